Background: an optimization exercise with open tools, aiming at small area, a short achievable clock period and few clock cycles per item. Do not read the settings as production practice. Where RTL was checked, it was by simulation tests only, not by an equivalence proof against the original. Runs are listed by start time; runs that overlapped did not see each other's results, and the first one shown may already differ from the original design. Not every run is shown, and edits may drop behaviour that the tests do not exercise. The RTL of run 3 was laid out without a check of its function. Power figures rest on the tool's default switching activity, not on a simulated workload.

===== design/flow/run.sh =====
#!/bin/bash
# synth_recipe.tcl (not shown) runs the flow's synth.tcl, then flattens the netlist and writes it again
# the make line also repeats each setting of config.mk as NAME=value (left out here)
make -C /OpenROAD-flow-scripts/flow DESIGN_CONFIG=/design/flow/config.mk WORK_HOME=/design/flow/orfs CLKGATE_MAP_FILE= SYNTH_SCRIPT=/design/flow/synth_recipe.tcl finish

===== design/flow/config.mk =====
export PLATFORM = sky130hd
export DESIGN_NAME = stack_unit
export DESIGN_NICKNAME = stack_unit
export VERILOG_FILES = /design/flow/design.v
export SDC_FILE = /design/flow/constraint.sdc
export NUM_CORES = 4
export LEC_CHECK = 0
export CAP_MARGIN = 20
export CORE_MARGIN = 2
export CORE_UTILIZATION = 35
export SETUP_SLACK_MARGIN = 0.3
export SLEW_MARGIN = 20

===== design/flow/constraint.sdc =====
create_clock -name core_clock -period 10.0 [get_ports {clk}]
set_input_delay 2.0000 -clock core_clock [delete_from_list [all_inputs] [get_ports {clk}]]
set_output_delay 2.0000 -clock core_clock [all_outputs]
set_load 0.01 [all_outputs]

===== design/flow/design.v =====
module stack_unit #(
  parameter int WIDTH = 16,
  parameter int DEPTH = 256
) (
  input  logic             clk,
  input  logic             reset,
  input  logic             op_valid,
  output logic             op_ready,
  input  logic [3:0]       op_code,
  input  logic [WIDTH-1:0] op_imm,
  input  logic             err_clr,
  output logic [WIDTH-1:0] tos,
  output logic [WIDTH-1:0] nos,
  output logic [$clog2(DEPTH):0] sp,
  output logic             torf,
  output logic             err
);
  localparam int SPW = $clog2(DEPTH);
  localparam bit CHK = 1'b1;
  localparam logic [SPW:0] SP_FULL = (SPW+1)'(DEPTH);
  typedef enum logic {IDLE, XFER} state_t;
  state_t           state_q, state_d;
  logic             op_ready_q, op_ready_d;
  logic [SPW:0]     sp_q, sp_d, sp_nxt;
  logic             torf_q, torf_d;
  logic             err_q, err_d;
  logic [WIDTH-1:0] xfer_word_q, xfer_word_d;
  logic [SPW-1:0]   xfer_idx_q, xfer_idx_d;
  logic             xfer_push_q, xfer_push_d;
  logic [WIDTH-1:0] mem_q [DEPTH];
  logic             mem_we;
  logic [SPW-1:0]   mem_widx;
  logic [WIDTH-1:0] mem_wdata;
  logic             accept, fault;
  logic [SPW:0]     k;
  logic [SPW-1:0]   sp_lo, idx_m1, idx_m2, idx_k;
  logic             sp_empty, sp_lt2, sp_full;
  logic [WIDTH-1:0] tos_w, nos_w, alu;
  assign accept   = op_valid && op_ready_q;
  assign k        = op_imm[SPW:0];
  assign sp_lo    = sp_q[SPW-1:0];
  assign idx_m1   = sp_lo - SPW'(1);
  assign idx_m2   = sp_lo - SPW'(2);
  assign idx_k    = sp_lo - SPW'(1) - k[SPW-1:0];
  assign sp_empty = (sp_q == '0);
  assign sp_lt2   = (sp_q < (SPW+1)'(2));
  assign sp_full  = (sp_q == SP_FULL);
  assign tos_w = sp_empty ? '0 : mem_q[idx_m1];
  assign nos_w = sp_lt2   ? '0 : mem_q[idx_m2];
  always_comb begin
    alu = '0;
    case (op_code)
      4'h6:    alu = nos_w + tos_w;
      4'h7:    alu = nos_w - tos_w;
      4'h8:    alu = nos_w & tos_w;
      4'h9:    alu = nos_w | tos_w;
      4'hA:    alu = nos_w ^ tos_w;
      4'hB:    alu = {{(WIDTH-1){1'b0}}, (nos_w < tos_w)};
      default: alu = '0;
    endcase
  end
  always_comb begin
    state_d     = state_q;
    op_ready_d  = op_ready_q;
    sp_nxt      = sp_q;
    torf_d      = torf_q;
    err_d       = err_q;
    xfer_word_d = xfer_word_q;
    xfer_idx_d  = xfer_idx_q;
    xfer_push_d = xfer_push_q;
    mem_we      = 1'b0;
    mem_widx    = sp_lo;
    mem_wdata   = op_imm;
    fault       = 1'b0;
    if (err_clr) err_d = 1'b0;
    if (state_q == XFER) begin
      mem_we     = 1'b1;
      mem_widx   = xfer_idx_q;
      mem_wdata  = xfer_word_q;
      if (xfer_push_q) sp_nxt = sp_q + (SPW+1)'(1);
      state_d    = IDLE;
      op_ready_d = 1'b1;
    end else if (accept) begin
      case (op_code)
        4'h1: begin
          if (CHK && sp_full) fault = 1'b1;
          else begin
            mem_we = 1'b1;
            sp_nxt = sp_q + (SPW+1)'(1);
          end
        end
        4'h2: begin
          if (CHK && (k > sp_q)) begin
            fault  = 1'b1;
            sp_nxt = '0;
          end else begin
            sp_nxt = sp_q - k;
          end
        end
        4'h3: begin
          if (CHK && (sp_full || sp_empty)) fault = 1'b1;
          else begin
            mem_we    = 1'b1;
            mem_wdata = tos_w;
            sp_nxt    = sp_q + (SPW+1)'(1);
          end
        end
        4'h4: begin
          if (CHK && (sp_full || (k >= sp_q))) fault = 1'b1;
          else begin
            xfer_word_d = mem_q[idx_k];
            xfer_idx_d  = sp_lo;
            xfer_push_d = 1'b1;
            state_d     = XFER;
            op_ready_d  = 1'b0;
          end
        end
        4'h5: begin
          if (CHK && (k >= sp_q)) fault = 1'b1;
          else begin
            xfer_word_d = tos_w;
            xfer_idx_d  = idx_k;
            xfer_push_d = 1'b0;
            state_d     = XFER;
            op_ready_d  = 1'b0;
          end
        end
        4'h6, 4'h7, 4'h8, 4'h9, 4'hA, 4'hB: begin
          if (CHK && sp_lt2) fault = 1'b1;
          else begin
            mem_we    = 1'b1;
            mem_widx  = idx_m2;
            mem_wdata = alu;
            sp_nxt    = sp_q - (SPW+1)'(1);
          end
        end
        4'hC: begin
          if (CHK && sp_empty) fault = 1'b1;
          else begin
            torf_d = (tos_w != '0);
            sp_nxt = sp_q - (SPW+1)'(1);
          end
        end
        4'hD:    sp_nxt = '0;
        4'hE,
        4'hF:    fault = 1'b1;
        default: ;
      endcase
    end
    if (fault) err_d = 1'b1;
    sp_d = sp_nxt;
  end
  always_ff @(posedge clk or negedge reset) begin
    if (!reset) begin
      state_q     <= IDLE;
      op_ready_q  <= 1'b1;
      sp_q        <= '0;
      torf_q      <= 1'b0;
      err_q       <= 1'b0;
      xfer_word_q <= '0;
      xfer_idx_q  <= '0;
      xfer_push_q <= 1'b0;
    end else begin
      state_q     <= state_d;
      op_ready_q  <= op_ready_d;
      sp_q        <= sp_d;
      torf_q      <= torf_d;
      err_q       <= err_d;
      xfer_word_q <= xfer_word_d;
      xfer_idx_q  <= xfer_idx_d;
      xfer_push_q <= xfer_push_d;
    end
  end
  always_ff @(posedge clk) begin
    if (mem_we) mem_q[mem_widx] <= mem_wdata;
  end
  assign op_ready = op_ready_q;
  assign tos      = tos_w;
  assign nos      = nos_w;
  assign sp       = sp_q;
  assign torf     = torf_q;
  assign err      = err_q;
endmodule

==> summary.txt, run 1 <==
----------------------------------------------------
[GRT]
  Antenna violations before repair ... 86
  GRT Util Overall ... 0.2681
  Via count of the first global-routing pass ... 137088
  First-pass GRT wire length ... 1218000 um
  Pin count of the biggest net entering global routing ... 161
  Sum of overflow across all layers after global routing ... 0

[Finish]
  Number of fillers in the final layout ... 56839
  Share of final-layout standard cells stronger than drive strength 1 ... 0.4985
  Area growth from synthesis to layout ... 13.44%
  Net count reported at finish ... 11207
  Count of placed standard cells in the final layout, fillers left out ... 20191

[STA]
  Setup-failing EPs final ... 0
  Worst slew margin ... 0.1041
  Post-layout minimum cycle time ... 9556 ps
  Number of hold violations in the final report ... 0
  Achievable Freq ... 104.7 MHz
  Final clock period utilization by the worst path ... 0.9556
  Post-route clock skew ... 80.60 ps
  Fin Hold WS ... 488.1 ps
  Pins over their slew limit ... 0
  RSZ-0062 raised after global routing ... no
  Worst slew pin tran ... 1344 ps

[Logic synthesis]
  Synth Net Count ... 10986
  Post-synthesis register bit count ... 4134
  Top area cells in the synthesized netlist ... sky130_fd_sc_hd__edfxtp_1, sky130_fd_sc_hd__mux4_2, sky130_fd_sc_hd__clkbuf_1
  Synth top area share ... 0.5394
  Avg Synthesized Cell Area ... 20.94 um^2
  Instance count of the mapped netlist ... 10888
  Number of enable flip-flop cells after synthesis ... 4096
  Cell type contributing the most total cell area after synthesis ... sky130_fd_sc_hd__edfxtp_1
  Top FF cell, synth ... sky130_fd_sc_hd__edfxtp_1
  Part of the Yosys area used for sequential elements ... 0.5436
  Fraction of synthesis flops using an asynchronous set or reset pin ... 0.009192
  Count of different cell masters after synthesis ... 90
  Synthesis Warnings ... 1
  Synthesized cell area ... 228000 um^2

[Routing]
  Total via count after detailed routing ... 141829
  DRT antenna net count ... 0
  TritonRoute pass-1 iters ... 9
  Drt drc ... 0
  Total detailed-routing wirelength ... 902100 um
  Vias per std cell ... 7.024
  Iteration-0 DRC count of the detailed router ... 23975
  Wire length per cell ... 44.68 um

[CTS]
  CTS tree ... built
  Cts repair resizes ... 0
  CTS Root Buffer Type ... sky130_fd_sc_hd__clkbuf_16
  Clock buffers created by TritonCTS ... 441
  Latest clock arrival within the worst-skew pair ... 1080 ps
  Clock H-tree levels ... 5
  Clk pin slew, worst setup/hold paths ... 60 ps
  Max clock buf depth ... 4
  Total clock sinks ... 4134

[Flow run]
  MaxCap Viol Count ... 0

[Worst hold path]
  Type of the tightest min-delay check ... reg -> reg

[Floorplanning]
  IO Count ... 68
  Row cnt ... 296
  Die span in x ... 811.2 um
  Effective utilization at floorplan ... 0.3510
  Die Outline Area ... 658000 um^2
  Floorplan die height ... 811.2 um
  Core Region ... 649600 um^2

[Critical path]
  Startpoint-to-endpoint class of the critical path ... reg -> out
  Slowest cell on the critical path ... sky130_fd_sc_hd__xnor2_2
  Critical path peak fanout ... 22
  CP most frequent cell ... sky130_fd_sc_hd__buf_4
  Sort of element at the start of the critical path ... register
  Required time worst endpoint ... 8000 ps
  WP data arrival ... 7560 ps
  Delay of the slowest cell on the worst path ... 880 ps
  Endpoint type of the worst setup path ... output port
  Cells along the critical path ... clkinv_8 > ha_1 > xnor2_2 > inv_2 > buf_4 > buf_4 > mux4_2 > nand2_1 > nand3_1 > a221oi_1 > a311oi_1 > o31ai_2 > buf_4 > nor2_1 > clkdlybuf4s50_1

[Placement]
  IO Port Bufs ... 67
  Cell count after placement ... 19301
  Routability congestion estimate from global placement ... 0.9879
  HPWL reported at the end of detailed placement ... 573300 um

[Run status]
  Result of the run ... no timing/DRC/antenna violations

----------------------------------------------------
==> timing repair <==
action,CTS,global route
gates cloned,0,0
setup buffers,1,2
pin swaps,0,1
hold buffers,0,0
setup endpoints to repair,1,1
hold endpoints to repair,0,0
==> Yosys cell counts (all sizes together) (5+ instances only) <==
| library cell | number |
|---|---|
| nor3 | 25 |
| nor3b | 8 |
| edfxtp | 4096 |
| xor2 | 10 |
| o311ai | 5 |
| o221ai | 8 |
| clkbuf | 536 |
| mux4 | 3941 |
| nand2b | 13 |
| nand2 | 291 |
| o21ai | 73 |
| a211o | 16 |
| mux2 | 35 |
| and2 | 16 |
| ha | 71 |
| o21bai | 8 |
| o22ai | 8 |
| a221oi | 16 |
| nor2b | 46 |
| nand4 | 29 |
| a21oi | 116 |
| o211ai | 39 |
| inv | 85 |
| dfrtp | 37 |
| nor4 | 14 |
| a2111oi | 5 |
| or2 | 5 |
| a21boi | 6 |
| o21a | 5 |
| a221o | 5 |
| and3 | 13 |
| nand3 | 81 |
| a31oi | 36 |
| mux2i | 108 |
| xnor2 | 31 |
| a211oi | 65 |
| buf | 496 |
| nor2 | 395 |
| a21o | 18 |
| a22oi | 14 |
| a311oi | 7 |
==> area by class of cell <==
cell class / instances / area (um^2) / share of cell area
diodes: 63 / 157.7 / 0.0006094
clock buffers: 522 / 11490 / 0.04441
clock inverters: 298 / 3050 / 0.01179
inverters: 86 / 347.8 / 0.001345
multi-input cells: 5636 / 100500 / 0.3885
flip-flops and latches: 4134 / 124000 / 0.4792
well taps: 8642 / 10810 / 0.04180
repair buffers: 810 / 8364 / 0.03233
==> final timing paths <==
kind | start | end | slack [ps] | cells past startpoint
hold reg to reg | xfer_word_q[6]$_DFFE_PN0P_ | xfer_word_q[6]$_DFFE_PN0P_ | 490 | 2
min in group asynchronous | reset | err_q$_DFFE_PN0P_ | 1070 | 2
max in group asynchronous | reset | sp_q[1]$_DFFE_PN0P_ | 8280 | 2
setup / recovery | sp_q[0]$_DFFE_PN0P_ | tos[13] | 440 | 15
setup reg to reg | sp_q[0]$_DFFE_PN0P_ | mem_q[214][14]$_DFFE_PP_ | 550 | 28
hold / removal | xfer_word_q[6]$_DFFE_PN0P_ | xfer_word_q[6]$_DFFE_PN0P_ | 490 | 2
==> cells by family after synthesis <==
logic type | share of synthesized area
DFF | 0.5436
muxes | 0.3957
buffers and inverters | 0.02185
and+or+nand+nor | 0.01812
AOI/OAI and AO/OA | 0.01470
adders and majority gates | 0.004159
xor gates and xnor gates | 0.001920
==> metrics by stage <==
stage | setup slack (ps) | area [um^2] | utilization | setup TNS (ps)
final | 444.4 | 258700 | 0.3982 | 0
after global routing | 331.7 | 258600 | 0.3981 | 0
after CTS | 311.9 | 258400 | 0.3978 | 0
after detailed placement | 808.9 | 243900 | 0.3754 | 0
after global placement | 560.5 | 243600 | 0.3750 | 0
after floorplan | -519.5 | 229000 | - | -683180
==> placed cells by master, fill, tap and decap left out, types with 13 or more instances in the layout <==
master / count
sky130_fd_sc_hd__ha_1: 67
sky130_fd_sc_hd__nand3_2: 17
sky130_fd_sc_hd__bufinv_16: 53
sky130_fd_sc_hd__mux4_2: 3941
sky130_fd_sc_hd__clkbuf_16: 448
sky130_fd_sc_hd__a21o_1: 17
sky130_fd_sc_hd__a22oi_1: 14
sky130_fd_sc_hd__inv_1: 77
sky130_fd_sc_hd__nor2b_1: 46
sky130_fd_sc_hd__buf_12: 159
sky130_fd_sc_hd__and2_1: 15
sky130_fd_sc_hd__nand3_1: 64
sky130_fd_sc_hd__nand4_1: 29
sky130_fd_sc_hd__clkdlybuf4s50_1: 66
sky130_fd_sc_hd__buf_4: 575
sky130_fd_sc_hd__diode_2: 63
sky130_fd_sc_hd__a31oi_1: 34
sky130_fd_sc_hd__nand2_1: 290
sky130_fd_sc_hd__nor2_2: 217
sky130_fd_sc_hd__nor2_4: 44
sky130_fd_sc_hd__a221oi_1: 14
sky130_fd_sc_hd__o21ai_0: 63
sky130_fd_sc_hd__nor3_1: 25
sky130_fd_sc_hd__a211oi_1: 55
sky130_fd_sc_hd__a21oi_1: 112
sky130_fd_sc_hd__nor2_1: 134
sky130_fd_sc_hd__mux2_2: 34
sky130_fd_sc_hd__edfxtp_1: 4096
sky130_fd_sc_hd__mux2i_1: 108
sky130_fd_sc_hd__clkinvlp_4: 34
sky130_fd_sc_hd__xnor2_1: 15
sky130_fd_sc_hd__clkbuf_1: 74
sky130_fd_sc_hd__clkinv_1: 107
sky130_fd_sc_hd__a211o_1: 16
sky130_fd_sc_hd__dfrtp_1: 33
sky130_fd_sc_hd__clkinv_2: 74
sky130_fd_sc_hd__o211ai_1: 39
sky130_fd_sc_hd__and3_1: 13
==> layer usage <==
metal | global-route usage | wire length [um]
met5 | 0 | 311
met4 | 0.1382 | 58660
met3 | 0.1014 | 139300
met2 | 0.3876 | 389600
met1 | 0.3535 | 314200
==> worst max-delay path: cells and delay by family, from the launching register on <==
family / cells / cell delay, ps
AO/OA/AOI/OAI: 3 / 850
XOR/XNOR: 1 / 880
adder cells (fa/ha/maj): 1 / 330
buffers and inverters: 6 / 2370
flip-flops: 1 / 770
multiplexers: 1 / 250
AND/OR/NAND/NOR: 3 / 940
==> registers in the layout, indices dropped and copies added (netlist names) <==
| name | flops |
|---|---|
| mem_q | 4096 |
| torf_q | 1 |
| err_q | 1 |
| op_ready_q | 1 |
| xfer_idx_q | 8 |
| xfer_push_q | 1 |
| xfer_word_q | 16 |
| sp_q | 9 |
| state_q | 1 |
Testbench counts, summed over its fixed seeds: cycles 28,740, ops 24,000.
Power of run 1 is not shown: default switching activity piles up to over one toggle a cycle in this logic, so the estimate is an artifact.
==> run 2: changes to the inputs <==
==> design/flow/design.v (replaced) <==
module stack_unit #(
  parameter int WIDTH = 16,
  parameter int DEPTH = 256
) (
  input  logic             clk,
  input  logic             reset,
  input  logic             op_valid,
  output logic             op_ready,
  input  logic [3:0]       op_code,
  input  logic [WIDTH-1:0] op_imm,
  input  logic             err_clr,
  output logic [WIDTH-1:0] tos,
  output logic [WIDTH-1:0] nos,
  output logic [$clog2(DEPTH):0] sp,
  output logic             torf,
  output logic             err
);
  localparam int SPW   = $clog2(DEPTH);       
  localparam int CACHE = 16;
  localparam int CW    = $clog2(CACHE);       
  localparam int RW    = DEPTH - CACHE;       
  logic [SPW:0]     sp_q, sp_d;
  logic [SPW:0]     lo_q, lo_d;
  logic [CW:0]      cnt_q, cnt_d;
  logic             sget_q, sget_d;
  logic [SPW-1:0]   gaddr_q, gaddr_d;
  logic             torf_q, torf_d;
  logic             err_q, err_d;
  logic             pv_q, pv_d;
  logic [SPW-1:0]   pa_q, pa_d;
  logic [WIDTH-1:0] pd_q, pd_d;
  logic [WIDTH-1:0] slot_q [CACHE];
  logic [WIDTH-1:0] ram_q  [RW];
  logic             ready, acc;
  logic [SPW:0]     k;
  logic             sp_empty, sp_lt2, sp_full, cfull;
  logic [CW-1:0]    s_lo, tpos, npos, apos, rpos;
  logic [WIDTH-1:0] T, N, A, E, W, alu, rdata;
  logic [SPW-1:0]   raddr;
  logic [SPW:0]     sp_m1k;
  assign ready    = !sget_q && ((cnt_q >= (CW+1)'(2)) || (lo_q == '0));
  assign acc      = op_valid && ready;
  assign k        = op_imm[SPW:0];
  assign sp_empty = (sp_q == '0);
  assign sp_lt2   = (sp_q < (SPW+1)'(2));
  assign sp_full  = sp_q[SPW];
  assign cfull    = cnt_q[CW];
  assign s_lo  = sp_q[CW-1:0];
  assign tpos  = s_lo - CW'(1);
  assign npos  = s_lo - CW'(2);
  assign apos  = s_lo - CW'(1) - k[CW-1:0];
  assign rpos  = lo_q[CW-1:0] - CW'(1);
  assign T = slot_q[tpos];
  assign N = slot_q[npos];
  assign A = slot_q[apos];
  assign E = slot_q[s_lo];
  assign sp_m1k = sp_q - (SPW+1)'(1) - k;
  assign raddr = sget_q ? gaddr_q : (lo_q[SPW-1:0] - SPW'(1));
  assign rdata = (pv_q && (pa_q == raddr)) ? pd_q : ram_q[raddr];
  always_comb begin
    case (op_code)
      4'h6:    alu = N + T;
      4'h7:    alu = N - T;
      4'h8:    alu = N & T;
      4'h9:    alu = N | T;
      4'hA:    alu = N ^ T;
      default: alu = {{(WIDTH-1){1'b0}}, (N < T)};
    endcase
  end
  logic is_push, is_pop, is_dup, is_get, is_put, is_alu, is_test, is_clr, is_ill;
  assign is_push = (op_code == 4'h1);
  assign is_pop  = (op_code == 4'h2);
  assign is_dup  = (op_code == 4'h3);
  assign is_get  = (op_code == 4'h4);
  assign is_put  = (op_code == 4'h5);
  assign is_alu  = (op_code >= 4'h6) && (op_code <= 4'hB);
  assign is_test = (op_code == 4'hC);
  assign is_clr  = (op_code == 4'hD);
  assign is_ill  = (op_code >= 4'hE);
  logic k_lt_sp, k_gt_sp, k_lt_cnt, k_gt_cnt;
  assign k_lt_sp  = (k < sp_q);
  assign k_gt_sp  = (k > sp_q);
  assign k_lt_cnt = (k < (SPW+1)'(cnt_q));
  assign k_gt_cnt = (k > (SPW+1)'(cnt_q));
  logic pushw, aluw, putw, putslow, getslow, pop1, popk, zero, fault, evict, r;
  always_comb begin
    pushw   = sget_q;
    aluw    = 1'b0;
    putw    = 1'b0;
    putslow = 1'b0;
    getslow = 1'b0;
    pop1    = 1'b0;
    popk    = 1'b0;
    zero    = 1'b0;
    fault   = 1'b0;
    if (acc) begin
      if (is_push) begin
        if (sp_full) fault = 1'b1; else pushw = 1'b1;
      end
      if (is_pop) begin
        if (k_gt_sp) begin fault = 1'b1; zero = 1'b1; end else popk = 1'b1;
      end
      if (is_dup) begin
        if (sp_full || sp_empty) fault = 1'b1; else pushw = 1'b1;
      end
      if (is_get) begin
        if (sp_full || !k_lt_sp) fault = 1'b1;
        else if (k_lt_cnt) pushw = 1'b1;
        else getslow = 1'b1;
      end
      if (is_put) begin
        if (!k_lt_sp) fault = 1'b1;
        else if (k_lt_cnt) putw = 1'b1;
        else putslow = 1'b1;
      end
      if (is_alu) begin
        if (sp_lt2) fault = 1'b1; else begin aluw = 1'b1; pop1 = 1'b1; end
      end
      if (is_test) begin
        if (sp_empty) fault = 1'b1; else pop1 = 1'b1;
      end
      if (is_clr) zero = 1'b1;
      if (is_ill) fault = 1'b1;
    end
  end
  assign evict = pushw && cfull;
  assign r = !sget_q && !cfull && (lo_q != '0) &&
             !(acc && (((is_push || is_dup || is_get) && (cnt_q == (CW+1)'(CACHE-1))) || is_put));
  always_comb begin
    if (sget_q)      W = rdata;
    else if (is_put) W = T;
    else if (is_alu) W = alu;
    else if (is_dup) W = T;
    else if (is_get) W = A;
    else             W = op_imm;
  end
  always_comb begin
    sp_d    = sp_q;
    lo_d    = lo_q;
    cnt_d   = cnt_q;
    if (zero) begin
      sp_d  = '0;
      lo_d  = '0;
      cnt_d = '0;
    end else if (pushw) begin
      sp_d = sp_q + (SPW+1)'(1);
      if (evict) begin
        lo_d = lo_q + (SPW+1)'(1);
      end else begin
        lo_d  = lo_q - (SPW+1)'(r);
        cnt_d = cnt_q + (CW+1)'(1) + (CW+1)'(r);
      end
    end else if (pop1) begin
      sp_d  = sp_q - (SPW+1)'(1);
      lo_d  = lo_q - (SPW+1)'(r);
      cnt_d = cnt_q - (CW+1)'(1) + (CW+1)'(r);
    end else if (popk) begin
      sp_d = sp_q - k;
      if (k_gt_cnt) begin
        lo_d  = sp_q - k;
        cnt_d = '0;
      end else begin
        lo_d  = lo_q - (SPW+1)'(r);
        cnt_d = cnt_q - (CW+1)'(k) + (CW+1)'(r);
      end
    end else begin
      lo_d  = lo_q - (SPW+1)'(r);
      cnt_d = cnt_q + (CW+1)'(r);
    end
  end
  always_comb begin
    torf_d  = torf_q;
    if (acc && is_test && !sp_empty) torf_d = (T != '0);
    err_d = err_q;
    if (err_clr) err_d = 1'b0;
    if (fault)   err_d = 1'b1;
    sget_d  = getslow;
    gaddr_d = sp_m1k[SPW-1:0];
    pv_d    = evict || putslow;
    pa_d    = evict ? lo_q[SPW-1:0] : sp_m1k[SPW-1:0];
    pd_d    = evict ? E : T;
  end
  always_ff @(posedge clk or negedge reset) begin
    if (!reset) begin
      sp_q   <= '0;
      lo_q   <= '0;
      cnt_q  <= '0;
      sget_q <= 1'b0;
      torf_q <= 1'b0;
      err_q  <= 1'b0;
      pv_q   <= 1'b0;
    end else begin
      sp_q   <= sp_d;
      lo_q   <= lo_d;
      cnt_q  <= cnt_d;
      sget_q <= sget_d;
      torf_q <= torf_d;
      err_q  <= err_d;
      pv_q   <= pv_d;
    end
  end
  always_ff @(posedge clk) begin
    gaddr_q <= gaddr_d;
    pa_q    <= pa_d;
    pd_q    <= pd_d;
  end
  for (genvar j = 0; j < CACHE; j++) begin : g_slot
    logic wsel, rsel;
    assign wsel = (pushw && (s_lo == CW'(j))) ||
                  (aluw  && (npos == CW'(j))) ||
                  (putw  && (apos == CW'(j)));
    assign rsel = r && (rpos == CW'(j));
    always_ff @(posedge clk) begin
      if (wsel)      slot_q[j] <= W;
      else if (rsel) slot_q[j] <= rdata;
    end
  end
  always_ff @(posedge clk) begin
    if (pv_q) ram_q[pa_q] <= pd_q;
  end
  assign op_ready = ready;
  assign tos      = sp_empty ? '0 : T;
  assign nos      = sp_lt2   ? '0 : N;
  assign sp       = sp_q;
  assign torf     = torf_q;
  assign err      = err_q;
endmodule
==> summary.txt, run 2 <==
----------------------------------------------------
[Floorplanning]
  Die span in x ... 727.3 um
  Die Outline Area ... 529000 um^2
  Effective utilization at floorplan ... 0.3516
  Floorplan die height ... 727.3 um
  Core Region ... 520900 um^2
  Row cnt ... 265
  IO Count ... 68

[STA]
  Post-route clock skew ... 139.0 ps
  Total negative slack ... 0 ps
  Worst slew pin tran ... 1233 ps
  Setup-failing EPs final ... 0
  Number of hold violations in the final report ... 0
  Achievable Freq ... 125.7 MHz
  RSZ-0062 raised after global routing ... no
  Post-layout minimum cycle time ... 7954 ps
  Fin Hold WS ... 541.4 ps
  Pins over their slew limit ... 0
  Worst slew margin ... 0.1738
  Final clock period utilization by the worst path ... 0.7954

[Finish]
  Top library cells by usage in the layout, fill and taps aside ... sky130_fd_sc_hd__edfxtp_1, sky130_fd_sc_hd__nand2_1, sky130_fd_sc_hd__buf_4
  Number of fillers in the final layout ... 47258
  Post-Route Utilization ... 0.3975
  Largest registers ... ram_q: 3840 flops, slot_q: 256 flops, pd_q: 16 flops
  Non-Filler Cell Area, Final ... 207000 um^2
  Register bank with the most flops ... ram_q
  Area growth from synthesis to layout ... 13.06%
  Net count reported at finish ... 12349
  Flip-flop count of the largest register after layout ... 3840
  Leading cell type in the layout, fill and taps excluded ... sky130_fd_sc_hd__edfxtp_1
  Share of final-layout standard cells stronger than drive strength 1 ... 0.1849

[CTS]
  Cts repair resizes ... 0
  CTS Root Buffer Type ... sky130_fd_sc_hd__clkbuf_16
  Post-CTS setup buffer count ... 0
  Clk pin slew, worst setup/hold paths ... 60 ps
  Latest clock arrival within the worst-skew pair ... 1070 ps
  Max clock buf depth ... 4
  CTS tree ... built
  CTS Hold Bufs ... 0
  Clock H-tree levels ... 5
  Total clock sinks ... 4155
  Clock buffers created by TritonCTS ... 416

[Routing]
  TritonRoute pass-1 iters ... 11
  Iteration-0 DRC count of the detailed router ... 20350
  Drt drc ... 0
  Total via count after detailed routing ... 122009
  Wire length per cell ... 34.52 um
  DRT antenna net count ... 0
  Total detailed-routing wirelength ... 674600 um
  Vias per std cell ... 6.244

[Logic synthesis]
  Avg Synthesized Cell Area ... 15.16 um^2
  Instance count of the mapped netlist ... 12077
  Top area cells in the synthesized netlist ... sky130_fd_sc_hd__edfxtp_1, sky130_fd_sc_hd__mux4_2, sky130_fd_sc_hd__nand2_1
  Synthesized cell area ... 183100 um^2
  Top FF cell, synth ... sky130_fd_sc_hd__edfxtp_1
  Post-synthesis register bit count ... 4155
  Commonest cells in the synthesized netlist ... sky130_fd_sc_hd__edfxtp_1, sky130_fd_sc_hd__nand2_1, sky130_fd_sc_hd__a21oi_1, sky130_fd_sc_hd__mux4_2, sky130_fd_sc_hd__nor2_1
  Cell type contributing the most total cell area after synthesis ... sky130_fd_sc_hd__edfxtp_1
  Fraction of synthesis flops using an asynchronous set or reset pin ... 0.006498
  Synth top area share ... 0.6717
  Synthesis Warnings ... 2
  Number of enable flip-flop cells after synthesis ... 4096
  Synth Net Count ... 12205
  Count of different cell masters after synthesis ... 132
  Part of the Yosys area used for sequential elements ... 0.6789
  Dominant cell by count in the synthesized netlist ... sky130_fd_sc_hd__edfxtp_1

[GRT]
  GRT Util Overall ... 0.2453
  Antenna violations before repair ... 43
  Pin count of the biggest net entering global routing ... 189
  First-pass GRT wire length ... 928400 um
  Via count of the first global-routing pass ... 114509
  Sum of overflow across all layers after global routing ... 0

[Critical path]
  Endpoint type of the worst setup path ... output port
  Bufs and invs on worst path ... 7
  Required time worst endpoint ... 8000 ps
  WP data arrival ... 5950 ps
  CP most frequent cell ... sky130_fd_sc_hd__buf_4
  Slowest cell on the critical path ... sky130_fd_sc_hd__ha_1
  Startpoint-to-endpoint class of the critical path ... reg -> out
  Sort of element at the start of the critical path ... register
  Delay of the slowest cell on the worst path ... 880 ps
  Cells along the critical path ... buf_4 > inv_1 > ha_1 > buf_4 > nor4b_1 > a22o_1 > buf_4 > buf_4 > nand2_1 > nand3_1 > or3_1 > inv_1 > nor2_1 > clkdlybuf4s50_1
  Family with the most delay on the worst path ... buffers and inverters
  Critical path peak fanout ... 23

[Worst hold path]
  Type of the tightest min-delay check ... reg -> reg

[Placement]
  HPWL reported at the end of detailed placement ... 416600 um
  IO Port Bufs ... 67
  Area after DPL ... 193500 um^2
  Routability congestion estimate from global placement ... 0.9897

[Flow run]
  MaxCap Viol Count ... 0

[Run status]
  Result of the run ... no timing/DRC/antenna violations

----------------------------------------------------
## run 2: changes by cell type in the layout (fill, tap and decap cells not counted), sizes merged, moves of 223 or more
cell | before | now
a21oi | 116 | 598
nand2 | 291 | 1107
a211oi | 65 | 356
nand3 | 81 | 348
mux4 | 3941 | 595
o21ai | 73 | 504
a22oi | 14 | 237
## run 2: per-stage QoR
stage               instances  worst slack, ps
floorplan               12077             3985
global placement        18739             2286
detailed placement      18743             2301
CTS                     19512             2121
global route            19521             1951
finish                  19540             2046
## run 2: cell type report
type / count / area, um^2 / share of cell area
Antenna cell: 26 / 65.06 / 0.0003143
Clock buffer: 495 / 10810 / 0.05223
Clock inverter: 274 / 2595 / 0.01253
Inverter: 117 / 464.2 / 0.002242
Multi-Input combinational cell: 6816 / 54020 / 0.2609
Sequential cell: 4155 / 124400 / 0.6008
Tap cell: 6942 / 8686 / 0.04195
Timing Repair Buffer: 715 / 6002 / 0.02899
## run 2: path summary, 6_finish.rpt
path                                           from  slack, ps                 endpoint  cells past startpoint
worst max-delay path            sp_q[2]$_DFFE_PN0P_       2050                  nos[10]                     14
worst min-delay path              err_q$_DFFE_PN0P_        540        err_q$_DFFE_PN0P_                      2
worst max register to register  sp_q[2]$_DFFE_PN0P_       2320  slot_q[1][15]$_DFFE_PP_                     20
worst min register to register    err_q$_DFFE_PN0P_        540        err_q$_DFFE_PN0P_                      2
max in group asynchronous                     reset       8110         sget_q$_DFF_PN0_                      2
min in group asynchronous                     reset       1460        err_q$_DFFE_PN0P_                      2
## run 2: kinds of logic after synthesis
kind of cell | Yosys count | share of synthesized area
compound gates | 3056 | 0.1166
mux | 1076 | 0.1007
fa+ha+maj | 106 | 0.007420
flops | 4155 | 0.6789
xor+xnor | 55 | 0.002870
simple gates | 2523 | 0.06163
buf+inv | 1106 | 0.03195
## run 2: layer usage
metal  track usage  wire length [um]  vias up
li1              -                 -    49096
met1        0.3329            262200    62797
met2        0.3648            293700     8451
met3       0.06496             80290     1643
met4        0.1210             38270       22
met5             0               138        -
## run 2: tightest hold or removal path, delay by kind of cell, from the launching register on
kind	cells	cell delay, ps
AO/OA/AOI/OAI	1	60
buffers and inverters	1	50
flip-flops	1	380
Testbench counts for the RTL of run 2, summed over its fixed seeds: cycles 24,030, ops 24,000.
Power of run 2 is not shown: the default activity estimate is doubtful for this run.
==> run 3: changes to the inputs <==
==> design/flow/design.v (replaced) <==
module stack_unit #(
  parameter int WIDTH = 16,
  parameter int DEPTH = 256
) (
  input  logic             clk,
  input  logic             reset,
  input  logic             op_valid,
  output logic             op_ready,
  input  logic [3:0]       op_code,
  input  logic [WIDTH-1:0] op_imm,
  input  logic             err_clr,
  output logic [WIDTH-1:0] tos,
  output logic [WIDTH-1:0] nos,
  output logic [$clog2(DEPTH):0] sp,
  output logic             torf,
  output logic             err
);
  localparam int SPW   = $clog2(DEPTH);       
  localparam int CACHE = 16;
  localparam int CW    = $clog2(CACHE);       
  localparam int RW    = DEPTH - CACHE - 2;   
  logic [SPW:0]     sp_q, sp_d;
  logic [SPW:0]     lo_q, lo_d;
  logic [CW:0]      cnt_q, cnt_d;
  logic             sget_q, sget_d;
  logic             needt_q, needt_d;
  logic             needn_q, needn_d;
  logic [SPW-1:0]   gaddr_q, gaddr_d;
  logic             torf_q, torf_d;
  logic             err_q, err_d;
  logic             pv_q, pv_d;
  logic [SPW-1:0]   pa_q, pa_d;
  logic [WIDTH-1:0] pd_q, pd_d;
  logic [WIDTH-1:0] t_q, t_d;
  logic [WIDTH-1:0] n_q, n_d;
  logic [WIDTH-1:0] slot_q [CACHE];
  logic [WIDTH-1:0] ram_q  [RW];
  logic             ready, acc;
  logic [SPW:0]     k;
  logic             sp_empty, sp_lt2, sp_ge3, sp_full, cfull;
  logic [CW-1:0]    s_lo, epos, cpos, apos, bpos, rpos;
  logic [WIDTH-1:0] A, B, C, E, G, H, W, alu, rdata;
  logic [SPW-1:0]   raddr;
  logic [SPW:0]     sp_m1k, sp_mk, sp_m1;
  logic busy_q, busy_d, ne0_q, ge2_q;
  assign ready    = !busy_q;
  assign acc      = op_valid && ready;
  assign k        = op_imm[SPW:0];
  assign sp_empty = (sp_q == '0);
  assign sp_lt2   = (sp_q < (SPW+1)'(2));
  assign sp_ge3   = (sp_q >= (SPW+1)'(3));
  assign sp_full  = sp_q[SPW];
  assign cfull    = cnt_q[CW];
  assign s_lo  = sp_q[CW-1:0];
  assign epos  = s_lo - CW'(2);
  assign cpos  = s_lo - CW'(3);
  assign apos  = s_lo - CW'(1) - k[CW-1:0];
  assign bpos  = s_lo - CW'(2) - k[CW-1:0];
  assign rpos  = lo_q[CW-1:0] - CW'(1);
  assign A = slot_q[apos];
  assign B = slot_q[bpos];
  assign C = slot_q[cpos];
  assign E = slot_q[epos];
  assign sp_m1k = sp_q - (SPW+1)'(1) - k;
  assign sp_mk  = sp_q - k;
  assign sp_m1  = sp_q - (SPW+1)'(1);
  assign G = (k == '0) ? t_q : (k == (SPW+1)'(1)) ? n_q : A;
  assign H = (k == '0) ? n_q : B;
  assign raddr = sget_q ? gaddr_q : (lo_q[SPW-1:0] - SPW'(1));
  logic [WIDTH-1:0] rram;
  always_comb begin
    rram = '0;
    for (int i = 0; i < RW; i++)
      rram = rram | ({WIDTH{raddr == SPW'(i)}} & ram_q[i]);
  end
  assign rdata = (pv_q && (pa_q == raddr)) ? pd_q : rram;
  always_comb begin
    case (op_code)
      4'h6:    alu = n_q + t_q;
      4'h7:    alu = n_q - t_q;
      4'h8:    alu = n_q & t_q;
      4'h9:    alu = n_q | t_q;
      4'hA:    alu = n_q ^ t_q;
      default: alu = {{(WIDTH-1){1'b0}}, (n_q < t_q)};
    endcase
  end
  logic is_push, is_pop, is_dup, is_get, is_put, is_alu, is_test, is_clr, is_ill;
  assign is_push = (op_code == 4'h1);
  assign is_pop  = (op_code == 4'h2);
  assign is_dup  = (op_code == 4'h3);
  assign is_get  = (op_code == 4'h4);
  assign is_put  = (op_code == 4'h5);
  assign is_alu  = (op_code >= 4'h6) && (op_code <= 4'hB);
  assign is_test = (op_code == 4'hC);
  assign is_clr  = (op_code == 4'hD);
  assign is_ill  = (op_code >= 4'hE);
  logic k_lt_sp, k_gt_sp, k_le_cnt, k_le_cnt1;
  assign k_lt_sp   = (k < sp_q);
  assign k_gt_sp   = (k > sp_q);
  assign k_le_cnt  = (k <= (SPW+1)'(cnt_q));
  assign k_le_cnt1 = (k <= (SPW+1)'(cnt_q) + (SPW+1)'(1));
  logic pushw, popw, pop1, popk, popdeep, getv, putn, putw, putslow, getslow;
  logic zero, fault, evict, r;
  always_comb begin
    pushw   = 1'b0;
    getv    = 1'b0;
    pop1    = 1'b0;
    popk    = 1'b0;
    popdeep = 1'b0;
    putn    = 1'b0;
    putw    = 1'b0;
    putslow = 1'b0;
    getslow = 1'b0;
    zero    = 1'b0;
    fault   = 1'b0;
    if (acc) begin
      if (is_push) begin
        if (sp_full) fault = 1'b1; else pushw = 1'b1;
      end
      if (is_pop) begin
        if (k_gt_sp) begin fault = 1'b1; zero = 1'b1; end
        else if (k_le_cnt) popk = 1'b1;
        else popdeep = 1'b1;
      end
      if (is_dup) begin
        if (sp_full || sp_empty) fault = 1'b1; else pushw = 1'b1;
      end
      if (is_get) begin
        if (sp_full || !k_lt_sp) fault = 1'b1;
        else if (k_le_cnt1) begin pushw = 1'b1; getv = 1'b1; end
        else getslow = 1'b1;
      end
      if (is_put) begin
        if (!k_lt_sp) fault = 1'b1;
        else if (k == (SPW+1)'(1)) putn = 1'b1;
        else if (k == '0) ;
        else if (k_le_cnt1) putw = 1'b1;
        else putslow = 1'b1;
      end
      if (is_alu) begin
        if (sp_lt2) fault = 1'b1; else pop1 = 1'b1;
      end
      if (is_test) begin
        if (sp_empty) fault = 1'b1; else pop1 = 1'b1;
      end
      if (is_clr) zero = 1'b1;
      if (is_ill) fault = 1'b1;
    end
    if (sget_q) pushw = 1'b1;
  end
  assign popw  = pushw && !sp_lt2;    
  assign evict = popw && cfull;
  assign r = !sget_q && !needt_q && !needn_q && !cfull && (lo_q != '0) &&
             !(acc && (((is_push || is_dup || is_get) && (cnt_q == (CW+1)'(CACHE-1))) || is_put));
  always_comb begin
    t_d = t_q;
    n_d = n_q;
    if (sget_q) begin
      t_d = rdata;
      n_d = t_q;
    end else if (needt_q) begin
      t_d = rdata;
    end else if (needn_q) begin
      n_d = rdata;
    end else if (pushw) begin
      n_d = t_q;
      if (is_push)     t_d = op_imm;
      else if (is_dup) t_d = t_q;
      else             t_d = G;
    end else if (pop1) begin
      t_d = is_alu ? alu : n_q;
      n_d = C;
    end else if (popk || popdeep) begin
      t_d = G;
      n_d = H;
    end else if (putn) begin
      n_d = t_q;
    end
  end
  logic dp_t, dp_n;
  assign dp_t = !k_le_cnt1 && (k != sp_q);
  assign dp_n = (k < sp_m1);
  always_comb begin
    sp_d    = sp_q;
    lo_d    = lo_q;
    cnt_d   = cnt_q;
    needt_d = 1'b0;
    needn_d = needn_q && needt_q;
    if (zero) begin
      sp_d  = '0;
      lo_d  = '0;
      cnt_d = '0;
      needn_d = 1'b0;
    end else if (needt_q || needn_q) begin
      lo_d = lo_q - (SPW+1)'(1);
    end else if (pushw) begin
      sp_d = sp_q + (SPW+1)'(1);
      if (evict) begin
        lo_d = lo_q + (SPW+1)'(1);
      end else begin
        lo_d  = lo_q - (SPW+1)'(r);
        cnt_d = cnt_q + (CW+1)'(popw) + (CW+1)'(r);
      end
    end else if (pop1) begin
      sp_d  = sp_q - (SPW+1)'(1);
      lo_d  = lo_q - (SPW+1)'(r);
      cnt_d = cnt_q - (CW+1)'(sp_ge3) + (CW+1)'(r);
    end else if (popk) begin
      sp_d  = sp_mk;
      lo_d  = lo_q - (SPW+1)'(r);
      cnt_d = cnt_q - (CW+1)'(k) + (CW+1)'(r);
    end else if (popdeep) begin
      sp_d    = sp_mk;
      cnt_d   = '0;
      needt_d = dp_t;
      needn_d = dp_n;
      lo_d    = dp_t ? sp_mk : (k == sp_q) ? '0 : sp_m1k;
    end else begin
      lo_d  = lo_q - (SPW+1)'(r);
      cnt_d = cnt_q + (CW+1)'(r);
    end
  end
  always_comb begin
    torf_d  = torf_q;
    if (acc && is_test && !sp_empty) torf_d = (t_q != '0);
    err_d = err_q;
    if (err_clr) err_d = 1'b0;
    if (fault)   err_d = 1'b1;
    sget_d  = getslow;
    busy_d  = getslow || needt_d || needn_d ||
              (needn_q && !needt_q && (lo_q != (SPW+1)'(1))) ||
              (popk && cfull && k[CW] && (lo_q != '0));
    gaddr_d = sp_m1k[SPW-1:0];
    pv_d    = evict || putslow;
    pa_d    = evict ? lo_q[SPW-1:0] : sp_m1k[SPW-1:0];
    pd_d    = evict ? E : t_q;
  end
  always_ff @(posedge clk or negedge reset) begin
    if (!reset) begin
      sp_q    <= '0;
      lo_q    <= '0;
      cnt_q   <= '0;
      sget_q  <= 1'b0;
      needt_q <= 1'b0;
      needn_q <= 1'b0;
      torf_q  <= 1'b0;
      err_q   <= 1'b0;
      pv_q    <= 1'b0;
      busy_q  <= 1'b0;
      ne0_q   <= 1'b0;
      ge2_q   <= 1'b0;
    end else begin
      sp_q    <= sp_d;
      lo_q    <= lo_d;
      cnt_q   <= cnt_d;
      sget_q  <= sget_d;
      needt_q <= needt_d;
      needn_q <= needn_d;
      torf_q  <= torf_d;
      err_q   <= err_d;
      pv_q    <= pv_d;
      busy_q  <= busy_d;
      ne0_q   <= (sp_d != '0);
      ge2_q   <= (sp_d >= (SPW+1)'(2));
    end
  end
  always_ff @(posedge clk) begin
    gaddr_q <= gaddr_d;
    pa_q    <= pa_d;
    pd_q    <= pd_d;
    t_q     <= t_d;
    n_q     <= n_d;
  end
  assign W = (acc && is_put) ? t_q : n_q;
  for (genvar j = 0; j < CACHE; j++) begin : g_slot
    logic wsel, rsel;
    assign wsel = (popw && (epos == CW'(j))) ||
                  (putw && (apos == CW'(j)));
    assign rsel = r && (rpos == CW'(j));
    always_ff @(posedge clk) begin
      if (wsel)      slot_q[j] <= W;
      else if (rsel) slot_q[j] <= rdata;
    end
  end
  always_ff @(posedge clk) begin
    if (pv_q) ram_q[pa_q] <= pd_q;
  end
  assign op_ready = ready;
  assign tos      = ne0_q ? t_q : '0;
  assign nos      = ge2_q ? n_q : '0;
  assign sp       = sp_q;
  assign torf     = torf_q;
  assign err      = err_q;
endmodule
--- a/design/flow/config.mk
+++ b/design/flow/config.mk
@@ -7,6 +7,7 @@
 export LEC_CHECK = 0
 export CAP_MARGIN = 20
 export CORE_MARGIN = 2
-export CORE_UTILIZATION = 35
-export SETUP_SLACK_MARGIN = 0.3
+export CORE_UTILIZATION = 60
+export SETUP_SLACK_MARGIN = 5
 export SLEW_MARGIN = 20
+export TNS_END_PERCENT = 100
==> summary.txt, run 3 <==
----------------------------------------------------
[GRT]
  Sum of overflow across all layers after global routing ... 5586
  Via count of the first global-routing pass ... 174053
  First-pass GRT wire length ... 1829000 um
  GRT Util Overall ... 0.9476
  Pin count of the biggest net entering global routing ... 146

[Placement]
  Cell count after placement ... 15701
  Routability congestion estimate from global placement ... 1.338
  HPWL reported at the end of detailed placement ... 802300 um
  IO Port Bufs ... 67
  DP Worst Slack ... 1431 ps

[Logic synthesis]
  Synth top area share ... 0.7186
  Fraction of synthesis flops using an asynchronous set or reset pin ... 0.007692
  Avg Synthesized Cell Area ... 14.80 um^2
  Instance count of the mapped netlist ... 11568
  Synthesized cell area ... 171200 um^2
  Dominant cell by count in the synthesized netlist ... sky130_fd_sc_hd__edfxtp_1
  Commonest cells in the synthesized netlist ... sky130_fd_sc_hd__edfxtp_1, sky130_fd_sc_hd__nand2_1, sky130_fd_sc_hd__a22oi_1, sky130_fd_sc_hd__clkbuf_1, sky130_fd_sc_hd__nor2_1
  Top FF cell, synth ... sky130_fd_sc_hd__edfxtp_1
  Part of the Yosys area used for sequential elements ... 0.7270
  Synthesis Warnings ... 2
  Post-synthesis register bit count ... 4160
  Count of different cell masters after synthesis ... 109
  Synth Net Count ... 11721
  Cell type contributing the most total cell area after synthesis ... sky130_fd_sc_hd__edfxtp_1
  Top area cells in the synthesized netlist ... sky130_fd_sc_hd__edfxtp_1, sky130_fd_sc_hd__a22oi_1, sky130_fd_sc_hd__a22o_1
  Number of enable flip-flop cells after synthesis ... 4096

[Floorplanning]
  Floorplan die height ... 538.1 um
  Die span in x ... 538.1 um
  Row cnt ... 196
  IO Count ... 68
  Effective utilization at floorplan ... 0.6017

[CTS]
  Clock buffers created by TritonCTS ... 415
  Clock H-tree levels ... 5
  Max clock buf depth ... 4
  Total clock sinks ... 4160
  CTS Root Buffer Type ... sky130_fd_sc_hd__clkbuf_16
  CTS Hold Bufs ... 0

[Run status]
  Halt Stage ... global routing
  Result of the run ... aborted with a tool error
  Tool error ... [ERROR GRT-0116] Global routing finished with congestion. Check the congestion regions in the DRC Viewer.

----------------------------------------------------
[run 3: logic make-up after synthesis]
logic type | after synthesis | synth area share
AND/OR/NAND/NOR | 2821 | 0.08017
AO/OA/AOI/OAI | 3378 | 0.1508
buffers and inverters | 890 | 0.02059
flip-flops | 4160 | 0.7270
adder cells (fa/ha/maj) | 129 | 0.009825
XOR/XNOR | 63 | 0.003304
multiplexers | 127 | 0.008275
[run 3: how the worst min path moves through the flow]
stage,startpoint,to,slack (ps)
floorplan,err_q$_DFFE_PN0P_,err_q$_DFFE_PN0P_,560
global placement,torf_q$_DFFE_PN0P_,torf_q$_DFFE_PN0P_,510
detailed placement,torf_q$_DFFE_PN0P_,torf_q$_DFFE_PN0P_,520
CTS,err_q$_DFFE_PN0P_,err_q$_DFFE_PN0P_,540
[run 3: repair_timing]
item / 4_1_cts
endpoints found under the hold margin: 0
setup endpoints to repair: 623
pin swaps: 362
resized for setup: 1498
cloned: 62
setup buffers: 625
[run 3: layer usage]
metal	GRT usage	overflow
met1	0.9463	941
met2	0.9976	2165
met3	0.9127	940
met4	0.9259	1398
met5	0.8283	142
[run 3: per-stage QoR]
| step | hold slack (ps) | instance area, um^2 | utilization |
|---|---|---|---|
| after floorplan | 557.8 | 171600 | - |
| after global placement | 512.0 | 185100 | 0.6505 |
| after detailed placement | 520.0 | 185900 | 0.6535 |
| after CTS | 535.4 | 213100 | 0.7489 |
==> run 4: changes to the inputs <==
--- a/design/flow/design.v
+++ b/design/flow/design.v
@@ -25,7 +25,7 @@
   logic             sget_q, sget_d;
   logic             needt_q, needt_d;
   logic             needn_q, needn_d;
-  logic [SPW-1:0]   gaddr_q, gaddr_d;
+  logic [SPW-1:0]   raddr_q;
   logic             torf_q, torf_d;
   logic             err_q, err_d;
   logic             pv_q, pv_d;
@@ -66,12 +66,23 @@
   assign sp_m1  = sp_q - (SPW+1)'(1);
   assign G = (k == '0) ? t_q : (k == (SPW+1)'(1)) ? n_q : A;
   assign H = (k == '0) ? n_q : B;
-  assign raddr = sget_q ? gaddr_q : (lo_q[SPW-1:0] - SPW'(1));
+  localparam int NHI = (RW + 15) / 16;
+  logic [SPW-1:0]   raddr_d;
+  logic [NHI-1:0]   rhi_q;
+  logic [15:0]      rlo_q;
   logic [WIDTH-1:0] rram;
+  assign raddr = raddr_q;
+  logic [WIDTH-1:0] gdata [NHI];
   always_comb begin
+    for (int g = 0; g < NHI; g++) begin
+      gdata[g] = '0;
+      for (int l = 0; l < 16; l++)
+        if (g * 16 + l < RW)
+          gdata[g] = gdata[g] | ({WIDTH{rlo_q[l]}} & ram_q[g * 16 + l]);
+    end
     rram = '0;
-    for (int i = 0; i < RW; i++)
-      rram = rram | ({WIDTH{raddr == SPW'(i)}} & ram_q[i]);
+    for (int g = 0; g < NHI; g++)
+      rram = rram | ({WIDTH{rhi_q[g]}} & gdata[g]);
   end
   assign rdata = (pv_q && (pa_q == raddr)) ? pd_q : rram;
   always_comb begin
@@ -220,6 +231,19 @@
       cnt_d = cnt_q + (CW+1)'(r);
     end
   end
+  logic [SPW-1:0] lo_m1, lo_m2, sp_m2k;
+  assign lo_m1  = lo_q[SPW-1:0] - SPW'(1);
+  assign lo_m2  = lo_q[SPW-1:0] - SPW'(2);
+  assign sp_m2k = sp_m1k[SPW-1:0] - SPW'(1);
+  always_comb begin
+    if (getslow)                          raddr_d = sp_m1k[SPW-1:0];
+    else if (zero)                        raddr_d = '1;
+    else if (needt_q || needn_q)          raddr_d = lo_m2;
+    else if (evict)                       raddr_d = lo_q[SPW-1:0];
+    else if (popdeep)                     raddr_d = dp_t ? sp_m1k[SPW-1:0] :
+                                                    (k == sp_q) ? '1 : sp_m2k;
+    else                                  raddr_d = r ? lo_m2 : lo_m1;
+  end
   always_comb begin
     torf_d  = torf_q;
     if (acc && is_test && !sp_empty) torf_d = (t_q != '0);
@@ -230,7 +254,6 @@
     busy_d  = getslow || needt_d || needn_d ||
               (needn_q && !needt_q && (lo_q != (SPW+1)'(1))) ||
               (popk && cfull && k[CW] && (lo_q != '0));
-    gaddr_d = sp_m1k[SPW-1:0];
     pv_d    = evict || putslow;
     pa_d    = evict ? lo_q[SPW-1:0] : sp_m1k[SPW-1:0];
     pd_d    = evict ? E : t_q;
@@ -265,7 +288,9 @@
     end
   end
   always_ff @(posedge clk) begin
-    gaddr_q <= gaddr_d;
+    raddr_q <= raddr_d;
+    for (int h = 0; h < NHI; h++) rhi_q[h] <= (raddr_d[SPW-1:4] == (SPW-4)'(h));
+    for (int l = 0; l < 16; l++)  rlo_q[l] <= (raddr_d[3:0] == 4'(l));
     pa_q    <= pa_d;
     pd_q    <= pd_d;
     t_q     <= t_d;
--- a/design/flow/config.mk
+++ b/design/flow/config.mk
@@ -7,7 +7,7 @@
 export LEC_CHECK = 0
 export CAP_MARGIN = 20
 export CORE_MARGIN = 2
-export CORE_UTILIZATION = 60
+export CORE_UTILIZATION = 45
 export SETUP_SLACK_MARGIN = 5
 export SLEW_MARGIN = 20
 export TNS_END_PERCENT = 100
==> summary.txt, run 4 <==
----------------------------------------------------
[Logic synthesis]
  Top area cells in the synthesized netlist ... sky130_fd_sc_hd__edfxtp_1, sky130_fd_sc_hd__a22oi_1, sky130_fd_sc_hd__a221oi_1
  Number of enable flip-flop cells after synthesis ... 4096
  Dominant cell by count in the synthesized netlist ... sky130_fd_sc_hd__edfxtp_1
  Post-synthesis register bit count ... 4191
  Synth Net Count ... 10843
  Largest family of logic cells by synthesized area ... compound AO/OA/AOI/OAI gates
  Synth top area share ... 0.7342
  Xor and xnor fraction of the mapped netlist area ... 0.004130
  Share of synthesized cell area in and, or, nand and nor gates ... 0.05349
  Avg Synthesized Cell Area ... 15.68 um^2
  Cell type contributing the most total cell area after synthesis ... sky130_fd_sc_hd__edfxtp_1
  Count of different cell masters after synthesis ... 105
  Share of synthesized area spent on multiplexers ... 0.01536
  Complex-gate fraction of the synthesized area ... 0.1501
  Part of the Yosys area used for sequential elements ... 0.7465
  Synthesized cell area ... 167500 um^2
  Top FF cell, synth ... sky130_fd_sc_hd__edfxtp_1
  Synthesis Warnings ... 3
  Instance count of the mapped netlist ... 10687
  Fraction of synthesis flops using an asynchronous set or reset pin ... 0.007635
  Share of synthesized cell area in full adder, half adder and majority cells ... 0.01026
  Commonest cells in the synthesized netlist ... sky130_fd_sc_hd__edfxtp_1, sky130_fd_sc_hd__a22oi_1, sky130_fd_sc_hd__clkbuf_1, sky130_fd_sc_hd__nor2_1, sky130_fd_sc_hd__a221oi_1

[Floorplanning]
  Effective utilization at floorplan ... 0.4511
  Row cnt ... 224
  Die span in x ... 614.1 um
  Floorplan die height ... 614.1 um
  Die Outline Area ... 377200 um^2
  Core Region ... 371400 um^2
  IO Count ... 68

[Placement]
  DP Worst Slack ... 2586 ps
  IO Port Bufs ... 67
  Area after DPL ... 177900 um^2
  Routability congestion estimate from global placement ... 1.004
  HPWL reported at the end of detailed placement ... 415400 um
  Cell count after placement ... 15549

[STA]
  RSZ-0062 raised after global routing ... yes
  Post-layout minimum cycle time ... 5220 ps
  Achievable Freq ... 191.6 MHz
  Total negative slack ... 0 ps
  Pins over their slew limit ... 0
  Fin Hold WS ... 537.7 ps
  Setup-failing EPs final ... 0
  Post-route clock skew ... 70.40 ps
  Final setup margin ... 4780 ps
  Number of hold violations in the final report ... 0
  Worst slew margin ... 0.1294
  Final clock period utilization by the worst path ... 0.5220
  Worst slew pin tran ... 1292 ps

[GRT]
  Antenna violations before repair ... 47
  First-pass GRT wire length ... 915500 um
  Sum of overflow across all layers after global routing ... 0
  GRT Util Overall ... 0.3485
  Pin count of the biggest net entering global routing ... 169
  Via count of the first global-routing pass ... 106436

[Critical path]
  Startpoint of the lowest-slack register-to-register path ... rlo_q[13]$_DFF_P_
  Sort of element at the start of the critical path ... register
  Reg-to-reg setup timing slack ... 4780 ps
  WP data arrival ... 5870 ps
  Endpoint type of the worst setup path ... register
  Critical path peak fanout ... 50
  Required time worst endpoint ... 10650 ps
  Startpoint-to-endpoint class of the critical path ... reg -> reg
  Length in cells of the worst reg-to-reg path ... 10
  FF-to-FF End ... n_q[8]$_DFFE_PP_

[CTS]
  Clock H-tree levels ... 5
  Max clock buf depth ... 4
  CTS tree ... built
  Clock buffers created by TritonCTS ... 416
  Latest clock arrival within the worst-skew pair ... 990 ps
  Total clock sinks ... 4191
  CTS Root Buffer Type ... sky130_fd_sc_hd__clkbuf_16
  Clk pin slew, worst setup/hold paths ... 60 ps

[Finish]
  Number of fillers in the final layout ... 30060
  Count of placed standard cells in the final layout, fillers left out ... 16398
  Net count reported at finish ... 11235
  Leading cell type in the layout, fill and taps excluded ... sky130_fd_sc_hd__edfxtp_1
  Post-Route Utilization ... 0.5197
  Flip-flop count of the largest register after layout ... 3808
  Non-Filler Cell Area, Final ... 193000 um^2
  Register bank with the most flops ... ram_q
  Area growth from synthesis to layout ... 15.21%
  Share of final-layout standard cells stronger than drive strength 1 ... 0.1633
  Top library cells by usage in the layout, fill and taps aside ... sky130_fd_sc_hd__edfxtp_1, sky130_fd_sc_hd__a22oi_1, sky130_fd_sc_hd__buf_4
  Largest registers ... ram_q: 3808 flops, slot_q: 256 flops

[Pwr]
  Worst vdd ir ... 0.3442 mV
  Power per Cell Area ... 336.9 nW/um^2
  Cell leakage power ... 60.88 nW
  Post-route total power ... 65.03 mW

[Routing]
  TritonRoute pass-1 iters ... 9
  Iteration-0 DRC count of the detailed router ... 19344
  Total via count after detailed routing ... 114067
  Total detailed-routing wirelength ... 679000 um
  Wire length per cell ... 41.41 um
  Vias per std cell ... 6.956
  Drt drc ... 0
  DRT antenna net count ... 0

[Worst hold path]
  Hold Path Depth ... 2
  Type of the tightest min-delay check ... reg -> reg
  Launch instance of the worst min-delay path ... err_q$_DFFE_PN0P_
  Endpoint of the worst hold-timing path ... err_q$_DFFE_PN0P_

[Flow run]
  MaxCap Viol Count ... 0

[Run status]
  Result of the run ... no timing/DRC/antenna violations

----------------------------------------------------
## run 4: cell types whose count changed after synthesis, sizes merged, moves of 126 or more
cell	previous run	this run
nand2	827	299
a22oi	749	1239
nor4	202	39
nor3	224	85
mux2i	101	230
a32oi	136	10
o21ai	471	345
## run 4: where the power goes
| part | internal [mW] | switching [mW] | leakage [nW] |
|---|---|---|---|
| Clock | 8.54 | 6.76 | 6.41 |
| Sequential | 23.1 | 2.25 | 37.8 |
| Combinational | 7.04 | 17.4 | 16.7 |
| Total | 38.7 | 26.4 | 60.9 |
## run 4: cells by family after synthesis
group,after synthesis
buf+inv,874
compound gates,3334
simple gates,1827
mux,250
xor+xnor,79
flops,4191
fa+ha+maj,132
## run 4: final cells by class
type / count / area (um^2) / area share
flip-flops and latches: 4191 / 125200 / 0.6486
multi-input cells: 5631 / 41560 / 0.2153
clock buffers: 522 / 10960 / 0.05677
repair buffers: 727 / 6459 / 0.03346
well taps: 4972 / 6221 / 0.03223
clock inverters: 237 / 2153 / 0.01116
inverters: 112 / 452.9 / 0.002347
diodes: 6 / 15.01 / 0.00007779
## run 4: worst max-delay path, cell delays in order, from the launching register on
cell and delay, ps:
sky130_fd_sc_hd__dfxtp_4 540, sky130_fd_sc_hd__buf_12 350, sky130_fd_sc_hd__buf_4 430, sky130_fd_sc_hd__a22oi_1 270, sky130_fd_sc_hd__nand3_1 100, sky130_fd_sc_hd__o21ai_0 870, sky130_fd_sc_hd__nand2_1 150, sky130_fd_sc_hd__a221oi_1 580
sky130_fd_sc_hd__nand4_1 560, sky130_fd_sc_hd__o21ai_4 620, sky130_fd_sc_hd__o2111ai_1 260
## run 4: worst max path at each step
| stage | start | endpoint | slack [ps] | cells after the start |
|---|---|---|---|---|
| floorplan | op_imm[0] | t_q[13]$_DFFE_PP_ | 4970 | 16 |
| global placement | op_imm[2] | ne0_q$_DFF_PN0_ | 2430 | 12 |
| detailed placement | op_imm[2] | t_q[2]$_DFFE_PP_ | 2590 | 13 |
| CTS | op_imm[3] | t_q[2]$_DFFE_PP_ | 4970 | 14 |
| global route | op_imm[1] | t_q[1]$_DFFE_PP_ | 4880 | 15 |
| finish | rlo_q[13]$_DFF_P_ | n_q[8]$_DFFE_PP_ | 4780 | 10 |
## run 4: timing repair
action | CTS | global route
gates resized for setup | 205 | 74
setup buffers | 50 | 21
gates cloned | 6 | 4
endpoints found under the setup margin | 659 | 357
endpoints found under the hold margin | 0 | 0
hold buffers | 0 | 0
pin swaps | 32 | 22
## run 4: metal layers
metal / track usage / up-vias / share of wire
met1: 0.4863 / 59098 / 0.39
met3: 0.09405 / 1386 / 0.13
li1: - / 45093 / -
met4: 0.1526 / 26 / 0.052
met5: 0 / - / 0.00026
met2: 0.5133 / 8464 / 0.43
Testbench counts for the RTL of run 4, summed over its fixed seeds: cycles 24,001, ops 24,000.
==> run 5: changes to the inputs <==
--- a/design/flow/design.v
+++ b/design/flow/design.v
@@ -23,6 +23,8 @@
   logic [SPW:0]     lo_q, lo_d;
   logic [CW:0]      cnt_q, cnt_d;
   logic             sget_q, sget_d;
+  logic             sg0_q, dp0_q, dp0_d;
+  logic [SPW-1:0]   gaddr_q;
   logic             needt_q, needt_d;
   logic             needn_q, needn_d;
   logic [SPW-1:0]   raddr_q;
@@ -138,15 +140,19 @@
       end
       if (is_get) begin
         if (sp_full || !k_lt_sp) fault = 1'b1;
-        else if (k_le_cnt1) begin pushw = 1'b1; getv = 1'b1; end
-        else getslow = 1'b1;
+        else begin
+          pushw = 1'b1;
+          getv  = 1'b1;
+          if (!k_le_cnt1) getslow = 1'b1;
+        end
       end
       if (is_put) begin
         if (!k_lt_sp) fault = 1'b1;
-        else if (k == (SPW+1)'(1)) putn = 1'b1;
-        else if (k == '0) ;
-        else if (k_le_cnt1) putw = 1'b1;
-        else putslow = 1'b1;
+        else begin
+          if (k == (SPW+1)'(1)) putn = 1'b1;
+          if (k >= (SPW+1)'(2) && k <= (SPW+1)'(CACHE+1)) putw = 1'b1;
+          if (!k_le_cnt1) putslow = 1'b1;
+        end
       end
       if (is_alu) begin
         if (sp_lt2) fault = 1'b1; else pop1 = 1'b1;
@@ -157,21 +163,21 @@
       if (is_clr) zero = 1'b1;
       if (is_ill) fault = 1'b1;
     end
-    if (sget_q) pushw = 1'b1;
   end
   assign popw  = pushw && !sp_lt2;    
+  logic fill;
+  assign fill  = (needt_q || needn_q) && !dp0_q;
   assign evict = popw && cfull;
-  assign r = !sget_q && !needt_q && !needn_q && !cfull && (lo_q != '0) &&
+  assign r = !sget_q && !sg0_q && !needt_q && !needn_q && !cfull && (lo_q != '0) &&
              !(acc && (((is_push || is_dup || is_get) && (cnt_q == (CW+1)'(CACHE-1))) || is_put));
   always_comb begin
     t_d = t_q;
     n_d = n_q;
     if (sget_q) begin
       t_d = rdata;
-      n_d = t_q;
-    end else if (needt_q) begin
+    end else if (fill && needt_q) begin
       t_d = rdata;
-    end else if (needn_q) begin
+    end else if (fill) begin
       n_d = rdata;
     end else if (pushw) begin
       n_d = t_q;
@@ -195,14 +201,15 @@
     sp_d    = sp_q;
     lo_d    = lo_q;
     cnt_d   = cnt_q;
-    needt_d = 1'b0;
-    needn_d = needn_q && needt_q;
+    needt_d = needt_q && dp0_q;
+    needn_d = needn_q && (needt_q || dp0_q);
+    dp0_d   = 1'b0;
     if (zero) begin
       sp_d  = '0;
       lo_d  = '0;
       cnt_d = '0;
       needn_d = 1'b0;
-    end else if (needt_q || needn_q) begin
+    end else if (fill) begin
       lo_d = lo_q - (SPW+1)'(1);
     end else if (pushw) begin
       sp_d = sp_q + (SPW+1)'(1);
@@ -225,23 +232,21 @@
       cnt_d   = '0;
       needt_d = dp_t;
       needn_d = dp_n;
+      dp0_d   = dp_t || dp_n;
       lo_d    = dp_t ? sp_mk : (k == sp_q) ? '0 : sp_m1k;
     end else begin
       lo_d  = lo_q - (SPW+1)'(r);
       cnt_d = cnt_q + (CW+1)'(r);
     end
   end
-  logic [SPW-1:0] lo_m1, lo_m2, sp_m2k;
+  logic [SPW-1:0] lo_m1, lo_m2;
   assign lo_m1  = lo_q[SPW-1:0] - SPW'(1);
   assign lo_m2  = lo_q[SPW-1:0] - SPW'(2);
-  assign sp_m2k = sp_m1k[SPW-1:0] - SPW'(1);
   always_comb begin
-    if (getslow)                          raddr_d = sp_m1k[SPW-1:0];
-    else if (zero)                        raddr_d = '1;
-    else if (needt_q || needn_q)          raddr_d = lo_m2;
+    if (sg0_q)                            raddr_d = gaddr_q;
+    else if (dp0_q)                       raddr_d = lo_m1;
+    else if (fill)                        raddr_d = lo_m2;
     else if (evict)                       raddr_d = lo_q[SPW-1:0];
-    else if (popdeep)                     raddr_d = dp_t ? sp_m1k[SPW-1:0] :
-                                                    (k == sp_q) ? '1 : sp_m2k;
     else                                  raddr_d = r ? lo_m2 : lo_m1;
   end
   always_comb begin
@@ -250,9 +255,9 @@
     err_d = err_q;
     if (err_clr) err_d = 1'b0;
     if (fault)   err_d = 1'b1;
-    sget_d  = getslow;
-    busy_d  = getslow || needt_d || needn_d ||
-              (needn_q && !needt_q && (lo_q != (SPW+1)'(1))) ||
+    sget_d  = sg0_q;
+    busy_d  = getslow || sg0_q || needt_d || needn_d ||
+              (fill && !needt_q && (lo_q != (SPW+1)'(1))) ||
               (popk && cfull && k[CW] && (lo_q != '0));
     pv_d    = evict || putslow;
     pa_d    = evict ? lo_q[SPW-1:0] : sp_m1k[SPW-1:0];
@@ -264,6 +269,8 @@
       lo_q    <= '0;
       cnt_q   <= '0;
       sget_q  <= 1'b0;
+      sg0_q   <= 1'b0;
+      dp0_q   <= 1'b0;
       needt_q <= 1'b0;
       needn_q <= 1'b0;
       torf_q  <= 1'b0;
@@ -277,6 +284,8 @@
       lo_q    <= lo_d;
       cnt_q   <= cnt_d;
       sget_q  <= sget_d;
+      sg0_q   <= getslow;
+      dp0_q   <= dp0_d;
       needt_q <= needt_d;
       needn_q <= needn_d;
       torf_q  <= torf_d;
@@ -289,6 +298,7 @@
   end
   always_ff @(posedge clk) begin
     raddr_q <= raddr_d;
+    gaddr_q <= sp_m1k[SPW-1:0];
     for (int h = 0; h < NHI; h++) rhi_q[h] <= (raddr_d[SPW-1:4] == (SPW-4)'(h));
     for (int l = 0; l < 16; l++)  rlo_q[l] <= (raddr_d[3:0] == 4'(l));
     pa_q    <= pa_d;
==> design/flow/flow/run.sh (new file) <==
#!/bin/bash
set -euo pipefail
bash standard.sh SETUP_SLACK_MARGIN=6.0 finish > standard_sh.log 2>&1
==> design/flow/standard.sh (new file) <==
#!/bin/bash
# synth_recipe.tcl (not shown) runs the flow's synth.tcl, then flattens the netlist and writes it again
# the make line also repeats each setting of config.mk as NAME=value (left out here)
make -C /OpenROAD-flow-scripts/flow DESIGN_CONFIG=/design/flow/config.mk WORK_HOME=/design/flow/orfs CLKGATE_MAP_FILE= SYNTH_SCRIPT=/design/flow/synth_recipe.tcl "${@:-finish}"
--- a/design/flow/config.mk
+++ b/design/flow/config.mk
@@ -8,6 +8,7 @@
 export CAP_MARGIN = 20
 export CORE_MARGIN = 2
 export CORE_UTILIZATION = 45
-export SETUP_SLACK_MARGIN = 5
+export CTS_CLUSTER_DIAMETER = 80
+export CTS_CLUSTER_SIZE = 22
 export SLEW_MARGIN = 20
 export TNS_END_PERCENT = 100
removed: design/flow/run.sh
==> summary.txt, run 5 <==
----------------------------------------------------
[Logic synthesis]
  Synthesized cell area ... 168200 um^2
  Cell type contributing the most total cell area after synthesis ... sky130_fd_sc_hd__edfxtp_1
  Top area cells in the synthesized netlist ... sky130_fd_sc_hd__edfxtp_1, sky130_fd_sc_hd__a22oi_1, sky130_fd_sc_hd__a221oi_1
  Commonest cells in the synthesized netlist ... sky130_fd_sc_hd__edfxtp_1, sky130_fd_sc_hd__a22oi_1, sky130_fd_sc_hd__nor2_1, sky130_fd_sc_hd__a221oi_1, sky130_fd_sc_hd__a22o_1
  Part of the Yosys area used for sequential elements ... 0.7448
  Synth Net Count ... 10980
  Dominant cell by count in the synthesized netlist ... sky130_fd_sc_hd__edfxtp_1
  Post-synthesis register bit count ... 4201
  Synthesis Warnings ... 3
  Top FF cell, synth ... sky130_fd_sc_hd__edfxtp_1
  Avg Synthesized Cell Area ... 15.54 um^2
  Synth top area share ... 0.7313
  Number of enable flip-flop cells after synthesis ... 4096
  Fraction of synthesis flops using an asynchronous set or reset pin ... 0.008093
  Instance count of the mapped netlist ... 10825
  Count of different cell masters after synthesis ... 108

[Worst hold path]
  Type of the tightest min-delay check ... reg -> reg
  Hold Path Depth ... 1
  Launch instance of the worst min-delay path ... torf_q$_DFFE_PN0P_
  Endpoint of the worst hold-timing path ... torf_q$_DFFE_PN0P_

[CTS]
  CTS tree ... built
  Latest clock arrival within the worst-skew pair ... 1050 ps
  Max clock buf depth ... 4
  Total clock sinks ... 4201
  Clock buffers created by TritonCTS ... 228
  Clk pin slew, worst setup/hold paths ... 110 ps
  CTS Root Buffer Type ... sky130_fd_sc_hd__clkbuf_16
  Clock H-tree levels ... 4

[Floorplanning]
  IO Count ... 68
  Core Region ... 372200 um^2
  Die Outline Area ... 378700 um^2
  Floorplan die height ... 615.4 um
  Effective utilization at floorplan ... 0.4519
  Row cnt ... 224
  Die span in x ... 615.4 um

[Finish]
  Net count reported at finish ... 11799
  Share of final-layout standard cells stronger than drive strength 1 ... 0.2371
  Top library cells by usage in the layout, fill and taps aside ... sky130_fd_sc_hd__edfxtp_1, sky130_fd_sc_hd__a22oi_1, sky130_fd_sc_hd__buf_4
  Number of fillers in the final layout ... 29551
  Leading cell type in the layout, fill and taps excluded ... sky130_fd_sc_hd__edfxtp_1
  Largest registers ... ram_q: 3808 flops, slot_q: 256 flops
  Post-Route Utilization ... 0.5388
  Count of placed standard cells in the final layout, fillers left out ... 16738
  Area growth from synthesis to layout ... 19.23%
  Flip-flop count of the largest register after layout ... 3808
  Register bank with the most flops ... ram_q

[Critical path]
  FF-to-FF End ... n_q[7]$_DFFE_PP_
  Required time worst endpoint ... 10870 ps
  Startpoint-to-endpoint class of the critical path ... in -> reg
  Length in cells of the worst reg-to-reg path ... 14
  CP Launch Point ... op_imm[1]
  Critical path peak fanout ... 36
  Sort of element at the start of the critical path ... primary input
  Startpoint of the lowest-slack register-to-register path ... sp_q[1]$_DFF_PN0_
  Reg-to-reg setup timing slack ... 5610 ps
  Endpoint type of the worst setup path ... register
  WP data arrival ... 5360 ps

[Flow run]
  MaxCap Viol Count ... 0

[Run status]
  Result of the run ... no timing/DRC/antenna violations

[STA]
  RSZ-0062 raised after global routing ... yes
  Fin Hold WS ... 535.9 ps
  Worst slew margin ... 0.1103
  Final clock period utilization by the worst path ... 0.4489
  Achievable Freq ... 222.7 MHz
  Total negative slack ... 0 ps
  Post-route clock skew ... 93.20 ps
  Setup-failing EPs final ... 0
  Pins over their slew limit ... 0
  Worst slew pin tran ... 1335 ps
  Number of hold violations in the final report ... 0
  Post-layout minimum cycle time ... 4489 ps

[GRT]
  First-pass GRT wire length ... 951500 um
  Met2 demand-to-capacity share in global routing ... 0.5241
  Antenna violations before repair ... 59
  Grt peak-use layer ... met2
  GRT Util Overall ... 0.3637
  Global Route met3 Usage ... 0.1326
  Met1 track demand over resource ... 0.4697
  Via count of the first global-routing pass ... 110319
  Sum of overflow across all layers after global routing ... 0
  Pin count of the biggest net entering global routing ... 207

[Routing]
  Wire length per cell ... 44.05 um
  Total detailed-routing wirelength ... 737300 um
  Total via count after detailed routing ... 122923
  Drt drc ... 0
  Iteration-0 DRC count of the detailed router ... 24682
  TritonRoute pass-1 iters ... 22
  DRT antenna net count ... 0
  Vias per std cell ... 7.344

[Placement]
  HPWL reported at the end of detailed placement ... 387800 um
  Cell count after placement ... 15638
  IO Port Bufs ... 67
  Routability congestion estimate from global placement ... 1.022

[Pwr]
  Power per Cell Area ... 337.0 nW/um^2
  Worst vdd ir ... 0.4012 mV
  Cell leakage power ... 63.94 nW

----------------------------------------------------
[run 5: what timing repair did]
item / 4_1_cts / 5_1_grt
setup buffers: 435 / 183
pin swaps: 209 / 227
hold buffers: 0 / 0
cloned: 61 / 62
setup endpoints to repair: 720 / 605
resized for setup: 825 / 880
[run 5: worst max path at each step]
stage                     cells after the start  slack, ps                    to
final                                        14       5510      n_q[7]$_DFFE_PP_
after global routing                         14       5580      n_q[7]$_DFFE_PP_
after CTS                                    14       5700     t_q[15]$_DFFE_PP_
after detailed placement                     11       2470      t_q[8]$_DFFE_PP_
after global placement                       11       2540      t_q[8]$_DFFE_PP_
after floorplan                              16       5190  cnt_q[4]$_DFFE_PN0P_
[run 5: stage by stage]
| stage | power (mW) | setup WS [ps] | area, um^2 |
|---|---|---|---|
| after detailed placement | 48.15 | 2471 | 178500 |
| final | 67.57 | 5511 | 200500 |
| after global routing | 68.03 | 5585 | 200500 |
| after global placement | 47.80 | 2537 | 178300 |
| after CTS | 62.47 | 5700 | 193800 |
| after floorplan | 36.80 | 5195 | 169600 |
[run 5: worst max-delay path, stage by stage]
cell                         delay (ps)
sky130_fd_sc_hd__buf_6               70
sky130_fd_sc_hd__buf_12             130
sky130_fd_sc_hd__clkinvlp_4         140
sky130_fd_sc_hd__ha_4               310
sky130_fd_sc_hd__nor2b_1            140
sky130_fd_sc_hd__o21ai_1            140
sky130_fd_sc_hd__nand2b_1           220
sky130_fd_sc_hd__xor2_2             250
sky130_fd_sc_hd__buf_12             230
sky130_fd_sc_hd__nor2_4             280
sky130_fd_sc_hd__a22oi_1            100
sky130_fd_sc_hd__o211ai_1           710
sky130_fd_sc_hd__o211ai_1           240
sky130_fd_sc_hd__a32oi_1            290
[run 5: cell families after synthesis]
logic type      synth area share
mux                      0.01004
simple gates             0.05481
buf+inv                  0.02102
fa+ha+maj                0.01015
compound gates            0.1554
xor+xnor                0.003742
flops                     0.7448
[run 5: layout make-up]
| cell class | instances | area [um^2] | share of cell area |
|---|---|---|---|
| Timing Repair inverter | 1 | 11.26 | 0.00005615 |
| Inverter | 96 | 451.7 | 0.002252 |
| Sequential cell | 4201 | 125400 | 0.6254 |
| Timing Repair Buffer | 1371 | 16200 | 0.08077 |
| Clock inverter | 41 | 580.6 | 0.002895 |
| Multi-Input combinational cell | 5745 | 45600 | 0.2274 |
| Clock buffer | 267 | 5947 | 0.02966 |
| Antenna cell | 44 | 110.1 | 0.0005491 |
| Tap cell | 4972 | 6221 | 0.03102 |
[run 5: power breakdown]
part	switching, mW	internal [mW]
sequential	1.51	23.0
clock	5.83	4.34
combinational	22.2	10.7
total	29.5	38.1
[run 5: per-layer routing]
layer  vias to the layer above  part of all wire  wire (um)
li1                      46268                 -          -
met1                     62346              0.34     254300
met2                     11465              0.42     307100
met3                      2798              0.16     115400
met4                        46             0.081      59580
met5                         -            0.0013        983
Testbench counts for the RTL of run 5, summed over its fixed seeds: cycles 24,002, ops 24,000.
==> run 6: changes to the inputs <==
==> design/flow/run.sh (new file) <==
#!/bin/bash
# synth_recipe.tcl (not shown) runs the flow's synth.tcl, then flattens the netlist and writes it again
# the make line also repeats each setting of config.mk as NAME=value (left out here)
make -C /OpenROAD-flow-scripts/flow DESIGN_CONFIG=/design/flow/config.mk WORK_HOME=/design/flow/orfs CLKGATE_MAP_FILE= SYNTH_SCRIPT=/design/flow/synth_recipe.tcl finish
--- a/design/flow/config.mk
+++ b/design/flow/config.mk
@@ -7,8 +7,9 @@
 export LEC_CHECK = 0
 export CAP_MARGIN = 20
 export CORE_MARGIN = 2
-export CORE_UTILIZATION = 45
+export CORE_UTILIZATION = 40
 export CTS_CLUSTER_DIAMETER = 80
 export CTS_CLUSTER_SIZE = 22
+export SETUP_SLACK_MARGIN = 5
 export SLEW_MARGIN = 20
 export TNS_END_PERCENT = 100
removed: design/flow/flow/run.sh
removed: design/flow/standard.sh
==> summary.txt, run 6 <==
----------------------------------------------------
[Logic synthesis]
  Synthesis Warnings ... 3
  Synthesized cell area ... 168200 um^2
  Post-synthesis register bit count ... 4201
  Synth top area share ... 0.7313
  Number of enable flip-flop cells after synthesis ... 4096
  Cell type contributing the most total cell area after synthesis ... sky130_fd_sc_hd__edfxtp_1
  Avg Synthesized Cell Area ... 15.54 um^2
  Part of the Yosys area used for sequential elements ... 0.7448
  Synth Net Count ... 10980
  Instance count of the mapped netlist ... 10825
  Fraction of synthesis flops using an asynchronous set or reset pin ... 0.008093
  Count of different cell masters after synthesis ... 108
  Top area cells in the synthesized netlist ... sky130_fd_sc_hd__edfxtp_1, sky130_fd_sc_hd__a22oi_1, sky130_fd_sc_hd__a221oi_1
  Top FF cell, synth ... sky130_fd_sc_hd__edfxtp_1
  Commonest cells in the synthesized netlist ... sky130_fd_sc_hd__edfxtp_1, sky130_fd_sc_hd__a22oi_1, sky130_fd_sc_hd__nor2_1, sky130_fd_sc_hd__a221oi_1, sky130_fd_sc_hd__a22o_1
  Dominant cell by count in the synthesized netlist ... sky130_fd_sc_hd__edfxtp_1

[STA]
  RSZ-0062 raised after global routing ... yes
  Worst slew margin ... 0.1473
  Final clock period utilization by the worst path ... 0.5097
  Post-layout minimum cycle time ... 5097 ps
  Total negative slack ... 0 ps
  Setup-failing EPs final ... 0
  Post-route clock skew ... 88.36 ps
  Number of hold violations in the final report ... 0
  Worst slew pin tran ... 1279 ps
  Achievable Freq ... 196.2 MHz
  Pins over their slew limit ... 0

[Floorplanning]
  Die Outline Area ... 425700 um^2
  IO Count ... 68
  Core Region ... 419300 um^2
  Row cnt ... 238
  Die span in x ... 652.4 um
  Effective utilization at floorplan ... 0.4011
  Floorplan die height ... 652.4 um

[Critical path]
  Startpoint-to-endpoint class of the critical path ... reg -> reg
  Delay of the slowest cell on the worst path ... 590 ps
  Endpoint type of the worst setup path ... register
  CP Launch Point ... rlo_q[3]$_DFF_P_
  Family with the most delay on the worst path ... simple AND/OR/NAND/NOR gates
  WP data arrival ... 5760 ps
  Slowest cell on the critical path ... sky130_fd_sc_hd__nand4_1
  Startpoint of the lowest-slack register-to-register path ... rlo_q[3]$_DFF_P_
  Required time worst endpoint ... 10670 ps
  Cells along the critical path ... buf_4 > buf_12 > a22o_1 > a221oi_1 > nand4_1 > a22oi_1 > nand3_1 > nor2_2 > nand4_1 > o21ai_2 > buf_4 > mux2i_1
  Bufs and invs on worst path ... 3
  Sort of element at the start of the critical path ... register
  Critical path peak fanout ... 63

[GRT]
  Sum of overflow across all layers after global routing ... 0
  Via count of the first global-routing pass ... 105643
  First-pass GRT wire length ... 904100 um
  GRT Util Overall ... 0.3046
  Pin count of the biggest net entering global routing ... 192
  Antenna violations before repair ... 39

[Worst hold path]
  Type of the tightest min-delay check ... reg -> reg
  Launch instance of the worst min-delay path ... torf_q$_DFFE_PN0P_

[Routing]
  TritonRoute pass-1 iters ... 9
  DRT antenna net count ... 0
  Wire length per cell ... 40.46 um
  Iteration-0 DRC count of the detailed router ... 21038
  Total detailed-routing wirelength ... 672700 um
  Vias per std cell ... 6.873
  Drt drc ... 0
  Total via count after detailed routing ... 114280

[Placement]
  Routability congestion estimate from global placement ... 1.042
  IO Port Bufs ... 67
  HPWL reported at the end of detailed placement ... 407200 um

[Flow run]
  MaxCap Viol Count ... 0

[Pwr]
  Post-route total power ... 60.49 mW
  Clock Power Share ... 0.168
  Switching share of total power ... 0.4274
  Cell internal pwr ... 34.63 mW
  Worst vdd ir ... 0.3802 mV
  Power per Cell Area ... 322.4 nW/um^2
  Cell leakage power ... 58.38 nW
  Net Switching ... 25.85 mW
  Fraction of power consumed by combinational cells ... 0.420
  Fraction of power consumed by sequential logic ... 0.413

[Finish]
  Leading cell type in the layout, fill and taps excluded ... sky130_fd_sc_hd__edfxtp_1
  Area growth from synthesis to layout ... 11.56%
  Top library cells by usage in the layout, fill and taps aside ... sky130_fd_sc_hd__edfxtp_1, sky130_fd_sc_hd__a22oi_1, sky130_fd_sc_hd__a221oi_1
  Largest registers ... ram_q: 3808 flops, slot_q: 256 flops
  Flip-flop count of the largest register after layout ... 3808
  Register bank with the most flops ... ram_q
  Post-Route Utilization ... 0.4475
  Share of final-layout standard cells stronger than drive strength 1 ... 0.1367
  Net count reported at finish ... 11180

[CTS]
  CTS Hold Bufs ... 0
  Clock H-tree levels ... 4
  CTS tree ... built
  Clock buffers created by TritonCTS ... 229
  CTS Root Buffer Type ... sky130_fd_sc_hd__clkbuf_16
  Max clock buf depth ... 4
  Total clock sinks ... 4201
  Clk pin slew, worst setup/hold paths ... 100 ps
  Latest clock arrival within the worst-skew pair ... 1020 ps

[Run status]
  Result of the run ... no timing/DRC/antenna violations

----------------------------------------------------
==> run 6: cell count changes in the layout (fill, tap and decap cells not counted), sizes merged, moves of 7 or more <==
cell,before,now
diode,44,11
bufbuf,32,0
clkdlybuf4s50,14,63
clkinvlp,9,2
buf,1238,693
nand2,331,319
clkbuf,322,270
clkdlybuf4s15,24,1
==> run 6: final cells by class <==
cell class / count / area, um^2
antenna: 11 / 27.53
clock buffer: 263 / 5964
clock inverter: 39 / 650.6
fill: 36411 / 231700
inverter: 96 / 389.1
multi-input combinational: 5732 / 41460
sequential: 4201 / 125400
tap: 5520 / 6907
timing repair buffer: 765 / 6838
==> run 6: worst paths after layout <==
kind,end,cells past startpoint,slack (ps)
max,slot_q[0][10]$_DFFE_PP_,12,4900
min,torf_q$_DFFE_PN0P_,1,530
max reg2reg,slot_q[0][10]$_DFFE_PP_,12,4900
min reg2reg,torf_q$_DFFE_PN0P_,1,530
max in group asynchronous,sp_q[1]$_DFF_PN0_,1,8210
min in group asynchronous,lo_q[7]$_DFF_PN0_,1,1150
==> run 6: per-stage QoR <==
| step | hold WS [ps] | setup WS (ps) | area (um^2) | cells |
|---|---|---|---|---|
| global route | 548.6 | 4940 | 187600 | 16619 |
| detailed placement | 514.0 | 2596 | 178700 | 16193 |
| global placement | 495.2 | 1938 | 178600 | 16190 |
| finish | 533.5 | 4903 | 187600 | 16627 |
| floorplan | 373.7 | 5002 | 168400 | 10825 |
| CTS | 532.8 | 4954 | 186600 | 16559 |
==> run 6: power by group through the flow <==
stage | registers [mW] | clock network (mW) | logic (mW)
2_1_floorplan | 25.3 | 0 | 11.2
3_3_place_gp | 25.2 | 0 | 22.7
6_report | 25.0 | 10.1 | 25.4
3_5_place_dp | 25.3 | 0 | 23.0
5_1_grt | 24.9 | 10.7 | 26.0
4_1_cts | 24.9 | 10.2 | 23.7
==> run 6: what timing repair did <==
action,4_1_cts,5_1_grt
setup buffers,61,51
pin swaps,31,30
hold endpoints to repair,0,0
setup endpoints to repair,660,419
gates resized for setup,134,100
gates cloned,3,3
==> run 6: cells by family (layout without fill, tap and decap cells) <==
logic type,Yosys count,count (layout),share of synthesized area
buf+inv,896,1163,0.02102
simple gates,1910,1912,0.05481
compound gates,3458,3460,0.1554
mux,158,158,0.01004
xor+xnor,71,71,0.003742
other cells,0,11,0
fa+ha+maj,131,131,0.01015
flops,4201,4201,0.7448
==> run 6: metal layers <==
| layer | vias to the layer above | track usage | wire [um] |
|---|---|---|---|
| met5 | - | 0 | 129 |
| met4 | 18 | 0.1460 | 39900 |
| li1 | 44844 | - | - |
| met2 | 8757 | 0.4571 | 293900 |
| met3 | 1540 | 0.07509 | 83840 |
| met1 | 59121 | 0.4157 | 254900 |

afterwards: timing with drivers on the ports:
The flow's constraints put no driver on any port. The routed layouts listed below were extracted and timed again, unchanged, in two steps. Step 1, drivers: a clkbuf_16 drives clk and a buf_2 each remaining input, both assumed. Step 2 adds t to the input delays and takes it off the output delays; t is the mean of the earliest and latest rising clock arrival at the registers after step 1. Input paths then give back, and output paths get back, about the clock's delay inside the block. Three values: ideal ports, drivers, drivers and shift; two values: the first two.
| run | shift t [ns] | slack for setup (ns) | worst data-port slew with drivers (ns) |
|---|---|---|---|
| run 1 | 1.171 | 0.444 / 0.309 / 0.552 | 0.07 |
| run 2 | 1.137 | 2.046 / 1.913 / 2.076 | 0.09 |
| run 4 | 1.063 | 4.780 / 4.780 / 3.969 | 0.09 |
| run 5 | 1.111 | 5.511 / 5.577 / 4.466 | 0.04 |
| run 6 | 1.087 | 4.903 / 4.903 / 3.965 | 0.04 |
After both steps every run listed still meets setup and hold. The setup slack of run 5, which loses most, moves by +0.066 ns with the drivers and by -1.045 ns with both steps.
